Background: an optimization exercise with open tools, aiming at small area. Do not read the settings as production practice. At most, simulation tests tie the RTL to the original design; equivalence was not proved. Order is by start time. A run may have started before the one above it ended, and the first run may already hold edits. Some runs may be left out. An edit can pass the tests and still lose a function that they never use. For run 2, only the layout was checked, not whether the RTL still works. Power is estimated from default activity; no workload was simulated.

## flow/design.v

```verilog
package pipeline_pkg;
    localparam logic [5:0] OP_RTYPE = 6'h00;
    localparam logic [5:0] OP_J     = 6'h02;
    localparam logic [5:0] OP_JAL   = 6'h03;
    localparam logic [5:0] OP_BEQ   = 6'h04;
    localparam logic [5:0] OP_BNE   = 6'h05;
    localparam logic [5:0] OP_ADDI  = 6'h08;
    localparam logic [5:0] OP_ADDIU = 6'h09;
    localparam logic [5:0] OP_SLTI  = 6'h0A;
    localparam logic [5:0] OP_ANDI  = 6'h0C;
    localparam logic [5:0] OP_ORI   = 6'h0D;
    localparam logic [5:0] OP_XORI  = 6'h0E;
    localparam logic [5:0] OP_LUI   = 6'h0F;
    localparam logic [5:0] OP_LW    = 6'h23;
    localparam logic [5:0] OP_SW    = 6'h2B;
    localparam logic [4:0] REG_ZERO = 5'd0;
    localparam logic [4:0] REG_RA   = 5'd31;
    localparam logic [5:0] BUBBLE_OPCODE = OP_RTYPE;
    localparam logic [4:0] BUBBLE_RD     = REG_ZERO;
    localparam logic [1:0] IMM_SIGN  = 2'd0;
    localparam logic [1:0] IMM_ZERO  = 2'd1;
    localparam logic [1:0] IMM_UPPER = 2'd2;
    localparam logic [1:0] DST_NONE = 2'd0;
    localparam logic [1:0] DST_RD   = 2'd1;
    localparam logic [1:0] DST_RT   = 2'd2;
    localparam logic [1:0] DST_RA   = 2'd3;
    function automatic logic [1:0] imm_kind(input logic [5:0] op);
        case (op)
            OP_ANDI, OP_ORI, OP_XORI: imm_kind = IMM_ZERO;
            OP_LUI:                   imm_kind = IMM_UPPER;
            default:                  imm_kind = IMM_SIGN;
        endcase
    endfunction
    function automatic logic [1:0] dst_sel(input logic [5:0] op);
        case (op)
            OP_RTYPE:                         dst_sel = DST_RD;
            OP_ADDI, OP_ADDIU, OP_SLTI,
            OP_ANDI, OP_ORI, OP_XORI,
            OP_LUI, OP_LW:                    dst_sel = DST_RT;
            OP_JAL:                           dst_sel = DST_RA;
            default:                          dst_sel = DST_NONE;
        endcase
    endfunction
    function automatic logic rt_is_source(input logic [5:0] op);
        case (op)
            OP_RTYPE, OP_SW, OP_BEQ, OP_BNE: rt_is_source = 1'b1;
            default:                         rt_is_source = 1'b0;
        endcase
    endfunction
endpackage
module regfile #(
    parameter int DATA_WIDTH = 32
) (
    input  logic                  clk,
    input  logic                  reset,
    input  logic                  we,
    input  logic [4:0]            waddr,
    input  logic [DATA_WIDTH-1:0] wdata,
    input  logic [4:0]            raddr_a,
    output logic [DATA_WIDTH-1:0] rdata_a,
    input  logic [4:0]            raddr_b,
    output logic [DATA_WIDTH-1:0] rdata_b
);
    logic [DATA_WIDTH-1:0] regs [32];
    logic                  wr_active;
    assign wr_active = we && (waddr != 5'd0);
    always_ff @(posedge clk) begin
        if (reset) begin
            for (int i = 0; i < 32; i++) begin
                regs[i] <= '0;
            end
        end else if (wr_active) begin
            regs[waddr] <= wdata;
        end
    end
    always_comb begin
        rdata_a = regs[raddr_a];
        if (raddr_a == 5'd0) begin
            rdata_a = '0;
        end else if (wr_active && (waddr == raddr_a)) begin
            rdata_a = wdata;
        end
    end
    always_comb begin
        rdata_b = regs[raddr_b];
        if (raddr_b == 5'd0) begin
            rdata_b = '0;
        end else if (wr_active && (waddr == raddr_b)) begin
            rdata_b = wdata;
        end
    end
endmodule
module id_stage #(
    parameter int DATA_WIDTH = 32,
    parameter int CNT_WIDTH  = 16
) (
    input  logic                  clk,
    input  logic                  reset,
    input  logic [31:0]           instr_in,
    input  logic                  wb_we,
    input  logic [4:0]            wb_rd,
    input  logic [DATA_WIDTH-1:0] wb_data,
    input  logic                  ex_mem_read,
    input  logic [4:0]            ex_rd,
    input  logic                  flush,
    output logic [5:0]            opcode_out,
    output logic [DATA_WIDTH-1:0] rs_data_out,
    output logic [DATA_WIDTH-1:0] rt_data_out,
    output logic [4:0]            rd_out,
    output logic [DATA_WIDTH-1:0] imm_out,
    output logic                  stall,
    output logic [CNT_WIDTH-1:0]  stall_count
);
    logic [5:0]            opcode;
    logic [4:0]            rs;
    logic [4:0]            rt;
    logic [4:0]            rd_field;
    logic [15:0]           imm16;
    logic [DATA_WIDTH-1:0] rs_data;
    logic [DATA_WIDTH-1:0] rt_data;
    logic [DATA_WIDTH-1:0] imm_dec;
    logic [4:0]            rd_dec;
    logic                  hazard;
    logic                  bubble;
    assign opcode   = instr_in[31:26];
    assign rs       = instr_in[25:21];
    assign rt       = instr_in[20:16];
    assign rd_field = instr_in[15:11];
    assign imm16    = instr_in[15:0];
    regfile #(
        .DATA_WIDTH (DATA_WIDTH)
    ) u_regfile (
        .clk     (clk),
        .reset   (reset),
        .we      (wb_we),
        .waddr   (wb_rd),
        .wdata   (wb_data),
        .raddr_a (rs),
        .rdata_a (rs_data),
        .raddr_b (rt),
        .rdata_b (rt_data)
    );
    always_comb begin
        imm_dec = DATA_WIDTH'(signed'(imm16));
        case (pipeline_pkg::imm_kind(opcode))
            pipeline_pkg::IMM_ZERO:  imm_dec = DATA_WIDTH'(imm16);
            pipeline_pkg::IMM_UPPER: imm_dec = DATA_WIDTH'({imm16, 16'h0000});
            default:   imm_dec = DATA_WIDTH'(signed'(imm16));
        endcase
    end
    always_comb begin
        rd_dec = pipeline_pkg::REG_ZERO;
        case (pipeline_pkg::dst_sel(opcode))
            pipeline_pkg::DST_RD:  rd_dec = rd_field;
            pipeline_pkg::DST_RT:  rd_dec = rt;
            pipeline_pkg::DST_RA:  rd_dec = pipeline_pkg::REG_RA;
            default: rd_dec = pipeline_pkg::REG_ZERO;
        endcase
    end
    assign hazard = ex_mem_read && (ex_rd != 5'd0) &&
                    ((ex_rd == rs) || (pipeline_pkg::rt_is_source(opcode) && (ex_rd == rt)));
    assign bubble = reset || flush || hazard;
    assign stall  = !reset && !flush && hazard;
    always_comb begin
        opcode_out  = opcode;
        rs_data_out = rs_data;
        rt_data_out = rt_data;
        rd_out      = rd_dec;
        imm_out     = imm_dec;
        if (bubble) begin
            opcode_out  = pipeline_pkg::BUBBLE_OPCODE;
            rs_data_out = '0;
            rt_data_out = '0;
            rd_out      = pipeline_pkg::BUBBLE_RD;
            imm_out     = '0;
        end
    end
    always_ff @(posedge clk) begin
        if (reset) begin
            stall_count <= '0;
        end else if (stall) begin
            stall_count <= stall_count + 1'b1;
        end
    end
endmodule
```

## flow/run.sh

```bash
#!/bin/bash
# synth_recipe.tcl (not shown) runs the flow's synth.tcl, then flattens the netlist and writes it again
# the make line also repeats each setting of config.mk as NAME=value (left out here)
make -C /OpenROAD-flow-scripts/flow DESIGN_CONFIG=/design/flow/config.mk WORK_HOME=/design/flow/orfs CLKGATE_MAP_FILE= SYNTH_SCRIPT=/design/flow/synth_recipe.tcl finish
```

## flow/config.mk

```make
export PLATFORM = sky130hd
export DESIGN_NAME = id_stage
export DESIGN_NICKNAME = id_stage
export VERILOG_FILES = /design/flow/design.v
export SDC_FILE = /design/flow/constraint.sdc
export NUM_CORES = 4
export LEC_CHECK = 0
export CAP_MARGIN = 20
export CORE_MARGIN = 2
export CORE_UTILIZATION = 40
export SLEW_MARGIN = 20
```

## flow/constraint.sdc

```tcl
create_clock -name core_clock -period 8.0 [get_ports {clk}]
set_input_delay 1.6000 -clock core_clock [delete_from_list [all_inputs] [get_ports {clk}]]
set_output_delay 1.6000 -clock core_clock [all_outputs]
set_load 0.01 [all_outputs]
```

==> results of run 1 <==
==> logic make-up after synthesis <==
family	Yosys count	synth area share (%)
AND/OR/NAND/NOR	1469	15.3
flip-flops	1040	54.8
other	1	0.00661
buffers and inverters	437	3.21
adder cells (fa/ha/maj)	3	0.0662
XOR/XNOR	22	0.340
multiplexers	610	21.7
AO/OA/AOI/OAI	387	4.65
==> registers in the layout, summed over array words and instances (netlist names) <==
signal / count
stall_count: 16
u_regfile.regs: 1024
==> final cells by class <==
cell class              count  share of cell area, %
flip-flops and latches   1040                   47.6
multi-input cells        2523                   37.6
repair buffers            392                   5.77
clock buffers             141                   4.63
well taps                1890                   3.62
clock inverters            67                  0.726
inverters                   8                 0.0460
diodes                      4                 0.0153
==> layer usage <==
metal,up-vias,global-route usage (%)
met4,2,9.53
met1,19500,37.1
met2,2076,40.5
li1,15400,-
met5,-,0
met3,361,6.13
==> metrics by stage <==
| stage | setup WS (ns) | power, mW | utilization [%] | cells | hold slack, ns |
|---|---|---|---|---|---|
| 6_report | 1.03 | 13.2 | 46.3 | 6065 | 0.475 |
| 5_1_grt | 0.913 | 13.6 | 46.3 | 6061 | 0.500 |
| 4_1_cts | 1.09 | 13.2 | 46.2 | 6059 | 0.477 |
| 3_5_place_dp | 1.12 | 8.23 | 43.8 | 5851 | 0.465 |
| 3_3_place_gp | 1.01 | 8.21 | 43.7 | 5845 | 0.459 |
| 2_1_floorplan | 2.75 | 7.49 | - | 4000 | 0.505 |
==> worst paths after layout <==
path / start / slack (ns) / endpoint / depth (start not counted)
worst max-delay path: wb_rd[2] / 1.03 / rs_data_out[13] / 8
worst min register to register: stall_count[15] / 0.48 / stall_count[15] / 1
worst max register to register: stall_count[3] / 6.08 / stall_count[14] / 6
worst min-delay path: stall_count[15] / 0.48 / stall_count[15] / 1
==> report_power, final <==
group	internal [mW]	leakage, nW	total, mW	switching [mW]
combinational	0.725	10.2	1.72	0.996
clock	2.82	1.71	5.07	2.25
sequential	6.28	9.88	6.42	0.140
==> cell usage in the layout, fill, tap and decap left out, types with 20 or more instances in the layout <==
cell type,instances
o21ai_0,64
clkbuf_1,21
mux2i_1,114
conb_1,32
a21oi_1,40
buf_4,164
nand2_1,39
edfxtp_1,1024
a22oi_1,62
clkinv_2,20
and2_1,1010
a211oi_1,153
clkdlybuf4s50_1,185
nor2b_1,114
o21ai_4,31
nor3_1,124
clkbuf_16,115
mux4_2,494
nor2_1,74
clkinv_1,33
==> synth_stat cells, types with 13 or more instances <==
cell and instances:
nor2b_1 114, nor3_1 128, edfxtp_1 1024, clkbuf_1 295
buf_1 21, nand2_1 39, xnor2_1 18, a22oi_1 62
mux2i_1 114, nor2_1 107, o21ai_0 95, dfxtp_1 16
or3_1 13, o41ai_1 18, mux4_2 494, a21oi_1 40
buf_2 98, a211oi_1 156, and2_1 1010
==> flow_summary.toml, run 1 <==
[run_status]
status = "timing/DRC/antenna clean"

[grt]
grt_util_all_layers_pct = 26.5
overflow = 0
grt_pass1_wl_mm = 275
grt_max_degree = 78
grt_pass1_vias = 37100
antenna_found_initial = 8

[floorplan]
die_w_um = 381
io_pins = 203
start_util_pct = 40.2
fp.dieH_um = 381
core_sq_um = 141000
rows = 138
dieArea_sq_um = 145000

[sta]
setup-tns-final_ns = 0
finalSetupViolations = 0
slew_headroom_pct = 20.1
slew_violations = 0
finalCritPeriodShare_pct = 87.1
max_clock_freq_mhz = 144
final-hold-violation-count = 0
worst_pin_slew_ns = 1.19
rsz0062_at_grt = "false"
fin_skew_ns = 0.00941
finalCriticalPeriod_ns = 6.97

[clocking]
cts_root_buffer = "clkbuf_16"
cts-htree-levels = 3
cts_hold_buf = 0
clock_latency_ns = 0.74
ctsLongestPathBuffers = 3
postCtsSetupRepairBufs = 0
cts_num_sinks = 1040
cts_tree = "built"
post_cts_resized = 0
cts_buffers = 113
clk_pin_slew_ns = 0.06

[route]
drt-met1-wl_mm = 79.0
detail-route-antenna-nets = 0
wl_per_cell_um = 32.0
wl_mm = 194
first_pass_iters = 6
wl_met2_mm = 88.0
viasPerCell = 6.15
route.met3.wl_mm = 19.6
dr_total_vias = 37300
top_layer = "met5"
drtIter0Drc = 5079
drc = 0

[yosys]
ys_seq_elements = 1040
synthFlopType = "edfxtp_1"
yosysTopAreaCellShare_pct = 54.2
synth_edf_count = 1024
yosys-top-cells-area = "edfxtp_1 54%, mux4_2 20%, and2_1 11%, a211oi_1 2.1%, mux2i_1 2.0%"
yosysUniqueCellTypes = 52
synthCells = 3969
syn_area_per_cell_sq_um = 14.3
synth_top_area_cell = "edfxtp_1"
ys_seq_area_share_pct = 54.8
yosys_warnings = 2
async_flop_share_pct = 0
syn-cell-area_sq_um = 56700

[flow_run]
maxCapViolations = 0

[finish]
seq_area_sq_um = 31100
fin_nets = 4160
fillers = 12400
design_area_sq_um = 65300
drive_gt1_share_pct = 22.9
multi_input_area_sq_um = 24600
syn_to_final_growth_pct = 15.1

[setup_path]
start_kind = "primary input"
path_common_cell = "nor3_1"
critPathTopFamily = "simple AND/OR/NAND/NOR gates"
crit_chain = "clkdlybuf4s50_1 > or3_1 > nor3_1 > nor3_2 > buf_4 > nor3_1 > nor3_1 > clkdlybuf4s50_1"
crit_fanout = 21
worstSetupEndpointType = "output pin"
required_ns = 6.40
slowest_stage = "nor3_1"
cp_num_buf_inv = 3
max_stage_delay_ns = 1.00
critPathKind = "in -> out"
arrival_ns = 5.37

[placement]
post-dp-hpwl_mm = 113
place.gp.congestion = 0.848
port_buffers = 202
detailed_place.area_sq_um = 61800

[pwr]
ir_drop_uv = 174
powerDensity_nw_per_um2 = 202
leakagePower_nw = 21.8

[worst_hold_path]
hp-class = "reg -> reg"
==> run 2: changes to the inputs <==
==> flow/design.v (replaced) <==
package pipeline_pkg;
    localparam logic [5:0] OP_RTYPE = 6'h00;
    localparam logic [5:0] OP_J     = 6'h02;
    localparam logic [5:0] OP_JAL   = 6'h03;
    localparam logic [5:0] OP_BEQ   = 6'h04;
    localparam logic [5:0] OP_BNE   = 6'h05;
    localparam logic [5:0] OP_ADDI  = 6'h08;
    localparam logic [5:0] OP_ADDIU = 6'h09;
    localparam logic [5:0] OP_SLTI  = 6'h0A;
    localparam logic [5:0] OP_ANDI  = 6'h0C;
    localparam logic [5:0] OP_ORI   = 6'h0D;
    localparam logic [5:0] OP_XORI  = 6'h0E;
    localparam logic [5:0] OP_LUI   = 6'h0F;
    localparam logic [5:0] OP_LW    = 6'h23;
    localparam logic [5:0] OP_SW    = 6'h2B;
    localparam logic [4:0] REG_ZERO = 5'd0;
    localparam logic [4:0] REG_RA   = 5'd31;
    localparam logic [5:0] BUBBLE_OPCODE = OP_RTYPE;
    localparam logic [4:0] BUBBLE_RD     = REG_ZERO;
    localparam logic [1:0] IMM_SIGN  = 2'd0;
    localparam logic [1:0] IMM_ZERO  = 2'd1;
    localparam logic [1:0] IMM_UPPER = 2'd2;
    localparam logic [1:0] DST_NONE = 2'd0;
    localparam logic [1:0] DST_RD   = 2'd1;
    localparam logic [1:0] DST_RT   = 2'd2;
    localparam logic [1:0] DST_RA   = 2'd3;
    function automatic logic [1:0] imm_kind(input logic [5:0] op);
        case (op)
            OP_ANDI, OP_ORI, OP_XORI: imm_kind = IMM_ZERO;
            OP_LUI:                   imm_kind = IMM_UPPER;
            default:                  imm_kind = IMM_SIGN;
        endcase
    endfunction
    function automatic logic [1:0] dst_sel(input logic [5:0] op);
        case (op)
            OP_RTYPE:                         dst_sel = DST_RD;
            OP_ADDI, OP_ADDIU, OP_SLTI,
            OP_ANDI, OP_ORI, OP_XORI,
            OP_LUI, OP_LW:                    dst_sel = DST_RT;
            OP_JAL:                           dst_sel = DST_RA;
            default:                          dst_sel = DST_NONE;
        endcase
    endfunction
    function automatic logic rt_is_source(input logic [5:0] op);
        case (op)
            OP_RTYPE, OP_SW, OP_BEQ, OP_BNE: rt_is_source = 1'b1;
            default:                         rt_is_source = 1'b0;
        endcase
    endfunction
endpackage
module rf_g_and2 (input logic a, b, output logic y);
    assign y = a & b;
endmodule
module rf_g_and3 (input logic a, b, c, output logic y);
    assign y = a & b & c;
endmodule
module rf_g_nand3 (input logic a, b, c, output logic y);
    assign y = ~(a & b & c);
endmodule
module rf_g_nand4 (input logic a, b, c, d, output logic y);
    assign y = ~(a & b & c & d);
endmodule
module rf_g_or3 (input logic a, b, c, output logic y);
    assign y = a | b | c;
endmodule
module rf_g_a22oi (input logic a1, a2, b1, b2, output logic y);
    assign y = ~((a1 & a2) | (b1 & b2));
endmodule
module rf_g_a222oi (input logic a1, a2, b1, b2, c1, c2, output logic y);
    assign y = ~((a1 & a2) | (b1 & b2) | (c1 & c2));
endmodule
module rf_predec (
    input  logic       en,
    input  logic [4:0] addr,
    output logic [3:0] hi,
    output logic [7:0] lo
);
    for (genvar k = 0; k < 4; k++) begin : g_hi
        assign hi[k] = en && (addr[4:3] == 2'(k));
    end
    for (genvar j = 0; j < 8; j++) begin : g_lo
        assign lo[j] = (addr[2:0] == 3'(j));
    end
endmodule
module rf_wdec (
    input  logic        we,
    input  logic [4:0]  waddr,
    output logic [31:1] wsel
);
    logic [3:0] hi;
    logic [7:0] lo;
    rf_predec u_pre (.en(we), .addr(waddr), .hi(hi), .lo(lo));
    for (genvar i = 1; i < 32; i++) begin : g_w
        rf_g_and2 u_g (.a(hi[i / 8]), .b(lo[i % 8]), .y(wsel[i]));
    end
endmodule
module rf_byp (
    input  logic       we,
    input  logic [4:0] waddr,
    input  logic [4:0] raddr,
    input  logic       kill,
    output logic       byp,
    output logic       ok
);
    logic hit;
    assign hit = we && (waddr != 5'd0) && (waddr == raddr);
    assign byp = !kill && hit;
    assign ok  = !kill && !hit;
endmodule
module rf_rsel (
    input  logic        we,
    input  logic [4:0]  waddr,
    input  logic [4:0]  raddr,
    input  logic [31:1] valid,
    input  logic        kill,
    output logic [31:0] sel
);
    logic       ok;
    logic [3:0] hi;
    logic [7:0] lo;
    rf_byp u_byp (.we(we), .waddr(waddr), .raddr(raddr), .kill(kill),
                  .byp(sel[0]), .ok(ok));
    rf_predec u_pre (.en(ok), .addr(raddr), .hi(hi), .lo(lo));
    for (genvar i = 1; i < 32; i++) begin : g_s
        rf_g_and3 u_g (.a(hi[i / 8]), .b(lo[i % 8]), .c(valid[i]), .y(sel[i]));
    end
endmodule
module rf_rbit (
    input  logic [31:0] sel,
    input  logic [31:0] d,
    output logic        y
);
    logic [10:0] z;
    logic [2:0]  p;
    for (genvar k = 0; k < 10; k++) begin : g_ao
        rf_g_a222oi u_g (.a1(sel[3*k]),   .a2(d[3*k]),
                         .b1(sel[3*k+1]), .b2(d[3*k+1]),
                         .c1(sel[3*k+2]), .c2(d[3*k+2]), .y(z[k]));
    end
    rf_g_a22oi u_g10 (.a1(sel[30]), .a2(d[30]), .b1(sel[31]), .b2(d[31]), .y(z[10]));
    rf_g_nand4 u_n0 (.a(z[0]), .b(z[1]), .c(z[2]),  .d(z[3]), .y(p[0]));
    rf_g_nand4 u_n1 (.a(z[4]), .b(z[5]), .c(z[6]),  .d(z[7]), .y(p[1]));
    rf_g_nand3 u_n2 (.a(z[8]), .b(z[9]), .c(z[10]), .y(p[2]));
    rf_g_or3   u_o  (.a(p[0]), .b(p[1]), .c(p[2]), .y(y));
endmodule
module id_stage #(
    parameter int DATA_WIDTH = 32,
    parameter int CNT_WIDTH  = 16
) (
    input  logic                  clk,
    input  logic                  reset,
    input  logic [31:0]           instr_in,
    input  logic                  wb_we,
    input  logic [4:0]            wb_rd,
    input  logic [DATA_WIDTH-1:0] wb_data,
    input  logic                  ex_mem_read,
    input  logic [4:0]            ex_rd,
    input  logic                  flush,
    output logic [5:0]            opcode_out,
    output logic [DATA_WIDTH-1:0] rs_data_out,
    output logic [DATA_WIDTH-1:0] rt_data_out,
    output logic [4:0]            rd_out,
    output logic [DATA_WIDTH-1:0] imm_out,
    output logic                  stall,
    output logic [CNT_WIDTH-1:0]  stall_count
);
    logic [5:0]  opcode;
    logic [4:0]  rs;
    logic [4:0]  rt;
    logic [4:0]  rd_field;
    logic [15:0] imm16;
    logic [1:0]  ikind;
    logic [1:0]  dsel;
    logic        hazard;
    logic        bubble;
    assign opcode   = instr_in[31:26];
    assign rs       = instr_in[25:21];
    assign rt       = instr_in[20:16];
    assign rd_field = instr_in[15:11];
    assign imm16    = instr_in[15:0];
    logic [DATA_WIDTH-1:0] regs [1:31];
    logic [31:1]           valid;
    logic [31:1]           wsel;
    logic [31:0]           sel_a;
    logic [31:0]           sel_b;
    rf_wdec u_wdec (.we(wb_we), .waddr(wb_rd), .wsel(wsel));
    always_ff @(posedge clk) begin
        for (int i = 1; i < 32; i++) begin
            if (wsel[i]) begin
                regs[i] <= wb_data;
            end
        end
    end
    always_ff @(posedge clk) begin
        if (reset) begin
            valid <= '0;
        end else begin
            valid <= valid | wsel;
        end
    end
    rf_rsel u_rsel_a (.we(wb_we), .waddr(wb_rd), .raddr(rs), .valid(valid),
                      .kill(bubble), .sel(sel_a));
    rf_rsel u_rsel_b (.we(wb_we), .waddr(wb_rd), .raddr(rt), .valid(valid),
                      .kill(bubble), .sel(sel_b));
    for (genvar b = 0; b < DATA_WIDTH; b++) begin : g_rd
        logic [31:0] col;
        assign col[0] = wb_data[b];
        for (genvar i = 1; i < 32; i++) begin : g_col
            assign col[i] = regs[i][b];
        end
        rf_rbit u_a (.sel(sel_a), .d(col), .y(rs_data_out[b]));
        rf_rbit u_b (.sel(sel_b), .d(col), .y(rt_data_out[b]));
    end
    assign hazard = ex_mem_read && (ex_rd != 5'd0) &&
                    ((ex_rd == rs) || (pipeline_pkg::rt_is_source(opcode) && (ex_rd == rt)));
    assign bubble = reset || flush || hazard;
    assign stall  = !reset && !flush && hazard;
    assign ikind = pipeline_pkg::imm_kind(opcode);
    assign dsel  = pipeline_pkg::dst_sel(opcode);
    always_comb begin
        opcode_out = bubble ? pipeline_pkg::BUBBLE_OPCODE : opcode;
        if (bubble) begin
            imm_out = '0;
        end else if (ikind == pipeline_pkg::IMM_UPPER) begin
            imm_out = {imm16, 16'h0000};
        end else if (ikind == pipeline_pkg::IMM_ZERO) begin
            imm_out = {16'h0000, imm16};
        end else begin
            imm_out = {{16{imm16[15]}}, imm16};
        end
        if (bubble) begin
            rd_out = pipeline_pkg::BUBBLE_RD;
        end else begin
            case (dsel)
                pipeline_pkg::DST_RD: rd_out = rd_field;
                pipeline_pkg::DST_RT: rd_out = rt;
                pipeline_pkg::DST_RA: rd_out = pipeline_pkg::REG_RA;
                default:              rd_out = pipeline_pkg::REG_ZERO;
            endcase
        end
    end
    always_ff @(posedge clk) begin
        if (reset) begin
            stall_count <= '0;
        end else if (stall) begin
            stall_count <= stall_count + 1'b1;
        end
    end
endmodule
==> flow/config.mk (replaced) <==
export PLATFORM = sky130hd
export DESIGN_NAME = id_stage
export DESIGN_NICKNAME = id_stage
export VERILOG_FILES = /design/flow/design.v
export SDC_FILE = /design/flow/constraint.sdc
export NUM_CORES = 4
export LEC_CHECK = 0
export CAP_MARGIN = 0
export CORE_MARGIN = 2
export CORE_UTILIZATION = 65
export CTS_BUF_LIST = sky130_fd_sc_hd__clkbuf_4 sky130_fd_sc_hd__clkbuf_8
export PLACE_DENSITY = 0.75
export SLEW_MARGIN = 0
export SYNTH_HIERARCHICAL = 1
==> run 2 against run 1 <==
Core utilization rose by 31 points. First-iteration DRC count is 83% higher. Area after synthesis down 26%. Cell count down 36%. Critical path depth is 6 higher. Register-to-register slack got worse by 0.20 ns. Now fails the layout checks on negative setup slack. Largest cell class unchanged. Final area is 24% lower. Power shrank 19%. Via count shrank 12%. Global-route usage is 19 points higher. Synthesized cell count fell by 39%. Clock skew increased by 0.029 ns.
==> flow_summary.toml, run 2 <==
[floorplan]
io_pins = 203
fp.dieH_um = 258
rows = 93
start_util_pct = 65.4
die_w_um = 258
dieArea_sq_um = 66400
core_sq_um = 64000

[pwr]
swShare_pct = 21.7
clkPwrFrac_pct = 40.5
combPwrFrac_pct = 2.7
powerDensity_nw_per_um2 = 216
ir_drop_uv = 260
switchingPower_mw = 2.31
internal-power_mw = 8.35
pwr-share-seq_pct = 56.8
leakagePower_nw = 15.9

[worst_hold_path]
min_to = "valid[14]"
min_from = "valid[14]"
hold_depth = 2
hp-class = "reg -> reg"

[yosys]
synthCells = 2410
syn_area_per_cell_sq_um = 17.4
synthFlopType = "edfxtp_1"
yosysTopAreaCellShare_pct = 71.2
ys_seq_area_share_pct = 73.4
yosys_warnings = 8
synth_common_cells = "992 x edfxtp_1, 640 x a222oi_1, 131 x nand4_1"
synth_top_area_cell = "edfxtp_1"
async_flop_share_pct = 0
yosysMostFrequentCell = "edfxtp_1"
yosys-top-cells-area = "edfxtp_1 71%, a222oi_1 15%, dfxtp_1 2.2%, nand4_1 2.0%, a22oi_2 1.9%"
yosysUniqueCellTypes = 44
syn-cell-area_sq_um = 41800
ys_seq_elements = 1039
synth_edf_count = 992

[sta]
slew_headroom_pct = 7.38
fin_skew_ns = 0.0384
finalCriticalPeriod_ns = 8.05
finalCritPeriodShare_pct = 101
setup_ws_ns = -0.0453
final-hold-violation-count = 0
max_clock_freq_mhz = 124
worst_pin_slew_ns = 1.38
slew_violations = 0
finalSetupViolations = 4
rsz0062_at_grt = "false"

[clocking]
cts-htree-levels = 4
cts_tree = "built"
cts_buffers = 163
clock_latency_ns = 0.83
cts_root_buffer = "clkbuf_8"
postCtsSetupRepairBufs = 0
cts_hold_buf = 0
clk_pin_slew_ns = 0.06
cts_num_sinks = 1039
ctsLongestPathBuffers = 3

[setup_path]
crit_fanout = 13
path_common_cell = "clkdlybuf4s50_1"
worstReg2RegStart = "stall_count[3]"
reg2reg_slack_ns = 5.88
reg2reg_depth = 6
required_ns = 6.40
crit_chain = "clkdlybuf4s50_1 > nor2b_1 > or4_4 > a21oi_4 > a211o_1 > inv_1 > o31a_1 > and3b_1 > and3_1 > buf_4 > a222oi_1 > nand4_1 > or3_1 > clkdlybuf4s50_1"
critPathKind = "in -> out"
max_stage_delay_ns = 0.56
arrival_ns = 6.45
slowest_stage = "clkdlybuf4s50_1"
worstSetupEndpointType = "output pin"
start_kind = "primary input"
rr_endpoint = "stall_count[15]"

[flow_run]
maxCapViolations = 0

[finish]
largest_register = "regs"
layout_commonest_cell = "edfxtp_1"
finish.utilization_pct = 77.2
final_cell_mix = "992 x edfxtp_1, 640 x a222oi_1, 202 x clkdlybuf4s50_1"
largest_reg_flops = 992
fin_nets = 2971
multi_input_area_sq_um = 11100
seq_area_sq_um = 30700
top_regs = "regs: 992 flops, valid: 31 flops, stall_count: 16 flops"
syn_to_final_growth_pct = 18.1
fillers = 3677
drive_gt1_share_pct = 17.0

[route]
drtIter0Drc = 9288
dr_total_vias = 33000
wl_per_cell_um = 39.5
drc = 0
wl_mm = 153
first_pass_iters = 14
viasPerCell = 8.52
detail-route-antenna-nets = 0

[grt]
overflow = 0
grt_pass1_wl_mm = 215
grt_util_all_layers_pct = 45.4
grt_pass1_vias = 32100
antenna_found_initial = 12
grt_max_degree = 49

[placement]
post-dp-hpwl_mm = 85.4
place_ws_ns = 0.203
place.gp.congestion = 0.974
port_buffers = 202

[run_status]
status = "failed layout checks"
so.violations = "negative setup slack"
run 2: cell types whose count changed in the layout (fill, tap and decap cells not counted), moves of 64 or more:
cell	delta
and2_1	-991
a211oi_1	-153
clkbuf_16	-115
nand3_1	+66
buf_4	-69
clkbuf_8	+160
mux2i_1	-114
nor2b_1	-111
nor3_1	-119
nand4_1	+122
mux4_2	-494
a22oi_2	+64
a222oi_1	+640
run 2: per-stage QoR:
step / TNS [ns] / cells / hold slack, ns / total power [mW] / area (sq um)
final: -0.0995 / 3872 / 0.486 / 10.7 / 49400
after global routing: 0 / 3868 / 0.494 / 10.9 / 49400
after CTS: 0 / 3866 / 0.476 / 10.6 / 49400
after detailed placement: 0 / 3581 / 0.465 / 6.44 / 46300
after global placement: 0 / 3581 / 0.454 / 6.43 / 46300
after floorplan: 0 / 2410 / 0.442 / 6.23 / 41800
run 2: critical path: cells and delay by family:
family,cells,cell delay [ns]
AOI/OAI and AO/OA,4,1.07
and+or+nand+nor,6,2.32
buffers and inverters,4,1.43
run 2: cells by family (layout without fill, tap and decap cells):
family	count (synthesis)	in the layout	share of synthesized area (%)
adder cells (fa/ha/maj)	1	1	0.0299
XOR/XNOR	20	20	0.419
buffers and inverters	19	620	0.197
AO/OA/AOI/OAI	768	768	18.1
flip-flops	1039	1039	73.4
other	0	6	0
multiplexers	1	1	0.0269
AND/OR/NAND/NOR	562	562	7.77
run 2: worst max path at each step:
stage / startpoint / endpoint / cells after the start / slack [ns]
floorplan: ex_rd[4] / rs_data_out[0] / 9 / 0.37
global placement: ex_rd[4] / rs_data_out[1] / 13 / 0.22
detailed placement: ex_rd[0] / rs_data_out[13] / 14 / 0.20
CTS: ex_rd[0] / rs_data_out[1] / 13 / 0.21
global route: ex_rd[4] / rs_data_out[13] / 14 / 0.01
finish: instr_in[28] / rs_data_out[17] / 14 / -0.05
run 2: area by class of cell:
| type | count | area share, % |
|---|---|---|
| Multi-Input combinational cell | 1352 | 22.5 |
| Inverter | 6 | 0.0456 |
| Antenna cell | 6 | 0.0304 |
| Tap cell | 855 | 2.16 |
| Timing Repair Buffer | 329 | 6.83 |
| Clock buffer | 209 | 5.26 |
| Sequential cell | 1039 | 62.2 |
| Clock inverter | 76 | 0.990 |
run 2: what timing repair did:
action,CTS,global route
resized for setup,0,3
hold endpoints to repair,0,0
setup endpoints to repair,0,12
run 2: Yosys stat by module, one instance, submodules excluded, excerpt:
module,flip-flops and latches,cell area (sq um),times used
rf_g_a222oi,0,10.0,640
rf_g_a22oi,0,12.5,64
rf_predec,0,96.3,3
rf_g_nand4,0,6.26,128
rf_g_or3,0,6.26,64
id_stage,1039,32100,1
rf_g_and2,0,6.26,31
rf_g_nand3,0,5.00,64
rf_g_and3,0,6.26,62
rf_byp,0,88.8,2
run 2: routing by layer:
layer / GRT usage [%] / vias up / share of wire, %
met4: 24.4 / 6 / 6.4
met2: 66.3 / 3764 / 43
met3: 20.4 / 807 / 20
li1: - / 12700 / -
met5: 0 / - / 0.030
met1: 57.4 / 15800 / 31
run 2: power groups by stage:
stage,sequential [mW],combinational [mW],clock [mW]
after global placement,6.16,0.266,0
after floorplan,6.16,0.0683,0
after CTS,6.05,0.275,4.32
after global routing,6.06,0.298,4.55
after detailed placement,6.17,0.275,0
final,6.06,0.290,4.32
==> run 3: changes to the inputs <==
--- a/flow/design.v
+++ b/flow/design.v
@@ -63,8 +63,11 @@
 module rf_g_or3 (input logic a, b, c, output logic y);
     assign y = a | b | c;
 endmodule
-module rf_g_a22oi (input logic a1, a2, b1, b2, output logic y);
-    assign y = ~((a1 & a2) | (b1 & b2));
+module rf_g_nand2 (input logic a, b, output logic y);
+    assign y = ~(a & b);
+endmodule
+module rf_g_a221o (input logic a1, a2, b1, b2, c1, output logic y);
+    assign y = (a1 & a2) | (b1 & b2) | c1;
 endmodule
 module rf_g_a222oi (input logic a1, a2, b1, b2, c1, c2, output logic y);
     assign y = ~((a1 & a2) | (b1 & b2) | (c1 & c2));
@@ -130,18 +133,19 @@
     input  logic [31:0] d,
     output logic        y
 );
-    logic [10:0] z;
-    logic [2:0]  p;
+    logic [9:0] z;
+    logic [2:0] p;
+    logic       q;
     for (genvar k = 0; k < 10; k++) begin : g_ao
         rf_g_a222oi u_g (.a1(sel[3*k]),   .a2(d[3*k]),
                          .b1(sel[3*k+1]), .b2(d[3*k+1]),
                          .c1(sel[3*k+2]), .c2(d[3*k+2]), .y(z[k]));
     end
-    rf_g_a22oi u_g10 (.a1(sel[30]), .a2(d[30]), .b1(sel[31]), .b2(d[31]), .y(z[10]));
-    rf_g_nand4 u_n0 (.a(z[0]), .b(z[1]), .c(z[2]),  .d(z[3]), .y(p[0]));
-    rf_g_nand4 u_n1 (.a(z[4]), .b(z[5]), .c(z[6]),  .d(z[7]), .y(p[1]));
-    rf_g_nand3 u_n2 (.a(z[8]), .b(z[9]), .c(z[10]), .y(p[2]));
-    rf_g_or3   u_o  (.a(p[0]), .b(p[1]), .c(p[2]), .y(y));
+    rf_g_nand4 u_n0 (.a(z[0]), .b(z[1]), .c(z[2]), .d(z[3]), .y(p[0]));
+    rf_g_nand4 u_n1 (.a(z[4]), .b(z[5]), .c(z[6]), .d(z[7]), .y(p[1]));
+    rf_g_nand2 u_n2 (.a(z[8]), .b(z[9]), .y(p[2]));
+    rf_g_or3   u_o  (.a(p[0]), .b(p[1]), .c(p[2]), .y(q));
+    rf_g_a221o u_f  (.a1(sel[30]), .a2(d[30]), .b1(sel[31]), .b2(d[31]), .c1(q), .y(y));
 endmodule
 module id_stage #(
     parameter int DATA_WIDTH = 32,
==> flow/flow/run.sh (new file) <==
#!/bin/bash
# Own layout flow: the standard flow (standard.sh) with two changes
# made through ORFS's own variables:
#   - ports are buffered with the smallest buffer cell instead of the
#     default choice;
#   - clock tree synthesis runs without dummy loads.
# Every tool's full output goes to the ORFS logs under orfs/logs and the
# make output to flow_make.log in this folder.
set -euo pipefail
export BUFFER_PORTS_ARGS="-buffer_cell sky130_fd_sc_hd__buf_1"
export CTS_ARGS="-sink_clustering_enable -repair_clock_nets -dont_use_dummy_load -sink_clustering_size 20 -sink_clustering_max_diameter 50 -buf_list {sky130_fd_sc_hd__clkbuf_8 sky130_fd_sc_hd__clkbuf_16}"
bash standard.sh finish > flow_make.log 2>&1
==> flow/standard.sh (new file) <==
#!/bin/bash
# synth_recipe.tcl (not shown) runs the flow's synth.tcl, then flattens the netlist and writes it again
# the make line also repeats each setting of config.mk as NAME=value (left out here)
make -C /OpenROAD-flow-scripts/flow DESIGN_CONFIG=/design/flow/config.mk WORK_HOME=/design/flow/orfs CLKGATE_MAP_FILE= SYNTH_SCRIPT=/design/flow/synth_recipe.tcl "${@:-finish}"
==> flow/config.mk (replaced) <==
export PLATFORM = sky130hd
export DESIGN_NAME = id_stage
export DESIGN_NICKNAME = id_stage
export VERILOG_FILES = /design/flow/design.v
export SDC_FILE = /design/flow/constraint.sdc
export NUM_CORES = 4
export LEC_CHECK = 0
export CAP_MARGIN = 20
export CORE_MARGIN = 2
export CORE_UTILIZATION = 55
export PLACE_DENSITY = 0.66
export SLEW_MARGIN = 20
export SYNTH_HIERARCHICAL = 1
removed: flow/run.sh
==> run 3 against run 2 <==
Critical endpoint is now rt_data_out[30]. Area after synthesis down 0.57%. Non-clock buffer count up 16. Global-route usage down 5.7 points. Combinational power down 19%. Via count down 1.7%. Sequential cell count unchanged. Synthesized cell count unchanged. Final area down 4.5%. Critical path depth up 1. The run now finishes clean. Worst setup slack better by 0.58 ns.
==> flow_summary.toml, run 3 <==
[finish]
final_cell_mix = "992 x edfxtp_1, 640 x a222oi_1, 195 x buf_1"
drive_gt1_share_pct = 10.8
layout_commonest_cell = "edfxtp_1"
design_area_sq_um = 47200
stdcell_count = 3811
syn_to_final_growth_pct = 13.4
finish.utilization_pct = 63.2
largest_register = "regs"
fin_nets = 2921
top_regs = "regs: 992 flops, valid: 31 flops, stall_count: 16 flops"
largest_reg_flops = 992

[sta]
finalCriticalPeriod_ns = 7.47
worst_pin_slew_ns = 1.16
slew_violations = 0
rsz0062_at_grt = "false"
fin_skew_ns = 0.0241
finalCritPeriodShare_pct = 93.3
finalSetupViolations = 0
final-hold-violation-count = 0
slew_headroom_pct = 22.9
max_clock_freq_mhz = 134
setup-tns-final_ns = 0

[placement]
post-dp-hpwl_mm = 90.0
post-place-cells = 3710
port_buffers = 202
detailed_place.area_sq_um = 44700
place.gp.congestion = 0.929

[floorplan]
rows = 100
io_pins = 203
dieArea_sq_um = 77900
start_util_pct = 55.7
core_sq_um = 74700
fp.dieH_um = 279
die_w_um = 279

[setup_path]
required_ns = 6.40
path_common_cell = "buf_1"
startpoint = "ex_rd[4]"
slowest_stage = "nor3b_1"
critPathKind = "in -> out"
worstSetupEndpointType = "output pin"
crit_fanout = 17
crit_chain = "buf_1 > or4_1 > o21ai_2 > nor3_1 > a211o_1 > inv_1 > o31a_1 > nor3b_1 > and3_1 > buf_4 > a222oi_1 > nand4_1 > or3_1 > a221o_1 > buf_1"
start_kind = "primary input"
worstReg2RegStart = "stall_count[3]"
arrival_ns = 5.87
max_stage_delay_ns = 0.90

[yosys]
yosys.area_share.adder_pct = 0.0301
synthSimpleGateAreaFrac_pct = 7.63
yosysMostFrequentCell = "edfxtp_1"
synthFlopType = "edfxtp_1"
yosys-top-cells-area = "edfxtp_1 72%, a222oi_1 15%, dfxtp_1 2.3%, nand4_1 2.0%, a221o_1 1.5%"
yosysUniqueCellTypes = 44
yosys_warnings = 8
synth_common_cells = "992 x edfxtp_1, 640 x a222oi_1, 131 x nand4_1"
synth_edf_count = 992
ys_seq_area_share_pct = 73.9
async_flop_share_pct = 0
synthCells = 2410
synthMuxAreaShare_pct = 0.0271
synth_comb_area_leader = "compound AO/OA/AOI/OAI gates"
yosysTopAreaCellShare_pct = 71.6
ys_seq_elements = 1039
syn_area_per_cell_sq_um = 17.3
synth_xor_area_share_pct = 0.421
synth_compound_area_share_pct = 17.8
syn-cell-area_sq_um = 41600
synth_top_area_cell = "edfxtp_1"

[worst_hold_path]
hp-class = "reg -> reg"
min_from = "valid[27]"

[clocking]
cts_buffers = 97
cts_tree = "built"
cts_hold_buf = 0
clk_pin_slew_ns = 0.05
postCtsSetupRepairBufs = 0
post_cts_resized = 0
cts_root_buffer = "clkbuf_16"
cts_num_sinks = 1039
clock_latency_ns = 0.64
ctsLongestPathBuffers = 3
cts-htree-levels = 3

[grt]
antenna_found_initial = 3
grt_max_degree = 49
grt_pass1_vias = 32100
overflow = 0
grt_pass1_wl_mm = 220
grt_util_all_layers_pct = 39.8

[flow_run]
maxCapViolations = 0

[route]
detail-route-antenna-nets = 0
viasPerCell = 8.51
dr_total_vias = 32400
first_pass_iters = 14
drtIter0Drc = 8052
drc = 0
wl_mm = 157
wl_per_cell_um = 41.3

[pwr]
leakagePower_nw = 15.3
power.total_mw = 10.2
ir_drop_uv = 147
powerDensity_nw_per_um2 = 217

[run_status]
status = "timing/DRC/antenna clean"
-- run 3: changes by cell type in the layout (fill, tap and decap cells not counted), sizes merged --
cell / change
buf: +212
nand3: -64
clkdlybuf4s50: -202
bufinv: -3
a22oi: -64
nand2: +64
inv: -8
clkbuf: -106
clkinv: -60
clkinvlp: -5
a221o: +64
diode: -3
-- run 3: Yosys stat by module (local to each module, per instance), a selection --
module	times used	flip-flops and latches
rf_g_nand4	128	0
rf_g_and2	31	0
rf_g_a221o	64	0
rf_g_and3	62	0
rf_byp	2	0
rf_g_nand2	64	0
rf_g_or3	64	0
id_stage	1	1039
rf_g_a222oi	640	0
rf_predec	3	0
-- run 3: logic make-up after synthesis --
family,count (synthesis)
xor+xnor,20
flops,1039
buf+inv,19
simple gates,562
mux,1
fa+ha+maj,1
compound gates,768
-- run 3: where the power goes --
group / internal (mW) / switching [mW] / leakage, nW
Sequential: 6.02 / 0.0300 / 9.32
Clock: 2.12 / 1.83 / 1.20
Combinational: 0.0516 / 0.185 / 4.78
-- run 3: cell type report --
type	instances	area, sq um
Sequential cell	1039	30700
Fill cell	5348	27500
Multi-Input combinational cell	1352	10900
Clock buffer	97	2430
Timing Repair Buffer	345	1940
Tap cell	969	1210
Inverter	6	22.5
Antenna cell	3	7.51
-- run 3: per-stage QoR --
step / hold WS [ns] / setup slack [ns]
3_5_place_dp: 0.469 / 0.569
5_1_grt: 0.497 / 0.502
2_1_floorplan: 0.442 / 0.276
6_report: 0.483 / 0.534
3_3_place_gp: 0.454 / 0.680
4_1_cts: 0.480 / 0.526
-- run 3: metal layers --
layer | up-vias | part of all wire, % | GRT usage (%) | wire (um)
met5 | - | 0 | 0.250 | 0
met4 | 0 | 6.7 | 23.3 | 10600
met3 | 682 | 18 | 13.7 | 27600
met2 | 3456 | 43 | 59.3 | 67900
met1 | 15800 | 33 | 50.7 | 51400
li1 | 12500 | - | - | -
-- run 3: path summary, 6_finish.rpt --
path,slack (ns),end,cells after the start
setup / recovery,0.53,rt_data_out[30],15
hold / removal,0.48,valid[27],2
setup reg to reg,6.00,stall_count[15],6
hold reg to reg,0.48,valid[27],2
-- run 3: critical path, delay by kind of cell --
family | cells | cell delay (ns)
and+or+nand+nor | 6 | 2.16
buffers and inverters | 4 | 0.84
AOI/OAI and AO/OA | 5 | 1.24
==> run 4: changes to the inputs <==
--- a/flow/design.v
+++ b/flow/design.v
@@ -54,17 +54,14 @@
 module rf_g_and3 (input logic a, b, c, output logic y);
     assign y = a & b & c;
 endmodule
-module rf_g_nand3 (input logic a, b, c, output logic y);
-    assign y = ~(a & b & c);
+module rf_g_nand2 (input logic a, b, output logic y);
+    assign y = ~(a & b);
 endmodule
 module rf_g_nand4 (input logic a, b, c, d, output logic y);
     assign y = ~(a & b & c & d);
 endmodule
-module rf_g_or3 (input logic a, b, c, output logic y);
-    assign y = a | b | c;
-endmodule
-module rf_g_nand2 (input logic a, b, output logic y);
-    assign y = ~(a & b);
+module rf_g_o31a (input logic a1, a2, a3, b1, output logic y);
+    assign y = (a1 | a2 | a3) & b1;
 endmodule
 module rf_g_a221o (input logic a1, a2, b1, b2, c1, output logic y);
     assign y = (a1 & a2) | (b1 & b2) | c1;
@@ -101,14 +98,11 @@
     input  logic       we,
     input  logic [4:0] waddr,
     input  logic [4:0] raddr,
-    input  logic       kill,
-    output logic       byp,
-    output logic       ok
-);
-    logic hit;
-    assign hit = we && (waddr != 5'd0) && (waddr == raddr);
-    assign byp = !kill && hit;
-    assign ok  = !kill && !hit;
+    output logic       hit,
+    output logic       miss
+);
+    assign hit  = we && (waddr != 5'd0) && (waddr == raddr);
+    assign miss = !hit;
 endmodule
 module rf_rsel (
     input  logic        we,
@@ -118,19 +112,23 @@
     input  logic        kill,
     output logic [31:0] sel
 );
-    logic       ok;
+    logic       miss;
     logic [3:0] hi;
     logic [7:0] lo;
-    rf_byp u_byp (.we(we), .waddr(waddr), .raddr(raddr), .kill(kill),
-                  .byp(sel[0]), .ok(ok));
-    rf_predec u_pre (.en(ok), .addr(raddr), .hi(hi), .lo(lo));
-    for (genvar i = 1; i < 32; i++) begin : g_s
+    logic       hi3k;
+    rf_byp u_byp (.we(we), .waddr(waddr), .raddr(raddr), .hit(sel[0]), .miss(miss));
+    rf_predec u_pre (.en(miss), .addr(raddr), .hi(hi), .lo(lo));
+    assign hi3k = hi[3] && !kill;
+    for (genvar i = 1; i < 30; i++) begin : g_s
         rf_g_and3 u_g (.a(hi[i / 8]), .b(lo[i % 8]), .c(valid[i]), .y(sel[i]));
     end
+    rf_g_and3 u_g30 (.a(hi3k), .b(lo[6]), .c(valid[30]), .y(sel[30]));
+    rf_g_and3 u_g31 (.a(hi3k), .b(lo[7]), .c(valid[31]), .y(sel[31]));
 endmodule
 module rf_rbit (
     input  logic [31:0] sel,
     input  logic [31:0] d,
+    input  logic        live,
     output logic        y
 );
     logic [9:0] z;
@@ -144,7 +142,7 @@
     rf_g_nand4 u_n0 (.a(z[0]), .b(z[1]), .c(z[2]), .d(z[3]), .y(p[0]));
     rf_g_nand4 u_n1 (.a(z[4]), .b(z[5]), .c(z[6]), .d(z[7]), .y(p[1]));
     rf_g_nand2 u_n2 (.a(z[8]), .b(z[9]), .y(p[2]));
-    rf_g_or3   u_o  (.a(p[0]), .b(p[1]), .c(p[2]), .y(q));
+    rf_g_o31a  u_o  (.a1(p[0]), .a2(p[1]), .a3(p[2]), .b1(live), .y(q));
     rf_g_a221o u_f  (.a1(sel[30]), .a2(d[30]), .b1(sel[31]), .b2(d[31]), .c1(q), .y(y));
 endmodule
 module id_stage #(
@@ -212,8 +210,8 @@
         for (genvar i = 1; i < 32; i++) begin : g_col
             assign col[i] = regs[i][b];
         end
-        rf_rbit u_a (.sel(sel_a), .d(col), .y(rs_data_out[b]));
-        rf_rbit u_b (.sel(sel_b), .d(col), .y(rt_data_out[b]));
+        rf_rbit u_a (.sel(sel_a), .d(col), .live(!bubble), .y(rs_data_out[b]));
+        rf_rbit u_b (.sel(sel_b), .d(col), .live(!bubble), .y(rt_data_out[b]));
     end
     assign hazard = ex_mem_read && (ex_rd != 5'd0) &&
                     ((ex_rd == rs) || (pipeline_pkg::rt_is_source(opcode) && (ex_rd == rt)));
--- a/flow/flow/run.sh
+++ b/flow/flow/run.sh
@@ -8,5 +8,5 @@
 # make output to flow_make.log in this folder.
 set -euo pipefail
 export BUFFER_PORTS_ARGS="-buffer_cell sky130_fd_sc_hd__buf_1"
-export CTS_ARGS="-sink_clustering_enable -repair_clock_nets -dont_use_dummy_load -sink_clustering_size 20 -sink_clustering_max_diameter 50 -buf_list {sky130_fd_sc_hd__clkbuf_8 sky130_fd_sc_hd__clkbuf_16}"
+export CTS_ARGS="-sink_clustering_enable -repair_clock_nets -dont_use_dummy_load -sink_clustering_size 16 -sink_clustering_max_diameter 50 -buf_list {sky130_fd_sc_hd__clkbuf_4 sky130_fd_sc_hd__clkbuf_8}"
 bash standard.sh finish > flow_make.log 2>&1
--- a/flow/config.mk
+++ b/flow/config.mk
@@ -7,7 +7,7 @@
 export LEC_CHECK = 0
 export CAP_MARGIN = 20
 export CORE_MARGIN = 2
-export CORE_UTILIZATION = 55
-export PLACE_DENSITY = 0.66
+export CORE_UTILIZATION = 60
+export PLACE_DENSITY = 0.7
 export SLEW_MARGIN = 20
 export SYNTH_HIERARCHICAL = 1
==> run 4 against run 3 <==
Fmax up 2.6%. Sequential power barely moved. Sequential share of layout area increased by 1.6 points. Area after synthesis is 0.50% higher. Cell count shrank 1.9%. First-iteration DRC count up 8.0%. Worst setup slack improved by 0.19 ns. Core utilization up 3.7 points. Via count down 2.5%. Sequential cell count did not move.
==> flow_summary.toml, run 4 <==
[run_status]
status = "timing/DRC/antenna clean"

[yosys]
synthMuxAreaShare_pct = 0
synthSimpleGateAreaFrac_pct = 6.72
synthFlopType = "edfxtp_1"
yosys-top-cells-area = "edfxtp_1 71%, a222oi_1 15%, dfxtp_1 2.3%, nand4_1 2.0%, a221o_1 1.5%"
synthCells = 2406
synth_compound_area_share_pct = 19.1
yosys_warnings = 8
yosysMostFrequentCell = "edfxtp_1"
yosysTopAreaCellShare_pct = 71.2
yosysUniqueCellTypes = 47
syn_area_per_cell_sq_um = 17.4
synth_common_cells = "992 x edfxtp_1, 640 x a222oi_1, 132 x nand4_1"
synth_top_area_cell = "edfxtp_1"
ys_seq_area_share_pct = 73.5
yosys.area_share.adder_pct = 0.0299
synth_comb_area_leader = "compound AO/OA/AOI/OAI gates"
syn-cell-area_sq_um = 41800
async_flop_share_pct = 0
synth_xor_area_share_pct = 0.524
ys_seq_elements = 1039
synth_edf_count = 992

[setup_path]
reg2reg_slack_ns = 5.91
worstSetupEndpointType = "output pin"
crit_fanout = 17
required_ns = 6.40
rr_endpoint = "stall_count[14]"
worstReg2RegStart = "stall_count[4]"
start_kind = "primary input"
critPathKind = "in -> out"
arrival_ns = 5.67
reg2reg_depth = 6

[sta]
setup-tns-final_ns = 0
finalCritPeriodShare_pct = 90.9
finalCriticalPeriod_ns = 7.27
max_clock_freq_mhz = 137
slew_violations = 0
fin_skew_ns = 0.0394
setup_ws_ns = 0.726
rsz0062_at_grt = "false"
slew_headroom_pct = 18.6
worst_pin_slew_ns = 1.22
final-hold-violation-count = 0
finalSetupViolations = 0

[worst_hold_path]
min_to = "valid[30]"
hold_depth = 2
hp-class = "reg -> reg"
min_from = "valid[30]"

[floorplan]
core_sq_um = 68800
io_pins = 203
fp.dieH_um = 268
dieArea_sq_um = 71800
rows = 96
start_util_pct = 60.8
die_w_um = 268

[grt]
grt_pass1_vias = 30300
overflow = 0
grt_pass1_wl_mm = 206
antenna_found_initial = 2
grt_max_degree = 53
grt_util_all_layers_pct = 40.0

[route]
route.met3.wl_mm = 24.9
wl_met2_mm = 65.0
wl_mm = 146
viasPerCell = 8.45
drc = 0
drt-met1-wl_mm = 46.6
dr_total_vias = 31600
top_layer = "met4"
drtIter0Drc = 8699
first_pass_iters = 17
wl_per_cell_um = 39.0
detail-route-antenna-nets = 0

[flow_run]
maxCapViolations = 0

[pwr]
powerDensity_nw_per_um2 = 197
leakagePower_nw = 14.3
ir_drop_uv = 99.1
power.total_mw = 9.06

[finish]
final_cell_mix = "992 x edfxtp_1, 640 x a222oi_1, 201 x buf_1"
largest_reg_flops = 992
top_regs = "regs: 992 flops, valid: 31 flops, stall_count: 16 flops"
fin_nets = 2889
drive_gt1_share_pct = 9.62
stdcell_count = 3740
layout_commonest_cell = "edfxtp_1"
syn_to_final_growth_pct = 10.1
finish.utilization_pct = 66.9
largest_register = "regs"

[clocking]
postCtsSetupRepairBufs = 0
cts_buffers = 97
cts_root_buffer = "clkbuf_8"
clk_pin_slew_ns = 0.06
cts_hold_buf = 0
cts_num_sinks = 1039
ctsLongestPathBuffers = 3
clock_latency_ns = 0.77
cts-htree-levels = 3
post_cts_resized = 0
cts_tree = "built"

[placement]
post-place-cells = 3639
post-dp-hpwl_mm = 83.4
place_ws_ns = 0.848
port_buffers = 202
place.gp.congestion = 1.06
[run 4: critical path, cell delays in order]
cell	delay [ns]
buf_1	0.37
xnor2_1	0.18
nand2_1	0.10
or4_1	0.58
and3b_1	0.31
and3_1	0.54
buf_4	0.40
a222oi_1	0.40
nand4_1	0.26
o31a_1	0.40
a221o_1	0.34
buf_1	0.16
[run 4: cells by family (layout without fill, tap and decap cells)]
kind of cell	count (synthesis)	count (layout)
DFF	1039	1039
AOI/OAI and AO/OA	825	825
and+or+nand+nor	500	500
xor gates and xnor gates	25	25
buffers and inverters	16	417
adders and majority gates	1	1
other	0	2
[run 4: worst max-delay path by stage]
stage	depth (start not counted)	end	slack [ns]	from
after floorplan	7	rs_data_out[0]	1.45	wb_rd[4]
after global placement	12	rt_data_out[19]	0.88	instr_in[18]
after detailed placement	12	rt_data_out[19]	0.85	instr_in[18]
after CTS	12	rt_data_out[19]	0.84	instr_in[18]
after global routing	12	rt_data_out[19]	0.55	instr_in[18]
final	12	rs_data_out[18]	0.73	instr_in[23]
[run 4: stage by stage]
| stage | hold WS [ns] | instance area, sq um |
|---|---|---|
| final | 0.479 | 46000 |
| after detailed placement | 0.463 | 44600 |
| after global routing | 0.498 | 46000 |
| after global placement | 0.451 | 44600 |
| after floorplan | 0.442 | 41800 |
| after CTS | 0.477 | 46000 |
[run 4: cell type report]
class	count	area (sq um)
diodes	2	5.00
clock buffers	97	1340
fillers	4714	22800
inverters	5	18.8
multi-input cells	1351	11100
flip-flops and latches	1039	30700
well taps	931	1160
repair buffers	315	1690
[run 4: Yosys stat by module (local to each module, per instance), excerpt]
module       copies in the design  cells  cell area, sq um  flops+latches
rf_g_a221o                     64      1              10.0              0
rf_g_nand4                    128      1              6.26              0
rf_g_a222oi                   640      1              10.0              0
rf_predec                       3     12              96.3              0
rf_byp                          2     12              82.6              0
rf_g_o31a                      64      1              8.76              0
rf_g_nand2                     64      1              3.75              0
id_stage                        1   1291             32100           1039
rf_g_and2                      31      1              6.26              0
rf_g_and3                      62      1              6.26              0
rf_rsel                         2      1              13.8              0
[run 4: report_power, final]
part / leakage [nW] / internal, mW / switching (mW) / total, mW
clock: 0.697 / 1.08 / 1.66 / 2.74
combinational: 4.32 / 0.0588 / 0.214 / 0.273
sequential: 9.32 / 6.01 / 0.0306 / 6.04
total: 14.3 / 7.15 / 1.91 / 9.06
[run 4: routing by layer]
metal,GRT usage (%),vias to the layer above
met5,0,-
met4,22.8,0
met3,9.86,481
met2,60.8,3431
met1,53.3,15300
li1,-,12400
==> run 5: changes to the inputs <==
==> flow/design.v: back to that of run 3 <==
--- a/flow/config.mk
+++ b/flow/config.mk
@@ -7,7 +7,7 @@
 export LEC_CHECK = 0
 export CAP_MARGIN = 20
 export CORE_MARGIN = 2
-export CORE_UTILIZATION = 60
-export PLACE_DENSITY = 0.7
+export CORE_UTILIZATION = 65
+export PLACE_DENSITY = 0.75
 export SLEW_MARGIN = 20
 export SYNTH_HIERARCHICAL = 1
==> run 5 against run 4 <==
Still clean on timing, DRC and antenna. Hold slack better by 0.0024 ns. Clock power barely moved. Global-route usage rose by 6.6 points. Critical path type unchanged.
==> flow_summary.toml, run 5 <==
[run_status]
status = "timing/DRC/antenna clean"

[route]
dr_total_vias = 33100
wl_mm = 157
drtIter0Drc = 9262
first_pass_iters = 17
viasPerCell = 8.99
drc = 0
detail-route-antenna-nets = 0
wl_per_cell_um = 42.5

[floorplan]
fp.dieH_um = 257
dieArea_sq_um = 66100
io_pins = 203
start_util_pct = 65.8
core_sq_um = 63200
rows = 92
die_w_um = 257

[placement]
place.gp.congestion = 0.988
post-dp-hpwl_mm = 93.2
port_buffers = 202

[pwr]
powerDensity_nw_per_um2 = 197
ir_drop_uv = 149
leakagePower_nw = 14.7

[worst_hold_path]
hp-class = "reg -> reg"
min_to = "valid[22]"
hold_depth = 2
min_from = "valid[22]"

[yosys]
synthFlopType = "edfxtp_1"
synth_top_area_cell = "edfxtp_1"
synth_edf_count = 992
syn_area_per_cell_sq_um = 17.3
yosysMostFrequentCell = "edfxtp_1"
yosysUniqueCellTypes = 44
synthCells = 2410
async_flop_share_pct = 0
yosysTopAreaCellShare_pct = 71.6
synth_common_cells = "992 x edfxtp_1, 640 x a222oi_1, 131 x nand4_1"
ys_seq_area_share_pct = 73.9
syn-cell-area_sq_um = 41600
yosys-top-cells-area = "edfxtp_1 72%, a222oi_1 15%, dfxtp_1 2.3%, nand4_1 2.0%, a221o_1 1.5%"
yosys_warnings = 8
ys_seq_elements = 1039

[finish]
finish.utilization_pct = 72.5
multi_input_area_sq_um = 10900
largest_register = "regs"
fillers = 3897
seq_area_sq_um = 30700
fin_nets = 2916
largest_reg_flops = 992
syn_to_final_growth_pct = 10.1
top_regs = "regs: 992 flops, valid: 31 flops, stall_count: 16 flops"
drive_gt1_share_pct = 10.6
layout_commonest_cell = "edfxtp_1"
final_cell_mix = "992 x edfxtp_1, 640 x a222oi_1, 198 x buf_1"

[clocking]
clk_pin_slew_ns = 0.04
postCtsSetupRepairBufs = 0
cts_buffers = 95
cts_tree = "built"
cts_num_sinks = 1039
post_cts_resized = 0
cts_hold_buf = 0
clock_latency_ns = 0.72
ctsLongestPathBuffers = 3
cts_root_buffer = "clkbuf_8"
cts-htree-levels = 3

[setup_path]
required_ns = 6.40
arrival_ns = 6.18
start_kind = "primary input"
worstSetupEndpointType = "output pin"
worstReg2RegStart = "stall_count[3]"
rr_endpoint = "stall_count[15]"
reg2reg_slack_ns = 5.92
reg2reg_depth = 6
critPathKind = "in -> out"
crit_fanout = 22

[sta]
slew_headroom_pct = 14.7
hold_ws_ns = 0.482
finalSetupViolations = 0
worst_pin_slew_ns = 1.28
finalCriticalPeriod_ns = 7.78
max_clock_freq_mhz = 128
setup-tns-final_ns = 0
finalCritPeriodShare_pct = 97.3
fin_skew_ns = 0.0439
final-hold-violation-count = 0
slew_violations = 0
rsz0062_at_grt = "false"

[grt]
grt_pass1_wl_mm = 219
grt_util_all_layers_pct = 46.6
grt_max_degree = 49
antenna_found_initial = 8
grt_pass1_vias = 32600
overflow = 0

[flow_run]
maxCapViolations = 0
[run 5: cell types whose count changed after synthesis, sizes merged, moves of 3 or more]
| cell | delta |
|---|---|
| or3 | +68 |
| o31a | -62 |
| xor2 | -8 |
| a21oi | +7 |
| a2111oi | -5 |
| nand2 | -4 |
| nand3 | +4 |
| nor2 | -4 |
| o21ai | +4 |
| and4 | -3 |
| xnor2 | +3 |
[run 5: worst max-delay path, stage by stage]
cell and delay (ns):
buf_1 0.37, xnor2_1 0.18, nand4_1 0.11, nor3_1 0.39
a211o_1 0.32, inv_1 0.07, o31a_1 0.14, and3b_1 0.30
and3_1 0.59, buf_4 0.38, a222oi_1 0.51, nand4_1 0.24
or3_1 0.49, a221o_1 0.32, buf_1 0.16
[run 5: worst max path at each step]
| stage | start | to | depth (start not counted) |
|---|---|---|---|
| final | instr_in[16] | rt_data_out[2] | 15 |
| after floorplan | ex_rd[4] | rs_data_out[0] | 10 |
| after global placement | instr_in[16] | rs_data_out[15] | 15 |
| after detailed placement | instr_in[16] | rs_data_out[2] | 15 |
| after CTS | instr_in[16] | rt_data_out[2] | 15 |
| after global routing | instr_in[16] | rt_data_out[15] | 15 |
[run 5: cells by family after synthesis]
group | after synthesis | share of synthesized area [%]
AOI/OAI and AO/OA | 768 | 17.8
xor gates and xnor gates | 20 | 0.421
adders and majority gates | 1 | 0.0301
buffers and inverters | 19 | 0.198
DFF | 1039 | 73.9
muxes | 1 | 0.0271
and+or+nand+nor | 562 | 7.63
[run 5: report_power, final]
| group | total [mW] | switching (mW) | internal [mW] |
|---|---|---|---|
| Sequential | 6.05 | 0.0321 | 6.01 |
| Clock | 2.72 | 1.67 | 1.05 |
| Combinational | 0.242 | 0.189 | 0.0534 |
| Total | 9.01 | 1.89 | 7.12 |
[run 5: metrics by stage]
step,worst slack (ns),instance area [sq um],cells,power (mW)
3_5_place_dp,0.458,44500,3585,6.40
4_1_cts,0.422,45800,3680,8.96
5_1_grt,0.136,45800,3681,9.16
2_1_floorplan,0.276,41600,2410,6.23
6_report,0.216,45800,3683,9.01
3_3_place_gp,0.519,44500,3585,6.38
[run 5: metal layers]
metal / track usage [%] / vias to the layer above / share of wire, %
li1: - / 12400 / -
met4: 32.3 / 10 / 8.5
met2: 66.8 / 4071 / 42
met1: 56.6 / 15700 / 29
met5: 0 / - / 0.043
met3: 21.3 / 939 / 20
[run 5: cell type report]
type / instances / area share, %
Sequential cell: 1039 / 67.1
Multi-Input combinational cell: 1352 / 23.7
Timing Repair Buffer: 342 / 4.01
Clock buffer: 95 / 2.85
Tap cell: 846 / 2.31
Inverter: 6 / 0.0491
Antenna cell: 3 / 0.0164
[run 5: Yosys stat by module, one instance, submodules excluded, excerpt]
module | area, sq um | cells inside | flip-flops and latches
rf_g_and2 | 6.26 | 1 | 0
rf_predec | 96.3 | 12 | 0
rf_g_nand2 | 3.75 | 1 | 0
rf_byp | 88.8 | 13 | 0
rf_g_nand4 | 6.26 | 1 | 0
rf_g_a222oi | 10.0 | 1 | 0
rf_g_a221o | 10.0 | 1 | 0
id_stage | 32100 | 1295 | 1039
rf_g_or3 | 6.26 | 1 | 0
rf_g_and3 | 6.26 | 1 | 0
==> run 6: changes to the inputs <==
==> flow/design.v: back to that of run 4 <==
==> flow/run.sh (new file) <==
#!/bin/bash
# synth_recipe.tcl (not shown) runs the flow's synth.tcl, then flattens the netlist and writes it again
# the make line also repeats each setting of config.mk as NAME=value (left out here)
make -C /OpenROAD-flow-scripts/flow DESIGN_CONFIG=/design/flow/config.mk WORK_HOME=/design/flow/orfs CLKGATE_MAP_FILE= SYNTH_SCRIPT=/design/flow/synth_recipe.tcl finish
--- a/flow/config.mk
+++ b/flow/config.mk
@@ -7,7 +7,7 @@
 export LEC_CHECK = 0
 export CAP_MARGIN = 20
 export CORE_MARGIN = 2
-export CORE_UTILIZATION = 65
-export PLACE_DENSITY = 0.75
+export CORE_UTILIZATION = 55
+export PLACE_DENSITY = 0.66
 export SLEW_MARGIN = 20
 export SYNTH_HIERARCHICAL = 1
removed: flow/flow/run.sh
removed: flow/standard.sh
==> run 6 against run 5 <==
Synthesized cell count shrank 0.17%. Wire length is 2.8% higher. Via count decreased by 1.8%. Register-to-register slack hardly changed. Critical path depth decreased by 4. Critical path type unchanged. Area after synthesis rose by 0.50%. Fmax is 1.2% lower. Final area is 8.6% higher. Sequential cell count is the same. Global-route usage fell by 6.4 points. Core utilization decreased by 6.7 points. Non-clock buffer count rose by 13. Highest routed layer unchanged. Critical endpoint is now rs_data_out[26].
==> flow_summary.toml, run 6 <==
[run_status]
status = "timing/DRC/antenna clean"

[floorplan]
fp.dieH_um = 280
start_util_pct = 55.3
die_w_um = 280
rows = 101
dieArea_sq_um = 78300
io_pins = 203
core_sq_um = 75600

[yosys]
synthCells = 2406
async_flop_share_pct = 0
ys_seq_area_share_pct = 73.5
ys_seq_elements = 1039
yosys_warnings = 8
syn-cell-area_sq_um = 41800
yosysTopAreaCellShare_pct = 71.2
yosysUniqueCellTypes = 47
synth_edf_count = 992
synth_top_area_cell = "edfxtp_1"
synth_common_cells = "992 x edfxtp_1, 640 x a222oi_1, 132 x nand4_1"
yosys-top-cells-area = "edfxtp_1 71%, a222oi_1 15%, dfxtp_1 2.3%, nand4_1 2.0%, a221o_1 1.5%"
yosysMostFrequentCell = "edfxtp_1"
synthFlopType = "edfxtp_1"
syn_area_per_cell_sq_um = 17.4

[finish]
seq_area_sq_um = 30700
fillers = 5219
syn_to_final_growth_pct = 19.0
multi_input_area_sq_um = 11100
fin_nets = 2934
largest_reg_flops = 992
final_cell_mix = "992 x edfxtp_1, 640 x a222oi_1, 197 x clkdlybuf4s50_1"
top_regs = "regs: 992 flops, valid: 31 flops, stall_count: 16 flops"
layout_commonest_cell = "edfxtp_1"
largest_register = "regs"
drive_gt1_share_pct = 12.4

[grt]
grt_util_all_layers_pct = 40.2
overflow = 0
antenna_found_initial = 3
grt_pass1_vias = 31100
grt_max_degree = 48
grt_pass1_wl_mm = 222

[placement]
port_buffers = 202
place.gp.congestion = 0.935
post-dp-hpwl_mm = 93.4

[setup_path]
worstSetupEndpointType = "output pin"
required_ns = 6.40
crit_fanout = 32
start_kind = "primary input"
arrival_ns = 6.28
critPathKind = "in -> out"

[route]
first_pass_iters = 13
detail-route-antenna-nets = 0
dr_total_vias = 32500
viasPerCell = 8.31
drc = 0
drtIter0Drc = 8535
wl_mm = 161
wl_per_cell_um = 41.1

[sta]
finalCriticalPeriod_ns = 7.88
setup-tns-final_ns = 0
worst_pin_slew_ns = 1.24
fin_skew_ns = 0.0118
rsz0062_at_grt = "false"
slew_violations = 0
finalSetupViolations = 0
final-hold-violation-count = 0
max_clock_freq_mhz = 127
slew_headroom_pct = 17.6
finalCritPeriodShare_pct = 98.5

[clocking]
cts-htree-levels = 3
cts_tree = "built"
cts_buffers = 102
ctsLongestPathBuffers = 3
cts_num_sinks = 1039
cts_root_buffer = "clkbuf_16"
clock_latency_ns = 0.66
cts_hold_buf = 0
clk_pin_slew_ns = 0.06

[flow_run]
maxCapViolations = 0

[pwr]
powerDensity_nw_per_um2 = 222
leakagePower_nw = 15.9
ir_drop_uv = 163
power.total_mw = 11.0

[worst_hold_path]
hp-class = "reg -> reg"
run 6: per-stage QoR:
| step | instance area (sq um) | utilization (%) | hold slack (ns) | setup slack (ns) | cells |
|---|---|---|---|---|---|
| 2_1_floorplan | 41800 | - | 0.442 | 1.45 | 2406 |
| 3_3_place_gp | 46500 | 61.6 | 0.452 | 0.201 | 3727 |
| 3_5_place_dp | 46500 | 61.6 | 0.469 | 0.157 | 3727 |
| 4_1_cts | 49700 | 65.8 | 0.480 | 0.153 | 3912 |
| 5_1_grt | 49800 | 65.8 | 0.510 | 0.0379 | 3914 |
| 6_report | 49800 | 65.8 | 0.483 | 0.120 | 3915 |
run 6: kinds of logic (layout without fill, tap and decap cells):
logic type / count (synthesis) / in the layout / synth area share, %
adder cells (fa/ha/maj): 1 / 1 / 0.0299
flip-flops: 1039 / 1039 / 73.5
other: 0 / 2 / 0
AO/OA/AOI/OAI: 825 / 825 / 19.1
buffers and inverters: 16 / 545 / 0.150
AND/OR/NAND/NOR: 500 / 500 / 6.72
XOR/XNOR: 25 / 25 / 0.524
run 6: per-layer routing:
metal	GRT usage (%)	part of all wire, %	vias to the layer above
li1	-	-	12600
met1	52.1	32	15900
met2	61.7	45	3355
met3	9.10	15	604
met4	26.0	7.6	2
met5	0	0.0043	-
run 6: report_power, final:
| group | total, mW | internal [mW] | switching (mW) |
|---|---|---|---|
| Clock | 4.65 | 2.62 | 2.02 |
| Combinational | 0.326 | 0.0975 | 0.228 |
| Sequential | 6.05 | 6.02 | 0.0299 |
| Total | 11.0 | 8.74 | 2.28 |
run 6: final cells by class:
class / count / share of cell area [%]
clock buffer: 119 / 5.34
timing repair buffer: 355 / 6.99
clock inverter: 66 / 1.09
inverter: 5 / 0.0377
antenna: 2 / 0.0101
multi-input combinational: 1351 / 22.3
sequential: 1039 / 61.8
tap: 978 / 2.46
run 6: timing repair:
item | CTS | global route
setup buffers | 0 | 0
setup endpoints to repair | 0 | 2
gates resized for setup | 0 | 1
hold endpoints to repair | 0 | 0
run 6: worst max-delay path: stages:
cell and delay (ns):
clkdlybuf4s50_1 0.71, xnor2_1 0.18, nand2_1 0.10, or4_1 0.60, and3b_1 0.33, and3_2 0.55, a222oi_1 0.57, nand4_1 0.35
o31a_1 0.38, a221o_1 0.35, clkdlybuf4s50_1 0.53
run 6: modules after synthesis (local to each module, per instance), a selection:
| module | flops+latches | area (sq um) | cells inside | times used |
|---|---|---|---|---|
| rf_g_nand4 | 0 | 6.26 | 1 | 128 |
| rf_g_a221o | 0 | 10.0 | 1 | 64 |
| rf_g_and3 | 0 | 6.26 | 1 | 62 |
| rf_rsel | 0 | 13.8 | 1 | 2 |
| rf_predec | 0 | 96.3 | 12 | 3 |
| rf_g_and2 | 0 | 6.26 | 1 | 31 |
| rf_g_nand2 | 0 | 3.75 | 1 | 64 |
| id_stage | 1039 | 32100 | 1291 | 1 |
| rf_g_o31a | 0 | 8.76 | 1 | 64 |
| rf_g_a222oi | 0 | 10.0 | 1 | 640 |
| rf_byp | 0 | 82.6 | 12 | 2 |
run 6: worst paths after layout:
| kind | from | end | slack (ns) | depth (start not counted) |
|---|---|---|---|---|
| setup / recovery | wb_rd[2] | rs_data_out[26] | 0.12 | 11 |
| hold / removal | valid[9] | valid[9] | 0.48 | 2 |
| setup reg to reg | stall_count[4] | stall_count[14] | 5.91 | 6 |
| hold reg to reg | valid[9] | valid[9] | 0.48 | 2 |
==> run 7: changes to the inputs <==
==> flow/flow/run.sh (new file) <==
#!/bin/bash
# Own layout flow: the standard flow (standard.sh) with two changes
# made through ORFS's own variables:
#   - ports are buffered with the smallest buffer cell (buf_1) instead of
#     the default choice;
#   - clock tree synthesis runs without dummy loads, with clock buffers
#     clkbuf_4/clkbuf_8 and sink clusters of at most 16 flip-flops within
#     50 um, which keeps the flip-flop clock-pin slew near 110 ps.
# Every tool's full output goes to the ORFS logs under orfs/logs and the
# make output to flow_make.log in this folder.
set -euo pipefail
export BUFFER_PORTS_ARGS="-buffer_cell sky130_fd_sc_hd__buf_1"
export CTS_ARGS="-sink_clustering_enable -repair_clock_nets -dont_use_dummy_load -sink_clustering_size 16 -sink_clustering_max_diameter 50 -buf_list {sky130_fd_sc_hd__clkbuf_4 sky130_fd_sc_hd__clkbuf_8}"
bash standard.sh finish > flow_make.log 2>&1
==> flow/standard.sh (new file) <==
#!/bin/bash
# synth_recipe.tcl (not shown) runs the flow's synth.tcl, then flattens the netlist and writes it again
# the make line also repeats each setting of config.mk as NAME=value (left out here)
make -C /OpenROAD-flow-scripts/flow DESIGN_CONFIG=/design/flow/config.mk WORK_HOME=/design/flow/orfs CLKGATE_MAP_FILE= SYNTH_SCRIPT=/design/flow/synth_recipe.tcl "${@:-finish}"
--- a/flow/config.mk
+++ b/flow/config.mk
@@ -7,7 +7,7 @@
 export LEC_CHECK = 0
 export CAP_MARGIN = 20
 export CORE_MARGIN = 2
-export CORE_UTILIZATION = 55
-export PLACE_DENSITY = 0.66
+export CORE_UTILIZATION = 70
+export PLACE_DENSITY = 0.8
 export SLEW_MARGIN = 20
 export SYNTH_HIERARCHICAL = 1
removed: flow/run.sh
==> run 7 against run 6 <==
Final area is 8.5% lower. Clock skew grew 0.052 ns. Critical path type unchanged. Largest power group unchanged. Critical path depth is 1 higher. Largest cell class unchanged.
==> flow_summary.toml, run 7 <==
[run_status]
status = "timing/DRC/antenna clean"

[sta]
fin_skew_ns = 0.0634
hold_ws_ns = 0.473
max_clock_freq_mhz = 135
setup-tns-final_ns = 0
setup_ws_ns = 0.575
finalSetupViolations = 0
slew_headroom_pct = 18.1
rsz0062_at_grt = "false"
final-hold-violation-count = 0
finalCritPeriodShare_pct = 92.8
worst_pin_slew_ns = 1.23
finalCriticalPeriod_ns = 7.42
slew_violations = 0

[clocking]
cts_num_sinks = 1039
clk_pin_slew_ns = 0.06
postCtsSetupRepairBufs = 0
cts_root_buffer = "clkbuf_8"
cts-htree-levels = 3
clock_latency_ns = 0.72
post_cts_resized = 0
cts_hold_buf = 0
cts_tree = "built"
cts_buffers = 87
ctsLongestPathBuffers = 3

[placement]
place_ws_ns = 0.877
place.gp.congestion = 0.971
post-dp-hpwl_mm = 80.0
detailed_place.area_sq_um = 44300
port_buffers = 202
post-place-cells = 3473

[yosys]
synthCells = 2406
yosysTopAreaCellShare_pct = 71.2
synthFlopType = "edfxtp_1"
yosysMostFrequentCell = "edfxtp_1"
yosys-top-cells-area = "edfxtp_1 71%, a222oi_1 15%, dfxtp_1 2.3%, nand4_1 2.0%, a221o_1 1.5%"
synth_common_cells = "992 x edfxtp_1, 640 x a222oi_1, 132 x nand4_1"
yosysUniqueCellTypes = 47
ys_seq_area_share_pct = 73.5
synth_edf_count = 992
ys_seq_elements = 1039
synth_top_area_cell = "edfxtp_1"
syn-cell-area_sq_um = 41800
syn_area_per_cell_sq_um = 17.4
yosys_warnings = 8
async_flop_share_pct = 0

[flow_run]
maxCapViolations = 0

[grt]
grt_pass1_vias = 30900
busiest_layer = "met2"
grt_util_all_layers_pct = 45.4
overflow = 0
grt_use_met2_pct = 67.1
met1_usage_pct = 59.4
antenna_found_initial = 3
grt_pass1_wl_mm = 204
grt_max_degree = 49
gr-usage-met3_pct = 12.6

[pwr]
powerDensity_nw_per_um2 = 195
switchingPower_mw = 1.86
internal-power_mw = 7.04
swShare_pct = 20.9
leakagePower_nw = 14.2
ir_drop_uv = 163
combPwrFrac_pct = 3.1
pwr-share-seq_pct = 67.9
clkPwrFrac_pct = 29.0

[finish]
top_regs = "regs: 992 flops, valid: 31 flops, stall_count: 16 flops"
largest_register = "regs"
syn_to_final_growth_pct = 8.94
multi_input_area_sq_um = 11100
drive_gt1_share_pct = 9.04
seq_area_sq_um = 30700
layout_commonest_cell = "edfxtp_1"
largest_reg_flops = 992
design_area_sq_um = 45600
fillers = 3402
final_cell_mix = "992 x edfxtp_1, 640 x a222oi_1, 201 x buf_1"
fin_nets = 2869
stdcell_count = 3561

[floorplan]
fp.dieH_um = 248
die_w_um = 248
io_pins = 203
rows = 89
core_sq_um = 59000
start_util_pct = 70.9
dieArea_sq_um = 61700

[setup_path]
worstReg2RegStart = "stall_count[4]"
critPathKind = "in -> out"
start_kind = "primary input"
reg2reg_slack_ns = 5.81
worstSetupEndpointType = "output pin"
required_ns = 6.40
crit_fanout = 12
arrival_ns = 5.82
reg2reg_depth = 6
rr_endpoint = "stall_count[14]"

[route]
wl_mm = 143
dr_total_vias = 31800
detail-route-antenna-nets = 0
first_pass_iters = 14
viasPerCell = 8.92
drc = 0
wl_per_cell_um = 40.1
drtIter0Drc = 8721

[worst_hold_path]
hp-class = "reg -> reg"
min_from = "valid[3]"
min_to = "valid[3]"
hold_depth = 2
[run 7: worst max path at each step]
stage | from | endpoint | slack [ns]
2_1_floorplan | wb_rd[4] | rs_data_out[0] | 1.45
3_3_place_gp | instr_in[23] | rs_data_out[1] | 0.95
3_5_place_dp | wb_rd[0] | rs_data_out[0] | 0.88
4_1_cts | wb_rd[0] | rt_data_out[11] | 0.88
5_1_grt | wb_rd[0] | rs_data_out[0] | 0.64
6_report | wb_rd[0] | rt_data_out[31] | 0.58
[run 7: through the flow]
| step | total power [mW] | utilization [%] |
|---|---|---|
| 3_5_place_dp | 6.42 | 75.1 |
| 2_1_floorplan | 6.24 | - |
| 5_1_grt | 9.09 | 77.2 |
| 3_3_place_gp | 6.41 | 75.1 |
| 4_1_cts | 8.86 | 77.2 |
| 6_report | 8.90 | 77.2 |
[run 7: cell type report]
cell class,count,area share [%]
sequential,1039,67.5
multi-input combinational,1351,24.4
timing repair buffer,305,3.36
clock buffer,87,2.63
tap,773,2.12
inverter,5,0.0412
antenna,1,0.00549
[run 7: logic make-up (layout without fill, tap and decap cells)]
family                   count (synthesis)  in the layout  synth area share [%]
flip-flops                            1039           1039                  73.5
AO/OA/AOI/OAI                          825            825                  19.1
AND/OR/NAND/NOR                        500            500                  6.72
XOR/XNOR                                25             25                 0.524
buffers and inverters                   16            397                 0.150
adder cells (fa/ha/maj)                  1              1                0.0299
other                                    0              1                     0
[run 7: critical path, cell delays in order]
cell and delay (ns):
buf_1 0.22, or4_1 0.60, a21oi_2 0.17, or4_1 0.17, nor3b_1 0.96, and3_1 0.85
buf_4 0.33, a222oi_1 0.11, nand4_1 0.18, o31a_1 0.16, a221o_1 0.23, buf_1 0.20
[run 7: modules after synthesis, one instance, submodules excluded, excerpt]
module | flip-flops and latches | area [sq um]
rf_predec | 0 | 96.3
rf_g_nand4 | 0 | 6.26
rf_byp | 0 | 82.6
rf_g_and2 | 0 | 6.26
rf_rsel | 0 | 13.8
rf_g_o31a | 0 | 8.76
rf_g_a222oi | 0 | 10.0
rf_g_a221o | 0 | 10.0
rf_g_and3 | 0 | 6.26
rf_g_nand2 | 0 | 3.75
id_stage | 1039 | 32100
[run 7: power groups by stage]
stage	Combinational (mW)	Clock [mW]	Sequential [mW]
finish	0.272	2.58	6.04
floorplan	0.0838	0	6.16
CTS	0.260	2.56	6.04
global placement	0.249	0	6.16
global route	0.281	2.76	6.05
detailed placement	0.260	0	6.17
[run 7: metal layers]
| layer | vias to the layer above | share of wire (%) |
|---|---|---|
| met4 | 4 | 8.6 |
| li1 | 12400 | - |
| met2 | 3811 | 44 |
| met1 | 14900 | 29 |
| met5 | - | 0.016 |
| met3 | 698 | 19 |
==> run 8: changes to the inputs <==
--- a/flow/config.mk
+++ b/flow/config.mk
@@ -7,7 +7,7 @@
 export LEC_CHECK = 0
 export CAP_MARGIN = 20
 export CORE_MARGIN = 2
-export CORE_UTILIZATION = 70
-export PLACE_DENSITY = 0.8
+export CORE_UTILIZATION = 74
+export PLACE_DENSITY = 0.84
 export SLEW_MARGIN = 20
 export SYNTH_HIERARCHICAL = 1
==> run 8 against run 7 <==
Still clean on timing, DRC and antenna. Die area down 5.3%. Wire length down 1.1%. Clock power about the same. Hold slack better by 0.0095 ns. Combinational power about the same. Critical endpoint is now rs_data_out[13]. Largest power group unchanged.
==> flow_summary.toml, run 8 <==
[yosys]
synthCells = 2406
async_flop_share_pct = 0
yosys-top-cells-area = "edfxtp_1 71%, a222oi_1 15%, dfxtp_1 2.3%, nand4_1 2.0%, a221o_1 1.5%"
syn-cell-area_sq_um = 41800
yosysTopAreaCellShare_pct = 71.2
synth_top_area_cell = "edfxtp_1"
yosysMostFrequentCell = "edfxtp_1"
synthFlopType = "edfxtp_1"
ys_seq_area_share_pct = 73.5
synth_edf_count = 992
yosys_warnings = 8
synth_common_cells = "992 x edfxtp_1, 640 x a222oi_1, 132 x nand4_1"
ys_seq_elements = 1039
syn_area_per_cell_sq_um = 17.4
yosysUniqueCellTypes = 47

[finish]
multi_input_area_sq_um = 11100
seq_area_sq_um = 30700
fin_nets = 2861
top_regs = "regs: 992 flops, valid: 31 flops, stall_count: 16 flops"
fillers = 2999
largest_register = "regs"
layout_commonest_cell = "edfxtp_1"
largest_reg_flops = 992
final_cell_mix = "992 x edfxtp_1, 640 x a222oi_1, 201 x buf_1"
syn_to_final_growth_pct = 8.74
drive_gt1_share_pct = 8.82
finish.utilization_pct = 81.0

[sta]
finalSetupViolations = 0
slew_headroom_pct = 14.8
fin_skew_ns = 0.0196
max_clock_freq_mhz = 135
finalCriticalPeriod_ns = 7.42
setup-tns-final_ns = 0
slew_violations = 0
final-hold-violation-count = 0
rsz0062_at_grt = "false"
finalCritPeriodShare_pct = 92.7
worst_pin_slew_ns = 1.28

[floorplan]
rows = 87
io_pins = 203
die_w_um = 242
fp.dieH_um = 242
dieArea_sq_um = 58400
core_sq_um = 56200
start_util_pct = 74.4

[route]
first_pass_iters = 15
dr_total_vias = 32400
detail-route-antenna-nets = 0
drtIter0Drc = 10100
viasPerCell = 9.17
wl_per_cell_um = 39.9
wl_mm = 141
drc = 0

[run_status]
status = "timing/DRC/antenna clean"

[pwr]
powerDensity_nw_per_um2 = 196
ir_drop_uv = 129
leakagePower_nw = 14.1

[clocking]
cts-htree-levels = 3
post_cts_resized = 0
ctsLongestPathBuffers = 3
cts_num_sinks = 1039
cts_tree = "built"
cts_root_buffer = "clkbuf_8"
cts_hold_buf = 0
clk_pin_slew_ns = 0.06
clock_latency_ns = 0.73
postCtsSetupRepairBufs = 0
cts_buffers = 87

[setup_path]
crit_fanout = 18
critPathKind = "in -> out"
worstSetupEndpointType = "output pin"
start_kind = "primary input"
required_ns = 6.40
arrival_ns = 5.82

[grt]
grt_pass1_vias = 31200
grt_util_all_layers_pct = 47.2
grt_pass1_wl_mm = 202
antenna_found_initial = 1
overflow = 0
grt_max_degree = 49

[worst_hold_path]
hp-class = "reg -> reg"

[flow_run]
maxCapViolations = 0

[placement]
port_buffers = 202
post-dp-hpwl_mm = 80.4
place.gp.congestion = 1.03
run 8: cell counts after synthesis:
No cell type changed its count.
run 8: power by group:
part / total (mW) / internal, mW / switching, mW
logic: 0.272 / 0.0574 / 0.214
clock network: 2.59 / 0.971 / 1.62
registers: 6.04 / 6.01 / 0.0323
run 8: worst paths after layout:
path	startpoint	to	slack [ns]	cells past startpoint
setup / recovery	wb_rd[0]	rs_data_out[13]	0.58	12
hold / removal	valid[31]	valid[31]	0.48	2
setup reg to reg	stall_count[4]	stall_count[14]	5.90	6
hold reg to reg	valid[31]	valid[31]	0.48	2
run 8: Yosys stat by module (local to each module, per instance), a selection:
module | cells inside | flip-flops and latches | area (sq um)
rf_g_and3 | 1 | 0 | 6.26
rf_g_a222oi | 1 | 0 | 10.0
id_stage | 1291 | 1039 | 32100
rf_byp | 12 | 0 | 82.6
rf_g_nand2 | 1 | 0 | 3.75
rf_g_and2 | 1 | 0 | 6.26
run 8: per-stage QoR:
step           cells  hold slack [ns]  setup WS [ns]  power [mW]  instance area, sq um
2_1_floorplan   2406            0.442           1.45        6.24                 41800
3_3_place_gp    3448            0.452           1.02        6.40                 44300
3_5_place_dp    3448            0.464          0.831        6.42                 44300
4_1_cts         3535            0.481          0.815        8.85                 45500
5_1_grt         3537            0.503          0.498        9.07                 45500
6_report        3537            0.483          0.581        8.90                 45500
run 8: cell families after synthesis:
logic type | count (synthesis) | synth area share [%]
AOI/OAI and AO/OA | 825 | 19.1
xor gates and xnor gates | 25 | 0.524
adders and majority gates | 1 | 0.0299
buffers and inverters | 16 | 0.150
DFF | 1039 | 73.5
and+or+nand+nor | 500 | 6.72
run 8: final cells by class:
| type | count | share of cell area (%) |
|---|---|---|
| Antenna cell | 2 | 0.0110 |
| Clock buffer | 87 | 2.63 |
| Inverter | 5 | 0.0413 |
| Multi-Input combinational cell | 1351 | 24.4 |
| Sequential cell | 1039 | 67.6 |
| Tap cell | 756 | 2.08 |
| Timing Repair Buffer | 297 | 3.24 |
run 8: critical path, cell delays in order:
cell,delay [ns]
buf_1,0.20
or4_1,0.59
a21oi_2,0.16
or4_1,0.17
nor3b_1,0.64
and3_1,1.02
buf_4,0.43
a222oi_1,0.17
nand4_1,0.20
o31a_1,0.18
a221o_1,0.23
buf_1,0.18
run 8: per-layer routing:
metal  up-vias  global-route usage (%)  wire [um]  share of wire, %
li1      12400                       -          -                 -
met1     15100                    60.5      39900                28
met2      4103                    69.8      60500                43
met3       854                    15.0      27500                19
met4         2                    32.4      13300               9.4
met5         -                   0.735         60             0.042

[re-timing with driven ports]
No port has a modelled driver above. Below, the same layouts with a new extraction and two added sets of constraints. Step 1 assumes that a clkbuf_16 drives the clock port and a buf_2 every other input. Step 2 adds t to the input delays and takes it off the output delays; t is the mean of the earliest and latest rising clock arrival at the registers after step 1. Input paths then give back, and output paths get back, about the clock's delay inside the block. a / b / c = no drivers / after step 1 / after step 2; a / b = the first two.
| run | t, ns | setup slack, ns | clock arrival spread, ns | worst slew at a driven data input, ns | pins driven straight from the clock port |
|---|---|---|---|---|---|
| run 1 | 0.804 | 1.033 / 0.984 / 0.984 | 0.033 / 0.033 | 0.07 | 1 |
| run 2 | 0.873 | -0.045 / -0.068 / -0.068 | 0.048 / 0.048 | 0.10 | 1 |
| run 3 | 0.719 | 0.534 / 0.514 / 0.514 | 0.071 / 0.071 | 0.07 | 1 |
| run 4 | 0.803 | 0.726 / 0.695 / 0.695 | 0.076 / 0.075 | 0.05 | 1 |
| run 5 | 0.770 | 0.216 / 0.193 / 0.193 | 0.082 / 0.082 | 0.07 | 1 |
| run 6 | 0.730 | 0.120 / 0.083 / 0.083 | 0.032 / 0.033 | 0.06 | 1 |
| run 7 | 0.758 | 0.575 / 0.553 / 0.553 | 0.079 / 0.079 | 0.06 | 1 |
| run 8 | 0.778 | 0.581 / 0.545 / 0.545 | 0.066 / 0.067 | 0.05 | 1 |
For run 1, which loses most, drivers alone change the setup slack by -0.049 ns; drivers and shift together by -0.049 ns.
